This is an optimization exercise on Yosys and OpenROAD, whose aim is small area, a short achievable clock period and few clock cycles, not a production implementation.
Function was checked by simulation only, so behaviour that the tests miss may differ from the original.
Order is by start time. A run may have started before the one above it ended, and the first run may already hold edits.
Not every run is shown, and edits may drop behaviour that the tests do not exercise.
Power and IR drop assume default switching activity.

===== config.mk =====
export PLATFORM = sky130hd
export DESIGN_NAME = cim_tile
export DESIGN_NICKNAME = cim_tile
export VERILOG_FILES = /design/flow/design.v
export SDC_FILE = /design/flow/constraint.sdc
export NUM_CORES = 4
export LEC_CHECK = 0
export CAP_MARGIN = 20
export CORE_MARGIN = 2
export CORE_UTILIZATION = 40
export SLEW_MARGIN = 20

===== constraint.sdc =====
create_clock -name core_clock -period 4.0 [get_ports {clk}]
set_input_delay 0.8000 -clock core_clock [delete_from_list [all_inputs] [get_ports {clk}]]
set_output_delay 0.8000 -clock core_clock [all_outputs]
set_load 0.01 [all_outputs]

===== design.v =====
`default_nettype none
package cim_pkg;
    typedef enum logic [2:0] {
        NOP                           = 3'd0,
        PATCH_LOAD_BROADCAST_START_OP = 3'd1,
        PATCH_LOAD_BROADCAST_OP       = 3'd2,
        PARAM_STREAM_START_OP         = 3'd3,
        PARAM_STREAM_OP               = 3'd4,
        DENSE_BROADCAST_START_OP      = 3'd5,
        DENSE_BROADCAST_DATA_OP       = 3'd6
    } bus_op_t;
    typedef enum logic [2:0] {
        CIM_IDLE,
        CIM_PATCH_LOAD,
        CIM_CLASS_TOKEN,
        CIM_POS_EMB,
        CIM_DONE
    } cim_state_t;
    typedef struct packed {
        bus_op_t                          op;
        logic [$clog2(4)-1:0]             target_or_sender;
        logic [2:0][16-1:0]      data;
    } bus_word_t;
    typedef struct packed {
        logic                   rd;
        logic                   wr;
        logic [6-1:0] addr;
        logic [16-1:0] wdata;
    } mem_req_t;
    typedef struct packed {
        logic                   start;  
        logic [6-1:0] addr;
        logic [1:0]             len;    
    } tx_cmd_t;
endpackage
`default_nettype wire
`default_nettype none
module cim #(
    parameter int ID = 0
) (
    input  logic               clk,
    input  logic               rst_n,
    input  cim_pkg::bus_word_t bus_in,
    output cim_pkg::bus_word_t bus_out,
    output logic               bus_drive,
    output logic               is_ready
);
    localparam int W   = 16;
    localparam int AW  = 6;
    localparam int IDW = $clog2(4);
    localparam int NR  = 4 + 1;  
    localparam int NP  = 4 + 2;  
    logic [W-1:0] pw [NP];    
    logic [W-1:0] rw [NR];    
    logic [AW-1:0] wptr;      
    logic [1:0]    slot;
    logic [2:0]    pcnt;
    logic          infer;     
    logic          tx_q;
    logic [NR-1:0] sel_q [3];  
    logic          for_me;
    logic          op_pstart, op_pbeat, op_patch_start, op_patch, op_tx;
    logic [W-1:0]  pdata;
    assign for_me         = (bus_in.target_or_sender == IDW'(ID));
    assign op_pstart      = (bus_in.op == cim_pkg::PARAM_STREAM_START_OP);
    assign op_pbeat       = (bus_in.op == cim_pkg::PARAM_STREAM_OP) && for_me;
    assign op_patch_start = (bus_in.op == cim_pkg::PATCH_LOAD_BROADCAST_START_OP);
    assign op_patch       = (bus_in.op == cim_pkg::PATCH_LOAD_BROADCAST_OP) && (pcnt < 3'd4);
    assign op_tx          = (bus_in.op == cim_pkg::DENSE_BROADCAST_START_OP) && for_me;
    assign pdata          = bus_in.data[slot];
    always_ff @(posedge clk) begin
        for (int k = 0; k < NP; k++) begin
            if (op_pbeat && wptr == ((k == 0) ? AW'(0)
                                                : AW'(8 + k - 1))) begin
                pw[k] <= pdata;
            end
        end
    end
    always_ff @(posedge clk) begin
        if (infer) begin
            rw[0] <= pw[0] + pw[1];
        end
        for (int i = 1; i < NR; i++) begin
            if (infer) begin
                rw[i] <= rw[i] + pw[i + 1];
            end else if (op_patch && pcnt == 3'(i - 1)) begin
                rw[i] <= bus_in.data[0];
            end
        end
    end
    always_ff @(posedge clk) begin
        if (op_pstart) begin
            wptr <= bus_in.data[0][AW-1:0];
        end else if (op_pbeat) begin
            wptr <= wptr + AW'(1);
        end
    end
    always_ff @(posedge clk) begin
        if (!rst_n) begin
            slot  <= '0;
            pcnt  <= '0;
            infer <= 1'b0;
            tx_q  <= 1'b0;
        end else begin
            infer <= op_patch && (pcnt == 3'd3);
            tx_q  <= op_tx;
            if (op_pstart) begin
                slot <= '0;
            end else if (op_pbeat) begin
                slot <= (slot == 2'd2) ? 2'd0 : slot + 2'd1;
            end
            if (op_patch_start) begin
                pcnt <= '0;
            end else if (op_patch) begin
                pcnt <= pcnt + 3'd1;
            end
        end
    end
    logic [2:0] a;
    logic       single;
    assign a      = bus_in.data[0][2:0];
    assign single = (bus_in.data[1] == W'(1));
    always_ff @(posedge clk) begin
        if (op_tx) begin
            for (int i = 0; i < NR; i++) begin
                sel_q[0][i] <= !single && (a == 3'(i));
                sel_q[1][i] <= !single && (3'(a + 3'd1) == 3'(i));
                sel_q[2][i] <= single ? (a == 3'(i)) : (3'(a + 3'd2) == 3'(i));
            end
        end
    end
    always_comb begin
        bus_out.op               = tx_q ? cim_pkg::DENSE_BROADCAST_DATA_OP : cim_pkg::NOP;
        bus_out.target_or_sender = IDW'(ID);
        for (int j = 0; j < 3; j++) begin
            bus_out.data[j] = '0;
            for (int i = 0; i < NR; i++) begin
                bus_out.data[j] = bus_out.data[j] | ({W{sel_q[j][i]}} & rw[i]);
            end
        end
    end
    assign bus_drive = tx_q;
    assign is_ready  = 1'b1;
endmodule
`default_nettype wire
`default_nettype none
module cim_tile (
    input  logic        clk,
    input  logic        rst_n,
    input  logic [2:0]  bus_in_op,
    input  logic [1:0]  bus_in_id,
    input  logic [47:0] bus_in_data,
    output logic [2:0]  bus_out_op,
    output logic [1:0]  bus_out_id,
    output logic [47:0] bus_out_data,
    output logic        bus_drive,
    output logic        is_ready
);
    cim_pkg::bus_word_t bi, bo;
    assign bi.op = cim_pkg::bus_op_t'(bus_in_op);
    assign bi.target_or_sender = bus_in_id;
    assign bi.data = bus_in_data;
    assign bus_out_op = bo.op;
    assign bus_out_id = bo.target_or_sender;
    assign bus_out_data = bo.data;
    cim #(.ID(2)) u (.clk(clk), .rst_n(rst_n), .bus_in(bi), .bus_out(bo), .bus_drive(bus_drive), .is_ready(is_ready));
endmodule
`default_nettype wire

===== run.sh =====
#!/bin/bash
# synth_recipe.tcl (not shown) runs the flow's synth.tcl, then flattens the netlist and writes it again
# the make line also repeats each setting of config.mk as NAME=value (left out here)
make -C /OpenROAD-flow-scripts/flow DESIGN_CONFIG=/design/flow/config.mk WORK_HOME=/design/flow/orfs CLKGATE_MAP_FILE= SYNTH_SCRIPT=/design/flow/synth_recipe.tcl finish

==> reports/metrics.json, run 1 <==
{
  "floorplanning": {
    "core_area_mm2": 0.0314,
    "initial_core_util_pct": 40.3,
    "rows": 65,
    "die_width_um": 182,
    "chipHeight_um": 182,
    "io_pins": 110,
    "die_area_mm2": 0.0331
  },
  "worst_setup_path": {
    "worstRegToRegCells": 7,
    "worstPathRequired_ns": 3.20,
    "type_of_element_capturing_the_critical_path": "output port",
    "timing.setup.critical_path_class": "register to output port",
    "crit_fanout": 16,
    "worst_ep_arrival_time_ns": 2.37,
    "critPathLaunchType": "register"
  },
  "layout": {
    "finalNetCount": 1438,
    "final_layout_size_suffix_gt1_share_pct": 6.56,
    "multiInputGateArea_mm2": 0.00626,
    "final.fill_count": 2855,
    "layout-area-overhead-vs-synth_pct": 18.1,
    "layout.area.seq_mm2": 0.00606,
    "final_core_util_pct": 47.7,
    "n_antenna_cell": 0
  },
  "clock_tree": {
    "cts_tree": "built",
    "clock-sinks": 204,
    "cts_hold_bufs": 0,
    "clock-root-buffer": "sky130_fd_sc_hd__clkbuf_16",
    "post_cts.resized_instances": 0,
    "max_buffers_root_to_sink": 3,
    "clock_tree.htree_level_count": 1,
    "worst_skew_pair.late_latency_ns": 0.53,
    "cts_buffers": 24,
    "postCtsSetupBuffers": 0,
    "cts.clk_slew.worst_paths_ns": 0.06
  },
  "yosys": {
    "synth_top_cell_by_area": "sky130_fd_sc_hd__edfxtp_1",
    "most_instantiated_library_cell_after_synthesis": "sky130_fd_sc_hd__edfxtp_1",
    "synth_xor_xnor_area_share_pct": 3.18,
    "synth_common_cells": "sky130_fd_sc_hd__edfxtp_1, sky130_fd_sc_hd__nand2_1, sky130_fd_sc_hd__ha_1",
    "synth-seq-cells": 204,
    "synth-compound-area-share_pct": 21.5,
    "synth-warning-count": 4,
    "synth.yosys.seq_area_share_pct": 47.8,
    "yosys_top_cell_area_share_pct": 46.7,
    "post_synth_fa_ha_maj_area_fraction_pct": 9.19,
    "netlist-cell-type-count": 76,
    "synth_comb_area_leader": "compound AO/OA/AOI/OAI gates",
    "yosys_most_used_dff": "sky130_fd_sc_hd__edfxtp_1",
    "netlist_area_mm2": 0.0127,
    "yosys-top-cells-area": "sky130_fd_sc_hd__edfxtp_1, sky130_fd_sc_hd__ha_1, sky130_fd_sc_hd__nand2_1",
    "synth.area.mux_share_pct": 2.30,
    "synthesized_netlist_cell_count": 1193,
    "synth-edff-count": 197,
    "synth-async-reset-ratio_pct": 0,
    "syn_avg_cell_area_um2": 10.6,
    "synth_simple_gate_area_share_pct": 13.1
  },
  "placed_design": {
    "place.detailed.hpwl_um": 31500,
    "port-buffer-count": 105,
    "gp_congestion": 0.953,
    "place_ws_ns": 0.557
  },
  "run": {
    "max_cap_viol_count": 0
  },
  "global_routing": {
    "grt_overflow_total": 0,
    "grt_antenna_before_repair": 0,
    "grt_start_max_net_pins": 71,
    "gr-usage-all-layers_pct": 24.5,
    "grt_first_pass_wirelength_um": 61400,
    "grt_pass1_vias": 10028
  },
  "timing": {
    "tns_ns": 0,
    "hold_viol": 0,
    "slew_headroom_pct": 32.0,
    "worst_path_setup_slack_after_routing_ns": 0.830,
    "fin_worst_skew_ns": 0.0128,
    "post_route_minimum_period_ns": 3.17,
    "timing.final.crit_share_pct": 79.2,
    "setup_viol": 0,
    "drv_slew": 0,
    "max_slew.worst_pin.slew_ns": 1.01,
    "grt_setup_unrepaired": "false",
    "max_freq_ghz": 0.315
  },
  "power": {
    "power_per_cell_area_mw_per_mm2": 323,
    "vdd.ir_drop.worst_uv": 261,
    "power.leakage_nw": 5.31
  },
  "routing": {
    "detail_route.first_pass.iterations": 9,
    "antenna_violating_nets_post_route": 0,
    "dr.first_iter.drc_count": 1494,
    "via_count": 10713,
    "drt-total-wl_um": 41000,
    "drc": 0,
    "drt-wirelength-per-cell_um": 24.0,
    "vias_per_cell": 6.25
  },
  "status": {
    "outcome": "no timing/DRC/antenna violations"
  },
  "hold_path": {
    "hold_path.class": "register to register",
    "holdPathStages": 2
  }
}
cell type report:
| class | instances | share of cell area [%] |
|---|---|---|
| clock buffers | 27 | 4.09 |
| clock inverters | 17 | 1.10 |
| inverters | 22 | 0.552 |
| multi-input cells | 906 | 41.9 |
| flip-flops and latches | 204 | 40.5 |
| well taps | 402 | 3.36 |
| repair buffers | 135 | 8.53 |
state kept, by name (all words and copies together) (netlist names):
signal / flops
u.wptr: 6
u.slot: 2
u.pcnt: 3
u.tx_q: 1
u.rw: 80
u.sel_q: 15
u.infer: 1
u.pw: 96
path summary, 6_finish.rpt:
kind	from	endpoint	slack [ns]
worst max-delay path	u.sel_q[0][0]	bus_out_data[10]	0.83
worst min-delay path	u.pcnt[2]	u.pcnt[2]	0.50
worst max register to register	u.rw[1][0]	u.rw[1][8]	1.12
worst min register to register	u.pcnt[2]	u.pcnt[2]	0.50
power breakdown:
| group | total [mW] | switching, mW | internal (mW) |
|---|---|---|---|
| clock | 2.17 | 0.879 | 1.29 |
| combinational | 0.283 | 0.158 | 0.125 |
| sequential | 2.39 | 0.0296 | 2.36 |
| total | 4.84 | 1.07 | 3.77 |
cell usage in the layout, fill, tap and decap left out, types with 23 or more instances in the layout:
cell type	synthesis	routed
sky130_fd_sc_hd__edfxtp_1	197	197
sky130_fd_sc_hd__nand2_1	173	173
sky130_fd_sc_hd__clkdlybuf4s50_1	0	105
sky130_fd_sc_hd__ha_1	85	85
sky130_fd_sc_hd__a21oi_1	81	81
sky130_fd_sc_hd__o21ai_0	71	71
sky130_fd_sc_hd__a222oi_1	48	48
sky130_fd_sc_hd__a22oi_1	48	48
sky130_fd_sc_hd__nor2_1	46	46
sky130_fd_sc_hd__buf_4	6	30
sky130_fd_sc_hd__a21o_1	29	29
sky130_fd_sc_hd__xnor2_1	25	25
sky130_fd_sc_hd__clkbuf_16	0	24
sky130_fd_sc_hd__nand3_1	23	23
through the flow:
stage	hold slack [ns]	std cells	instance area (µm²)	power [mW]
floorplan	0.463	1195	12700	2.55
global placement	0.493	1669	14200	2.71
detailed placement	0.495	1669	14200	2.71
CTS	0.507	1713	15000	4.85
global route	0.531	1713	15000	4.96
finish	0.505	1713	15000	4.84
per-layer routing:
layer | up-vias | share of wire [%] | routed length [µm] | GRT usage (%)
met1 | 5203 | 42 | 17400 | 34.5
met4 | 0 | 3.5 | 1420 | 7.81
li1 | 4898 | - | - | -
met2 | 511 | 46 | 18800 | 39.5
met5 | - | 0 | 0 | 0
met3 | 101 | 8.4 | 3430 | 3.21
cells by family after synthesis:
kind of cell | count (synthesis)
DFF | 204
AOI/OAI and AO/OA | 387
muxes | 28
xor gates and xnor gates | 46
buffers and inverters | 85
and+or+nand+nor | 351
adders and majority gates | 90
other | 2
critical path, cell delays in order, from the launching register on:
cell and delay, ns:
sky130_fd_sc_hd__edfxtp_1 0.67, sky130_fd_sc_hd__a222oi_1 0.56, sky130_fd_sc_hd__nand2_1 0.10, sky130_fd_sc_hd__clkdlybuf4s50_1 0.50
Testbench counts, summed over its fixed seeds: cycles 1,617.
==> inputs of run 2 (changes only) <==
--- a/design.v
+++ b/design.v
@@ -35,6 +35,34 @@
 endpackage
 `default_nettype wire
 `default_nettype none
+module cim_add #(
+    parameter int W = 16
+) (
+    input  logic [W-1:0] a,
+    input  logic [W-1:0] b,
+    output logic [W-1:0] y
+);
+    localparam int L = $clog2(W);
+    logic [W-1:0] g [L+1];
+    logic [W-1:0] p [L+1];
+    assign g[0] = a & b;
+    assign p[0] = a ^ b;
+    for (genvar l = 0; l < L; l++) begin : g_lvl
+        for (genvar i = 0; i < W; i++) begin : g_bit
+            if ((i >> l) % 2 == 1) begin : g_comb
+                localparam int J = ((i >> l) << l) - 1;
+                assign g[l+1][i] = g[l][i] | (p[l][i] & g[l][J]);
+                assign p[l+1][i] = p[l][i] & p[l][J];
+            end else begin : g_pass
+                assign g[l+1][i] = g[l][i];
+                assign p[l+1][i] = p[l][i];
+            end
+        end
+    end
+    assign y = p[0] ^ {g[L][W-2:0], 1'b0};
+endmodule
+`default_nettype wire
+`default_nettype none
 module cim #(
     parameter int ID = 0
 ) (
@@ -52,37 +80,44 @@
     localparam int NP  = 4 + 2;  
     logic [W-1:0] pw [NP];    
     logic [W-1:0] rw [NR];    
-    logic [AW-1:0] wptr;      
-    logic [1:0]    slot;
-    logic [2:0]    pcnt;
-    logic          infer;     
-    logic          tx_q;
-    logic [NR-1:0] sel_q [3];  
+    logic [AW-1:0]     wptr;  
+    logic [1:0]        slot;
+    logic [2:0]        pcnt;
+    logic              tx_q;
+    logic [2:0][W-1:0] data_q;
     logic          for_me;
-    logic          op_pstart, op_pbeat, op_patch_start, op_patch, op_tx;
+    logic          op_pstart, op_pbeat, op_patch_start, op_patch, op_last, op_tx;
     logic [W-1:0]  pdata;
     assign for_me         = (bus_in.target_or_sender == IDW'(ID));
     assign op_pstart      = (bus_in.op == cim_pkg::PARAM_STREAM_START_OP);
     assign op_pbeat       = (bus_in.op == cim_pkg::PARAM_STREAM_OP) && for_me;
     assign op_patch_start = (bus_in.op == cim_pkg::PATCH_LOAD_BROADCAST_START_OP);
     assign op_patch       = (bus_in.op == cim_pkg::PATCH_LOAD_BROADCAST_OP) && (pcnt < 3'd4);
+    assign op_last        = op_patch && (pcnt == 3'd3);
     assign op_tx          = (bus_in.op == cim_pkg::DENSE_BROADCAST_START_OP) && for_me;
     assign pdata          = bus_in.data[slot];
     always_ff @(posedge clk) begin
         for (int k = 0; k < NP; k++) begin
             if (op_pbeat && wptr == ((k == 0) ? AW'(0)
-                                                : AW'(8 + k - 1))) begin
+                                              : AW'(8 + k - 1))) begin
                 pw[k] <= pdata;
             end
         end
     end
-    always_ff @(posedge clk) begin
-        if (infer) begin
-            rw[0] <= pw[0] + pw[1];
-        end
-        for (int i = 1; i < NR; i++) begin
-            if (infer) begin
-                rw[i] <= rw[i] + pw[i + 1];
+    logic [W-1:0] sum [NR];
+    cim_add #(.W(W)) add0_i (.a(pw[0]), .b(pw[1]), .y(sum[0]));
+    for (genvar i = 1; i < NR - 1; i++) begin : g_add
+        cim_add #(.W(W)) add_i (.a(rw[i]), .b(pw[i + 1]), .y(sum[i]));
+    end
+    cim_add #(.W(W)) addl_i (.a(bus_in.data[0]), .b(pw[NR]), .y(sum[NR - 1]));
+    always_ff @(posedge clk) begin
+        if (op_last) begin
+            rw[0]      <= sum[0];
+            rw[NR - 1] <= sum[NR - 1];
+        end
+        for (int i = 1; i < NR - 1; i++) begin
+            if (op_last) begin
+                rw[i] <= sum[i];
             end else if (op_patch && pcnt == 3'(i - 1)) begin
                 rw[i] <= bus_in.data[0];
             end
@@ -97,13 +132,11 @@
     end
     always_ff @(posedge clk) begin
         if (!rst_n) begin
-            slot  <= '0;
-            pcnt  <= '0;
-            infer <= 1'b0;
-            tx_q  <= 1'b0;
+            slot <= '0;
+            pcnt <= '0;
+            tx_q <= 1'b0;
         end else begin
-            infer <= op_patch && (pcnt == 3'd3);
-            tx_q  <= op_tx;
+            tx_q <= op_tx;
             if (op_pstart) begin
                 slot <= '0;
             end else if (op_pbeat) begin
@@ -116,28 +149,30 @@
             end
         end
     end
-    logic [2:0] a;
-    logic       single;
+    logic [2:0]        a;
+    logic              single;
+    logic [2:0][W-1:0] rsel;
     assign a      = bus_in.data[0][2:0];
     assign single = (bus_in.data[1] == W'(1));
-    always_ff @(posedge clk) begin
-        if (op_tx) begin
+    always_comb begin
+        for (int j = 0; j < 3; j++) begin
+            rsel[j] = '0;
             for (int i = 0; i < NR; i++) begin
-                sel_q[0][i] <= !single && (a == 3'(i));
-                sel_q[1][i] <= !single && (3'(a + 3'd1) == 3'(i));
-                sel_q[2][i] <= single ? (a == 3'(i)) : (3'(a + 3'd2) == 3'(i));
-            end
-        end
+                if (3'(a + 3'(j)) == 3'(i)) begin
+                    rsel[j] = rw[i];
+                end
+            end
+        end
+    end
+    always_ff @(posedge clk) begin
+        data_q[0] <= single ? '0 : rsel[0];
+        data_q[1] <= single ? '0 : rsel[1];
+        data_q[2] <= single ? rsel[0] : rsel[2];
     end
     always_comb begin
         bus_out.op               = tx_q ? cim_pkg::DENSE_BROADCAST_DATA_OP : cim_pkg::NOP;
         bus_out.target_or_sender = IDW'(ID);
-        for (int j = 0; j < 3; j++) begin
-            bus_out.data[j] = '0;
-            for (int i = 0; i < NR; i++) begin
-                bus_out.data[j] = bus_out.data[j] | ({W{sel_q[j][i]}} & rw[i]);
-            end
-        end
+        bus_out.data             = data_q;
     end
     assign bus_drive = tx_q;
     assign is_ready  = 1'b1;
--- a/config.mk
+++ b/config.mk
@@ -8,4 +8,5 @@
 export CAP_MARGIN = 20
 export CORE_MARGIN = 2
 export CORE_UTILIZATION = 40
+export SETUP_SLACK_MARGIN = 2
 export SLEW_MARGIN = 20
==> reports/metrics.json, run 2 <==
{
  "yosys": {
    "synth-warning-count": {"value": 9, "change": "+5"},
    "netlist_area": {"value": 0.0127, "unit": "mm²", "change": "+0.44%"},
    "netlist-cell-type-count": {"value": 57, "change": "-25%"},
    "synth-edff-count": {"value": 182, "change": "-7.6%"},
    "synth.yosys.seq_area_share": {"value": 51.5, "unit": "%", "change": "+3.6 points"},
    "synth-async-reset-ratio": {"value": 0, "unit": "%", "change": "unchanged"},
    "yosys-top-cells-area": "sky130_fd_sc_hd__edfxtp_1, sky130_fd_sc_hd__dfxtp_1, sky130_fd_sc_hd__ha_1",
    "synth-seq-cells": {"value": 236, "change": "+16%"},
    "yosys_most_used_dff": "sky130_fd_sc_hd__edfxtp_1",
    "synth_common_cells": "sky130_fd_sc_hd__edfxtp_1, sky130_fd_sc_hd__nand2_1, sky130_fd_sc_hd__o21ai_0",
    "yosys_top_cell_area_share": {"value": 43.0, "unit": "%", "change": "-3.7 points"},
    "synthesized_netlist_cell_count": {"value": 1099, "change": "-7.9%"},
    "syn_avg_cell_area": {"value": 11.6, "unit": "µm²", "change": "+9.0%"},
    "synth_top_cell_by_area": "sky130_fd_sc_hd__edfxtp_1",
    "most_instantiated_library_cell_after_synthesis": "sky130_fd_sc_hd__edfxtp_1"
  },
  "global_routing": {
    "grt_pass1_vias": {"value": 9028, "change": "-10%"},
    "grt_start_max_net_pins": {"value": 62, "change": "-13%"},
    "grt_first_pass_wirelength": {"value": 51700, "unit": "µm", "change": "-16%"},
    "gr-usage-all-layers": {"value": 20.2, "unit": "%", "change": "-4.3 points"},
    "grt_overflow_total": {"value": 0, "change": "unchanged"},
    "grt_antenna_before_repair": {"value": 0, "change": "unchanged"}
  },
  "hold_path": {
    "hold_path.class": "register to register",
    "holdPathStages": {"value": 2, "change": "unchanged"},
    "hold_path_end": "u.pcnt[2]",
    "hold_path_startpoint": "u.pcnt[2]"
  },
  "status": {
    "outcome": "no timing/DRC/antenna violations"
  },
  "timing": {
    "max_freq": {"value": 0.379, "unit": "GHz", "change": "+20%"},
    "setup_viol": {"value": 0, "change": "unchanged"},
    "drv_slew": {"value": 0, "change": "unchanged"},
    "timing.final.crit_share": {"value": 65.9, "unit": "%", "change": "-13 points"},
    "slew_headroom": {"value": 53.9, "unit": "%", "change": "+22 points"},
    "max_slew.worst_pin.slew": {"value": 0.687, "unit": "ns", "change": "-0.323 ns"},
    "grt_setup_unrepaired": "true",
    "fin_worst_skew": {"value": 0.0113, "unit": "ns", "change": "-0.00151 ns"},
    "hold_viol": {"value": 0, "change": "unchanged"},
    "tns": {"value": 0, "unit": "ns", "change": "unchanged"},
    "post_route_minimum_period": {"value": 2.64, "unit": "ns", "change": "-0.532 ns"}
  },
  "worst_setup_path": {
    "critical_path.reg2reg.startpoint": "u.rw[1][0]",
    "critPathLaunchType": "register",
    "type_of_element_capturing_the_critical_path": "register",
    "crit_fanout": {"value": 2, "change": "-14"},
    "worst_ep_arrival_time": {"value": 2.92, "unit": "ns", "change": "+0.55 ns"},
    "timing.rr.end": "u.rw[1][9]",
    "worstPathRequired": {"value": 4.28, "unit": "ns", "change": "+1.08 ns"},
    "worstRegToRegCells": {"value": 11, "change": "+4"},
    "regToRegSetupSlack": {"value": 1.36, "unit": "ns", "change": "+0.24 ns"},
    "timing.setup.critical_path_class": "register to register"
  },
  "placed_design": {
    "postPlaceCellArea": {"value": 0.0145, "unit": "mm²", "change": "+1.9%"},
    "port-buffer-count": {"value": 105, "change": "unchanged"},
    "gp_congestion": {"value": 0.851, "change": "-11%"},
    "place.detailed.hpwl": {"value": 24500, "unit": "µm", "change": "-22%"}
  },
  "routing": {
    "met1_wirelength": {"value": 15900, "unit": "µm", "change": "-8.7%"},
    "drc": {"value": 0, "change": "unchanged"},
    "met3_wirelength": {"value": 2580, "unit": "µm", "change": "-25%"},
    "detail_route.first_pass.iterations": {"value": 6, "change": "-3"},
    "vias_per_cell": {"value": 5.59, "change": "-11%"},
    "wl_met2": {"value": 15100, "unit": "µm", "change": "-20%"},
    "dr.first_iter.drc_count": {"value": 948, "change": "-37%"},
    "antenna_violating_nets_post_route": {"value": 0, "change": "unchanged"},
    "top_layer_used": "met4",
    "via_count": {"value": 9382, "change": "-12%"},
    "drt-total-wl": {"value": 34600, "unit": "µm", "change": "-16%"},
    "drt-wirelength-per-cell": {"value": 20.6, "unit": "µm", "change": "-14%"}
  },
  "power": {
    "power_per_cell_area": {"value": 360, "unit": "mW/mm²", "change": "+11%"},
    "vdd.ir_drop.worst": {"value": 307, "unit": "µV", "change": "+18%"},
    "power.leakage": {"value": 6.25, "unit": "nW", "change": "+18%"}
  },
  "floorplanning": {
    "core_area": {"value": 0.0315, "unit": "mm²", "change": "+0.26%"},
    "chipHeight": {"value": 182, "unit": "µm", "change": "+0.22%"},
    "initial_core_util": {"value": 40.4, "unit": "%", "change": "+0.075 points"},
    "die_width": {"value": 182, "unit": "µm", "change": "+0.22%"},
    "rows": {"value": 65, "change": "unchanged"},
    "io_pins": {"value": 110, "change": "unchanged"},
    "die_area": {"value": 0.0332, "unit": "mm²", "change": "+0.43%"}
  },
  "layout": {
    "layout-area-overhead-vs-synth_pct": 29.5,
    "finalNetCount": {"value": 1409, "change": "-2.0%"},
    "n_antenna_cell": {"value": 0, "change": "unchanged"},
    "final_area": {"value": 0.0165, "unit": "mm²", "change": "+10%"},
    "final_layout_size_suffix_gt1_share": {"value": 22.7, "unit": "%", "change": "+16 points"},
    "layout_top_registers": "u.pw (96), u.rw (80), u.data_q (48)",
    "largest_register_ff_count": {"value": 96, "change": "unchanged"},
    "largest-register": "u.pw",
    "mostFrequentLayoutCells": "sky130_fd_sc_hd__edfxtp_1, sky130_fd_sc_hd__nand2_1, sky130_fd_sc_hd__ha_1",
    "final_common_cell": "sky130_fd_sc_hd__edfxtp_1"
  },
  "clock_tree": {
    "cts.clk_slew.worst_paths": {"value": 0.06, "unit": "ns", "change": "about the same"},
    "clock-root-buffer": "sky130_fd_sc_hd__clkbuf_16",
    "cts_buffers": {"value": 27, "change": "+13%"},
    "clock-sinks": {"value": 236, "change": "+16%"},
    "worst_skew_pair.late_latency": {"value": 0.56, "unit": "ns", "change": "+0.03 ns"},
    "max_buffers_root_to_sink": {"value": 3, "change": "unchanged"},
    "cts_tree": "built",
    "clock_tree.htree_level_count": {"value": 1, "change": "unchanged"}
  },
  "run": {
    "max_cap_viol_count": {"value": 0, "change": "unchanged"}
  }
}
[run 2: changes by cell type in the layout (fill, tap and decap cells not counted), moves of 17 or more]
| cell | previous run | this run |
|---|---|---|
| sky130_fd_sc_hd__o21ai_1 | 0 | 56 |
| sky130_fd_sc_hd__a21oi_1 | 81 | 64 |
| sky130_fd_sc_hd__nand3_1 | 23 | 6 |
| sky130_fd_sc_hd__dlygate4sd2_1 | 0 | 57 |
| sky130_fd_sc_hd__nand2_1 | 173 | 107 |
| sky130_fd_sc_hd__ha_1 | 85 | 68 |
| sky130_fd_sc_hd__dfxtp_1 | 6 | 53 |
| sky130_fd_sc_hd__o21ai_0 | 71 | 54 |
| sky130_fd_sc_hd__a222oi_1 | 48 | 0 |
| sky130_fd_sc_hd__buf_6 | 0 | 17 |
| sky130_fd_sc_hd__a22oi_1 | 48 | 4 |
| sky130_fd_sc_hd__clkdlybuf4s50_1 | 105 | 37 |
[run 2: layout make-up]
cell class              count  area, µm²
multi-input cells         777       6520
fillers                  2733      15000
flip-flops and latches    236       6550
clock inverters            14        194
clock buffers              36        769
inverters                  37        158
well taps                 402        503
repair buffers            175       1780
[run 2: layer usage]
metal | vias up | track usage (%)
met3 | 66 | 3.05
met1 | 4535 | 29.6
met4 | 0 | 5.94
li1 | 4385 | -
met2 | 396 | 31.1
met5 | - | 0
[run 2: logic make-up after synthesis]
logic type / after synthesis / synth area share (%)
AOI/OAI and AO/OA: 288 / 14.1
xor gates and xnor gates: 58 / 3.99
adders and majority gates: 100 / 11.0
buffers and inverters: 91 / 3.23
DFF: 236 / 51.5
muxes: 60 / 6.38
other: 2 / 0.0590
and+or+nand+nor: 264 / 9.79
[run 2: per-stage QoR]
stage	setup WS, ns	utilization (%)	hold slack (ns)	cells	power (mW)
finish	1.36	52.3	0.535	1677	5.92
detailed placement	0.815	45.9	0.509	1568	3.30
CTS	1.40	50.8	0.527	1655	5.95
floorplan	1.36	-	0.483	1101	3.08
global route	1.29	52.3	0.567	1677	6.11
global placement	0.854	45.9	0.509	1568	3.29
[run 2: worst max-delay path by stage]
stage	startpoint	endpoint	slack, ns	cells past startpoint
2_1_floorplan	bus_in_data[0]	u.rw[4][11]	1.36	8
3_3_place_gp	bus_in_op[1]	u.pw[5][13]	0.85	4
3_5_place_dp	bus_in_op[1]	u.pw[5][13]	0.82	4
4_1_cts	u.rw[1][0]	u.rw[1][9]	1.40	11
5_1_grt	u.rw[1][0]	u.rw[1][9]	1.29	11
6_report	u.rw[1][0]	u.rw[1][9]	1.36	11
[run 2: report_power, final]
part	total [mW]	internal (mW)	switching, mW
combinational	0.566	0.262	0.304
clock	2.64	1.62	1.03
sequential	2.72	2.69	0.0221
[run 2: critical path, stage by stage, from the launching register on]
cell and delay [ns]:
sky130_fd_sc_hd__edfxtp_1 0.41, sky130_fd_sc_hd__ha_2 0.20, sky130_fd_sc_hd__fa_2 0.37, sky130_fd_sc_hd__a211oi_4 0.32
sky130_fd_sc_hd__o21bai_1 0.12, sky130_fd_sc_hd__a21oi_2 0.15, sky130_fd_sc_hd__o21bai_1 0.12, sky130_fd_sc_hd__nand2_1 0.09
sky130_fd_sc_hd__nand2_2 0.06, sky130_fd_sc_hd__fa_2 0.33, sky130_fd_sc_hd__xnor2_1 0.14, sky130_fd_sc_hd__a21oi_1 0.07
[run 2: timing repair]
item | 4_1_cts | 5_1_grt
endpoints found under the setup margin | 448 | 167
cloned | 5 | 3
endpoints found under the hold margin | 0 | 0
gates resized for setup | 142 | 78
setup buffers | 32 | 19
pin swaps | 41 | 37
hold buffers | 0 | 0
Testbench counts for the RTL of run 2, summed over its fixed seeds: cycles 1,617.
==> inputs of run 3 (changes only) <==
--- a/design.v
+++ b/design.v
@@ -84,7 +84,6 @@
     logic [1:0]        slot;
     logic [2:0]        pcnt;
     logic              tx_q;
-    logic [2:0][W-1:0] data_q;
     logic          for_me;
     logic          op_pstart, op_pbeat, op_patch_start, op_patch, op_last, op_tx;
     logic [W-1:0]  pdata;
@@ -149,30 +148,27 @@
             end
         end
     end
-    logic [2:0]        a;
-    logic              single;
-    logic [2:0][W-1:0] rsel;
+    logic [2:0]    a;
+    logic          single;
+    logic [NR-1:0] sel_q [3];
     assign a      = bus_in.data[0][2:0];
     assign single = (bus_in.data[1] == W'(1));
-    always_comb begin
-        for (int j = 0; j < 3; j++) begin
-            rsel[j] = '0;
-            for (int i = 0; i < NR; i++) begin
-                if (3'(a + 3'(j)) == 3'(i)) begin
-                    rsel[j] = rw[i];
-                end
-            end
+    always_ff @(posedge clk) begin
+        for (int i = 0; i < NR; i++) begin
+            sel_q[0][i] <= !single && (a == 3'(i));
+            sel_q[1][i] <= !single && (3'(a + 3'd1) == 3'(i));
+            sel_q[2][i] <= single ? (a == 3'(i)) : (3'(a + 3'd2) == 3'(i));
         end
-    end
-    always_ff @(posedge clk) begin
-        data_q[0] <= single ? '0 : rsel[0];
-        data_q[1] <= single ? '0 : rsel[1];
-        data_q[2] <= single ? rsel[0] : rsel[2];
     end
     always_comb begin
         bus_out.op               = tx_q ? cim_pkg::DENSE_BROADCAST_DATA_OP : cim_pkg::NOP;
         bus_out.target_or_sender = IDW'(ID);
-        bus_out.data             = data_q;
+        for (int j = 0; j < 3; j++) begin
+            bus_out.data[j] = '0;
+            for (int i = 0; i < NR; i++) begin
+                bus_out.data[j] = bus_out.data[j] | ({W{sel_q[j][i]}} & rw[i]);
+            end
+        end
     end
     assign bus_drive = tx_q;
     assign is_ready  = 1'b1;
--- a/config.mk
+++ b/config.mk
@@ -8,5 +8,5 @@
 export CAP_MARGIN = 20
 export CORE_MARGIN = 2
 export CORE_UTILIZATION = 40
-export SETUP_SLACK_MARGIN = 2
+export SETUP_SLACK_MARGIN = 1.5
 export SLEW_MARGIN = 20
==> reports/metrics.json, run 3 <==
{
  "status": {
    "outcome": "no timing/DRC/antenna violations"
  },
  "routing": {
    "antenna_violating_nets_post_route": {"value": 0, "change": "unchanged"},
    "vias_per_cell": {"value": 5.78, "change": "+3.2%"},
    "detail_route.first_pass.iterations": {"value": 8, "change": "+2"},
    "dr.first_iter.drc_count": {"value": 1279, "change": "+35%"},
    "drt-total-wl": {"value": 33700, "unit": "µm", "change": "-2.7%"},
    "drc": {"value": 0, "change": "unchanged"},
    "via_count": {"value": 8911, "change": "-5.0%"},
    "drt-wirelength-per-cell": {"value": 21.8, "unit": "µm", "change": "+5.7%"}
  },
  "layout": {
    "layout-area-overhead-vs-synth_pct": 23.8,
    "final_layout_size_suffix_gt1_share": {"value": 20.1, "unit": "%", "change": "-2.6 points"},
    "finalNetCount": {"value": 1305, "change": "-7.4%"},
    "final_area": {"value": 0.0141, "unit": "mm²", "change": "-14%"},
    "largest_register_ff_count": {"value": 96, "change": "unchanged"},
    "largest-register": "u.pw",
    "mostFrequentLayoutCells": "sky130_fd_sc_hd__edfxtp_1, sky130_fd_sc_hd__nand2_1, sky130_fd_sc_hd__ha_1",
    "layout_top_registers": "u.pw (96), u.rw (80), u.sel_q (15)",
    "final_common_cell": "sky130_fd_sc_hd__edfxtp_1",
    "final.fill_count": {"value": 2500, "change": "-8.5%"},
    "final_core_util": {"value": 50.6, "unit": "%", "change": "-1.7 points"},
    "layout.cells.non_filler": {"value": 1543, "change": "-8.0%"}
  },
  "worst_setup_path": {
    "critical-path-max-stage-delay": {"value": 0.45, "unit": "ns", "change": "+0.04 ns"},
    "critPathSlowestCell": "sky130_fd_sc_hd__edfxtp_1",
    "worst_path_cell_chain": "buf_4 -> a222oi_1 -> nand2_1 -> buf_2",
    "timing.setup.critical_path_class": "register to output port",
    "crit_fanout": {"value": 2, "change": "unchanged"},
    "worst_ep_arrival_time": {"value": 1.92, "unit": "ns", "change": "-1.00 ns"},
    "type_of_element_capturing_the_critical_path": "output port",
    "critPathLaunchType": "register",
    "worstPathRequired": {"value": 3.20, "unit": "ns", "change": "-1.08 ns"},
    "crit_buf_inv": {"value": 2, "change": "+2"},
    "cp_top_family": "flip-flops"
  },
  "clock_tree": {
    "cts_hold_bufs": {"value": 0, "change": "unchanged"},
    "clock-root-buffer": "sky130_fd_sc_hd__clkbuf_16",
    "cts_tree": "built",
    "cts.clk_slew.worst_paths": {"value": 0.06, "unit": "ns", "change": "about the same"},
    "clock-sinks": {"value": 203, "change": "-14%"},
    "cts_buffers": {"value": 22, "change": "-19%"},
    "clock_tree.htree_level_count": {"value": 1, "change": "unchanged"},
    "max_buffers_root_to_sink": {"value": 3, "change": "unchanged"},
    "worst_skew_pair.late_latency": {"value": 0.51, "unit": "ns", "change": "-0.05 ns"}
  },
  "global_routing": {
    "grt_overflow_total": {"value": 0, "change": "unchanged"},
    "grt_pass1_vias": {"value": 8588, "change": "-4.9%"},
    "grt_antenna_before_repair": {"value": 0, "change": "unchanged"},
    "gr-usage-all-layers": {"value": 21.8, "unit": "%", "change": "+1.5 points"},
    "grt_first_pass_wirelength": {"value": 50200, "unit": "µm", "change": "-2.9%"},
    "grt_start_max_net_pins": {"value": 46, "change": "-26%"}
  },
  "run": {
    "max_cap_viol_count": {"value": 0, "change": "unchanged"}
  },
  "floorplanning": {
    "die_width": {"value": 173, "unit": "µm", "change": "-5.1%"},
    "initial_core_util": {"value": 40.9, "unit": "%", "change": "+0.50 points"},
    "chipHeight": {"value": 173, "unit": "µm", "change": "-5.1%"},
    "io_pins": {"value": 110, "change": "unchanged"},
    "core_area": {"value": 0.0279, "unit": "mm²", "change": "-11%"},
    "rows": {"value": 61, "change": "-6.2%"},
    "die_area": {"value": 0.0299, "unit": "mm²", "change": "-9.9%"}
  },
  "yosys": {
    "most_instantiated_library_cell_after_synthesis": "sky130_fd_sc_hd__edfxtp_1",
    "yosys_top_cell_area_share": {"value": 47.8, "unit": "%", "change": "+4.9 points"},
    "synth-warning-count": {"value": 11, "change": "+2"},
    "netlist_area": {"value": 0.0114, "unit": "mm²", "change": "-10%"},
    "synthesized_netlist_cell_count": {"value": 988, "change": "-10%"},
    "synth_top_cell_by_area": "sky130_fd_sc_hd__edfxtp_1",
    "synth_common_cells": "sky130_fd_sc_hd__edfxtp_1, sky130_fd_sc_hd__nand2_1, sky130_fd_sc_hd__ha_1",
    "netlist-cell-type-count": {"value": 57, "change": "unchanged"},
    "synth-async-reset-ratio": {"value": 0, "unit": "%", "change": "unchanged"},
    "synth-seq-cells": {"value": 203, "change": "-14%"},
    "syn_avg_cell_area": {"value": 11.6, "unit": "µm²", "change": "about the same"},
    "yosys-top-cells-area": "sky130_fd_sc_hd__edfxtp_1, sky130_fd_sc_hd__ha_1, sky130_fd_sc_hd__a222oi_1",
    "yosys_most_used_dff": "sky130_fd_sc_hd__edfxtp_1",
    "synth-edff-count": {"value": 182, "change": "unchanged"},
    "synth.yosys.seq_area_share": {"value": 51.5, "unit": "%", "change": "about the same"}
  },
  "timing": {
    "grt_setup_unrepaired": "true",
    "slew_headroom": {"value": 28.2, "unit": "%", "change": "-26 points"},
    "tns": {"value": 0, "unit": "ns", "change": "unchanged"},
    "post_route_minimum_period": {"value": 2.72, "unit": "ns", "change": "+0.0832 ns"},
    "hold_viol": {"value": 0, "change": "unchanged"},
    "worst_path_setup_slack_after_routing": {"value": 1.28, "unit": "ns", "change": "-0.0832 ns"},
    "finalHoldWorstSlack": {"value": 0.535, "unit": "ns", "change": "-0.000540 ns"},
    "setup_viol": {"value": 0, "change": "unchanged"},
    "drv_slew": {"value": 0, "change": "unchanged"},
    "max_freq": {"value": 0.368, "unit": "GHz", "change": "-3.1%"},
    "fin_worst_skew": {"value": 0.0118, "unit": "ns", "change": "+0.000541 ns"},
    "timing.final.crit_share": {"value": 68.0, "unit": "%", "change": "+2.1 points"},
    "max_slew.worst_pin.slew": {"value": 1.07, "unit": "ns", "change": "+0.379 ns"}
  },
  "power": {
    "power_per_cell_area": {"value": 337, "unit": "mW/mm²", "change": "-6.4%"},
    "fin_total_pwr": {"value": 4.76, "unit": "mW", "change": "-20%"},
    "vdd.ir_drop.worst": {"value": 218, "unit": "µV", "change": "-29%"},
    "power.leakage": {"value": 5.38, "unit": "nW", "change": "-14%"}
  },
  "hold_path": {
    "hold_path.class": "register to register"
  },
  "placed_design": {
    "place_ws": {"value": 0.625, "unit": "ns", "change": "-0.190 ns"},
    "place.detailed.hpwl": {"value": 24300, "unit": "µm", "change": "-0.81%"},
    "gp_congestion": {"value": 0.833, "change": "-2.2%"},
    "dp.cells": {"value": 1444, "change": "-7.9%"},
    "postPlaceCellArea": {"value": 0.0130, "unit": "mm²", "change": "-10%"},
    "port-buffer-count": {"value": 105, "change": "unchanged"}
  }
}
## run 3: changes by cell type in the layout (fill, tap and decap cells not counted), sizes merged, moves of 17 or more
cell	before	now
a21oi	77	45
a222oi	0	48
a22oi	4	48
buf	66	113
dfxtp	54	21
dlygate4sd2	57	9
mux2i	35	16
nor2	69	40
nor3	6	23
o21ai	117	67
## run 3: worst register-to-register path, stage by stage (launching register included)
cell and delay, ns:
sky130_fd_sc_hd__edfxtp_1 0.39, sky130_fd_sc_hd__ha_2 0.20, sky130_fd_sc_hd__fa_2 0.37, sky130_fd_sc_hd__a211oi_2 0.29
sky130_fd_sc_hd__buf_4 0.16, sky130_fd_sc_hd__o211ai_1 0.26, sky130_fd_sc_hd__a211oi_2 0.38, sky130_fd_sc_hd__or3_1 0.16
sky130_fd_sc_hd__a31oi_1 0.07
## run 3: worst paths after layout
kind / startpoint / end / slack [ns] / cells past startpoint
worst min register to register: u.pcnt[2] / u.pcnt[2] / 0.53 / 2
worst max register to register: u.rw[1][0] / u.rw[1][14] / 1.47 / 8
worst max-delay path: u.rw[0][4] / bus_out_data[20] / 1.28 / 4
worst min-delay path: u.pcnt[2] / u.pcnt[2] / 0.53 / 2
## run 3: report_power, final
| part | internal [mW] | switching (mW) |
|---|---|---|
| Combinational | 0.196 | 0.246 |
| Sequential | 2.33 | 0.0535 |
| Clock | 1.12 | 0.822 |
## run 3: cell type report
cell class	count	area, µm²	share of cell area [%]
Antenna cell	1	2.50	0.0177
Clock buffer	30	643	4.55
Clock inverter	8	37.5	0.265
Inverter	40	155	1.10
Multi-Input combinational cell	703	5450	38.5
Sequential cell	203	5930	41.9
Tap cell	378	473	3.34
Timing Repair Buffer	180	1450	10.3
## run 3: timing repair
item / CTS / global route
setup endpoints to repair: 211 / 151
pin swaps: 114 / 70
cloned: 2 / 1
setup buffers: 49 / 8
resized for setup: 217 / 48
## run 3: cells by family (layout without fill, tap and decap cells)
family	Yosys count	after routing	share of synthesized area (%)
DFF	203	203	51.5
adders and majority gates	100	100	12.3
xor gates and xnor gates	51	51	3.91
other	2	5	0.0657
buffers and inverters	87	258	3.23
AOI/OAI and AO/OA	282	282	17.3
muxes	17	17	1.50
and+or+nand+nor	246	249	10.2
## run 3: layer usage
metal,vias to the layer above,part of all wire (%),track usage [%]
met5,-,0,0
met4,0,3.6,8.19
met3,79,8.4,3.08
met2,442,45,35.1
met1,4267,43,29.9
li1,4123,-,-
Testbench counts for the RTL of run 3, summed over its fixed seeds: cycles 1,617.
==> inputs of run 4 (changes only) <==
--- a/design.v
+++ b/design.v
@@ -35,34 +35,6 @@
 endpackage
 `default_nettype wire
 `default_nettype none
-module cim_add #(
-    parameter int W = 16
-) (
-    input  logic [W-1:0] a,
-    input  logic [W-1:0] b,
-    output logic [W-1:0] y
-);
-    localparam int L = $clog2(W);
-    logic [W-1:0] g [L+1];
-    logic [W-1:0] p [L+1];
-    assign g[0] = a & b;
-    assign p[0] = a ^ b;
-    for (genvar l = 0; l < L; l++) begin : g_lvl
-        for (genvar i = 0; i < W; i++) begin : g_bit
-            if ((i >> l) % 2 == 1) begin : g_comb
-                localparam int J = ((i >> l) << l) - 1;
-                assign g[l+1][i] = g[l][i] | (p[l][i] & g[l][J]);
-                assign p[l+1][i] = p[l][i] & p[l][J];
-            end else begin : g_pass
-                assign g[l+1][i] = g[l][i];
-                assign p[l+1][i] = p[l][i];
-            end
-        end
-    end
-    assign y = p[0] ^ {g[L][W-2:0], 1'b0};
-endmodule
-`default_nettype wire
-`default_nettype none
 module cim #(
     parameter int ID = 0
 ) (
@@ -79,7 +51,6 @@
     localparam int NR  = 4 + 1;  
     localparam int NP  = 4 + 2;  
     logic [W-1:0] pw [NP];    
-    logic [W-1:0] rw [NR];    
     logic [AW-1:0]     wptr;  
     logic [1:0]        slot;
     logic [2:0]        pcnt;
@@ -103,24 +74,47 @@
             end
         end
     end
-    logic [W-1:0] sum [NR];
-    cim_add #(.W(W)) add0_i (.a(pw[0]), .b(pw[1]), .y(sum[0]));
-    for (genvar i = 1; i < NR - 1; i++) begin : g_add
-        cim_add #(.W(W)) add_i (.a(rw[i]), .b(pw[i + 1]), .y(sum[i]));
+    localparam int H = W / 2;
+    logic [H-1:0] rlo [NR];
+    logic [H-1:0] rhi [NR];
+    logic [NR-1:0] cy;        
+    logic          infer_hi;  
+    logic [H-1:0] slo [NR];
+    logic [H-1:0] shi [NR];
+    logic [NR-1:0] clo;
+    logic [H-1:0] ahi [NR];  
+    for (genvar i = 0; i < NR; i++) begin : g_add
+        logic [H-1:0] alo;
+        if (i == 0) begin : g_cls
+            assign alo    = pw[0][H-1:0];
+            assign ahi[i] = pw[0][W-1:H];
+        end else if (i == NR - 1) begin : g_lst
+            assign alo    = bus_in.data[0][H-1:0];
+            assign ahi[i] = rhi[i];
+        end else begin : g_mid
+            assign alo    = rlo[i];
+            assign ahi[i] = rhi[i];
+        end
+        assign {clo[i], slo[i]} = {1'b0, alo} + {1'b0, pw[i + 1][H-1:0]};
+        assign shi[i] = ahi[i] + pw[i + 1][W-1:H] + H'(cy[i]);
     end
-    cim_add #(.W(W)) addl_i (.a(bus_in.data[0]), .b(pw[NR]), .y(sum[NR - 1]));
     always_ff @(posedge clk) begin
-        if (op_last) begin
-            rw[0]      <= sum[0];
-            rw[NR - 1] <= sum[NR - 1];
-        end
-        for (int i = 1; i < NR - 1; i++) begin
+        for (int i = 0; i < NR; i++) begin
             if (op_last) begin
-                rw[i] <= sum[i];
+                rlo[i] <= slo[i];
+                cy[i]  <= clo[i];
             end else if (op_patch && pcnt == 3'(i - 1)) begin
-                rw[i] <= bus_in.data[0];
+                rlo[i] <= bus_in.data[0][H-1:0];
+            end
+            if (infer_hi) begin
+                rhi[i] <= shi[i];
+            end else if (op_patch && pcnt == 3'(i - 1)) begin
+                rhi[i] <= bus_in.data[0][W-1:H];
             end
         end
+    end
+    always_ff @(posedge clk) begin
+        infer_hi <= op_last;
     end
     always_ff @(posedge clk) begin
         if (op_pstart) begin
@@ -166,7 +160,7 @@
         for (int j = 0; j < 3; j++) begin
             bus_out.data[j] = '0;
             for (int i = 0; i < NR; i++) begin
-                bus_out.data[j] = bus_out.data[j] | ({W{sel_q[j][i]}} & rw[i]);
+                bus_out.data[j] = bus_out.data[j] | ({W{sel_q[j][i]}} & {rhi[i], rlo[i]});
             end
         end
     end
==> flow/run.sh (new file) <==
#!/bin/bash
# The standard layout, with plain buf_1 cells as the port buffers instead of the delay cells
# that buffer_ports picks on its own. Each tool's output is in the orfs logs; make's own output
# goes to standard.log.
set -o pipefail
export BUFFER_PORTS_ARGS="-buffer_cell sky130_fd_sc_hd__buf_1"
bash standard.sh > standard.log 2>&1
==> standard.sh (new file) <==
#!/bin/bash
# synth_recipe.tcl (not shown) runs the flow's synth.tcl, then flattens the netlist and writes it again
# the make line also repeats each setting of config.mk as NAME=value (left out here)
make -C /OpenROAD-flow-scripts/flow DESIGN_CONFIG=/design/flow/config.mk WORK_HOME=/design/flow/orfs CLKGATE_MAP_FILE= SYNTH_SCRIPT=/design/flow/synth_recipe.tcl "${@:-finish}"
--- a/config.mk
+++ b/config.mk
@@ -7,6 +7,6 @@
 export LEC_CHECK = 0
 export CAP_MARGIN = 20
 export CORE_MARGIN = 2
-export CORE_UTILIZATION = 40
-export SETUP_SLACK_MARGIN = 1.5
+export CORE_UTILIZATION = 60
+export SETUP_SLACK_MARGIN = 2
 export SLEW_MARGIN = 20
removed: run.sh
==> reports/metrics.json, run 4 <==
{
  "status": {
    "outcome": "no timing/DRC/antenna violations"
  },
  "routing": {
    "drt-total-wl": {"value": 33900, "unit": "µm", "change": "+0.52%"},
    "drc": {"value": 0, "change": "unchanged"},
    "antenna_violating_nets_post_route": {"value": 0, "change": "unchanged"},
    "vias_per_cell": {"value": 6.45, "change": "+12%"},
    "detail_route.first_pass.iterations": {"value": 9, "change": "+1"},
    "via_count": {"value": 9489, "change": "+6.5%"},
    "dr.first_iter.drc_count": {"value": 1409, "change": "+10%"},
    "drt-wirelength-per-cell": {"value": 23.0, "unit": "µm", "change": "+5.4%"}
  },
  "worst_setup_path": {
    "worst_path_cell_chain": "a222oi_1 -> nand2_1 -> buf_1",
    "worst_setup_startpoint": "u.rlo[0][3]",
    "regToRegSetupSlack": {"value": 1.76, "unit": "ns", "change": "+0.29 ns"},
    "critPathLaunchType": "register",
    "worstPathRequired": {"value": 3.20, "unit": "ns", "change": "about the same"},
    "cp-endpoint": "bus_out_data[3]",
    "timing.setup.critical_path_class": "register to output port",
    "critical-path-max-stage-delay": {"value": 0.47, "unit": "ns", "change": "+0.02 ns"},
    "critical_path.reg2reg.startpoint": "u.rhi[3][0]",
    "critPathSlowestCell": "sky130_fd_sc_hd__edfxtp_1",
    "worstRegToRegCells": {"value": 9, "change": "+1"},
    "worst_ep_arrival_time": {"value": 1.65, "unit": "ns", "change": "-0.27 ns"},
    "crit_fanout": {"value": 3, "change": "+1"},
    "timing.rr.end": "u.rhi[3][6]",
    "type_of_element_capturing_the_critical_path": "output port"
  },
  "layout": {
    "final_layout_size_suffix_gt1_share": {"value": 19.7, "unit": "%", "change": "-0.45 points"},
    "layout-area-overhead-vs-synth_pct": 19.8,
    "largest-register": "u.pw",
    "final_common_cell": "sky130_fd_sc_hd__edfxtp_1",
    "n_antenna_cell": {"value": 0, "change": "-1"},
    "mostFrequentLayoutCells": "sky130_fd_sc_hd__edfxtp_1, sky130_fd_sc_hd__nand2_1, sky130_fd_sc_hd__buf_1",
    "layout.area.seq": {"value": 0.00611, "unit": "mm²", "change": "+3.0%"},
    "final.fill_count": {"value": 1358, "change": "-46%"},
    "final_core_util": {"value": 73.1, "unit": "%", "change": "+23 points"},
    "largest_register_ff_count": {"value": 96, "change": "unchanged"},
    "final_area": {"value": 0.0142, "unit": "mm²", "change": "+0.64%"},
    "layout_top_registers": "u.pw (96), u.rhi (40), u.rlo (40)",
    "layout.cells.non_filler": {"value": 1471, "change": "-4.7%"},
    "multiInputGateArea": {"value": 0.00601, "unit": "mm²", "change": "+10%"},
    "finalNetCount": {"value": 1340, "change": "+2.7%"}
  },
  "floorplanning": {
    "die_width": {"value": 145, "unit": "µm", "change": "-16%"},
    "chipHeight": {"value": 145, "unit": "µm", "change": "-16%"},
    "io_pins": {"value": 110, "change": "unchanged"},
    "die_area": {"value": 0.0209, "unit": "mm²", "change": "-30%"},
    "core_area": {"value": 0.0195, "unit": "mm²", "change": "-30%"},
    "rows": {"value": 51, "change": "-16%"},
    "initial_core_util": {"value": 61.1, "unit": "%", "change": "+20 points"}
  },
  "timing": {
    "fin_worst_skew": {"value": 0.0203, "unit": "ns", "change": "+0.00855 ns"},
    "finalHoldWorstSlack": {"value": 0.514, "unit": "ns", "change": "-0.0211 ns"},
    "tns": {"value": 0, "unit": "ns", "change": "unchanged"},
    "drv_slew": {"value": 0, "change": "unchanged"},
    "grt_setup_unrepaired": "true",
    "timing.final.crit_share": {"value": 61.3, "unit": "%", "change": "-6.8 points"},
    "post_route_minimum_period": {"value": 2.45, "unit": "ns", "change": "-0.270 ns"},
    "hold_viol": {"value": 0, "change": "unchanged"},
    "max_slew.worst_pin.slew": {"value": 0.737, "unit": "ns", "change": "-0.329 ns"},
    "max_freq": {"value": 0.408, "unit": "GHz", "change": "+11%"},
    "setup_viol": {"value": 0, "change": "unchanged"},
    "worst_path_setup_slack_after_routing": {"value": 1.55, "unit": "ns", "change": "+0.270 ns"},
    "slew_headroom": {"value": 50.5, "unit": "%", "change": "+22 points"}
  },
  "yosys": {
    "yosys_top_cell_area_share": {"value": 47.3, "unit": "%", "change": "-0.56 points"},
    "netlist_area": {"value": 0.0119, "unit": "mm²", "change": "+4.0%"},
    "synth-seq-cells": {"value": 209, "change": "+3.0%"},
    "synth.yosys.seq_area_share": {"value": 51.0, "unit": "%", "change": "-0.54 points"},
    "synth-warning-count": {"value": 8, "change": "-3"},
    "synth_common_cells": "sky130_fd_sc_hd__edfxtp_1, sky130_fd_sc_hd__nand2_1, sky130_fd_sc_hd__o21ai_0",
    "synth-edff-count": {"value": 187, "change": "+2.7%"},
    "netlist-cell-type-count": {"value": 59, "change": "+3.5%"},
    "synth_top_cell_by_area": "sky130_fd_sc_hd__edfxtp_1",
    "syn_avg_cell_area": {"value": 11.3, "unit": "µm²", "change": "-2.1%"},
    "yosys-top-cells-area": "sky130_fd_sc_hd__edfxtp_1, sky130_fd_sc_hd__ha_1, sky130_fd_sc_hd__nand2_1",
    "synthesized_netlist_cell_count": {"value": 1049, "change": "+6.2%"},
    "most_instantiated_library_cell_after_synthesis": "sky130_fd_sc_hd__edfxtp_1",
    "synth-async-reset-ratio": {"value": 0, "unit": "%", "change": "unchanged"},
    "yosys_most_used_dff": "sky130_fd_sc_hd__edfxtp_1"
  },
  "clock_tree": {
    "max_buffers_root_to_sink": {"value": 3, "change": "unchanged"},
    "cts_hold_bufs": {"value": 0, "change": "unchanged"},
    "clock-root-buffer": "sky130_fd_sc_hd__clkbuf_16",
    "cts.clk_slew.worst_paths": {"value": 0.06, "unit": "ns", "change": "about the same"},
    "cts_buffers": {"value": 23, "change": "+4.5%"},
    "worst_skew_pair.late_latency": {"value": 0.51, "unit": "ns", "change": "about the same"},
    "clock_tree.htree_level_count": {"value": 1, "change": "unchanged"},
    "clock-sinks": {"value": 209, "change": "+3.0%"},
    "cts_tree": "built"
  },
  "global_routing": {
    "gr-usage-all-layers": {"value": 31.5, "unit": "%", "change": "+9.8 points"},
    "grt_antenna_before_repair": {"value": 0, "change": "unchanged"},
    "grt_first_pass_wirelength": {"value": 49000, "unit": "µm", "change": "-2.3%"},
    "grt_start_max_net_pins": {"value": 39, "change": "-15%"},
    "grt_pass1_vias": {"value": 8467, "change": "-1.4%"},
    "grt_overflow_total": {"value": 0, "change": "unchanged"}
  },
  "placed_design": {
    "place_ws": {"value": 1.19, "unit": "ns", "change": "+0.565 ns"},
    "postPlaceCellArea": {"value": 0.0125, "unit": "mm²", "change": "-3.5%"},
    "port-buffer-count": {"value": 105, "change": "unchanged"},
    "dp.cells": {"value": 1378, "change": "-4.6%"},
    "place.detailed.hpwl": {"value": 23800, "unit": "µm", "change": "-2.1%"},
    "gp_congestion": {"value": 0.958, "change": "+15%"}
  },
  "power": {
    "power.leakage": {"value": 5.23, "unit": "nW", "change": "-2.8%"},
    "vdd.ir_drop.worst": {"value": 310, "unit": "µV", "change": "+42%"},
    "power_per_cell_area": {"value": 341, "unit": "mW/mm²", "change": "+1.4%"},
    "fin_total_pwr": {"value": 4.86, "unit": "mW", "change": "+2.0%"}
  },
  "hold_path": {
    "hold_path.class": "input port to register"
  },
  "run": {
    "max_cap_viol_count": {"value": 0, "change": "unchanged"}
  }
}
==> run 4: changes by cell type after synthesis, sizes merged, moves of 6 or more <==
cell / before / now
o21bai: 6 / 18
a21o: 12 / 25
inv: 39 / 29
o211ai: 9 / 1
o31a: 0 / 6
nand3: 12 / 5
nand2: 118 / 132
a211oi: 11 / 24
nor2: 40 / 52
o21ai: 67 / 97
nor2b: 5 / 12
==> run 4: kinds of logic after synthesis <==
| kind of cell | count (synthesis) | share of synthesized area, % |
|---|---|---|
| other cells | 2 | 0.0632 |
| buf+inv | 77 | 2.75 |
| simple gates | 261 | 10.4 |
| fa+ha+maj | 96 | 11.1 |
| compound gates | 336 | 19.5 |
| mux | 21 | 1.78 |
| flops | 209 | 51.0 |
| xor+xnor | 47 | 3.46 |
==> run 4: metal layers <==
| layer | vias to the layer above | GRT usage [%] | wire length (µm) |
|---|---|---|---|
| met2 | 579 | 44.7 | 13900 |
| met4 | 0 | 6.44 | 507 |
| li1 | 4322 | - | - |
| met3 | 48 | 7.70 | 4480 |
| met1 | 4540 | 49.5 | 15000 |
| met5 | - | 0 | 0 |
==> run 4: worst min-delay path by stage <==
stage / start / to / slack (ns) / cells after the start
after floorplan: u.pcnt[2] / u.pcnt[2] / 0.50 / 2
after global placement: u.pcnt[2] / u.pcnt[2] / 0.55 / 2
after detailed placement: u.pcnt[2] / u.pcnt[2] / 0.56 / 2
after CTS: rst_n / u.slot[0] / 0.53 / 3
after global routing: bus_in_data[0] / u.sel_q[2][0] / 0.51 / 2
final: bus_in_data[0] / u.sel_q[2][0] / 0.51 / 2
==> run 4: layout make-up <==
type	count	area share [%]
well taps	265	2.33
clock inverters	7	0.439
repair buffers	158	6.54
repair inverters	1	0.0352
clock buffers	35	4.71
flip-flops and latches	209	42.9
inverters	29	0.809
multi-input cells	767	42.2
==> run 4: power breakdown <==
part / switching (mW) / internal, mW
Sequential: 0.0600 / 2.40
Combinational: 0.210 / 0.141
Clock: 0.836 / 1.22
Total: 1.11 / 3.75
==> run 4: repair_timing <==
action,in CTS,in global routing
endpoints found under the setup margin,269,246
gates resized for setup,101,80
setup buffers,24,23
cloned,1,3
pin swaps,90,104
endpoints found under the hold margin,0,0
==> run 4: critical path, delay by kind of cell (launching register included) <==
| kind | cells | cell delay (ns) |
|---|---|---|
| compound gates | 1 | 0.38 |
| buf+inv | 1 | 0.15 |
| simple gates | 1 | 0.14 |
| flops | 1 | 0.47 |
Testbench counts for the RTL of run 4, summed over its fixed seeds: cycles 1,617.
==> inputs of run 5 (changes only) <==
--- a/config.mk
+++ b/config.mk
@@ -8,5 +8,8 @@
 export CAP_MARGIN = 20
 export CORE_MARGIN = 2
 export CORE_UTILIZATION = 60
+export CTS_BUF_LIST = sky130_fd_sc_hd__clkbuf_8
+export CTS_CLUSTER_DIAMETER = 60
+export CTS_CLUSTER_SIZE = 30
 export SETUP_SLACK_MARGIN = 2
 export SLEW_MARGIN = 20
==> reports/metrics.json, run 5 <==
{
  "clock_tree": {
    "max_buffers_root_to_sink": {"value": 3, "change": "unchanged"},
    "worst_skew_pair.late_latency": {"value": 0.55, "unit": "ns", "change": "+0.04 ns"},
    "clock_tree.htree_level_count": {"value": 1, "change": "unchanged"},
    "clock-sinks": {"value": 209, "change": "unchanged"},
    "clock-root-buffer": "sky130_fd_sc_hd__clkbuf_8",
    "cts_tree": "built",
    "cts_buffers": {"value": 18, "change": "-22%"},
    "cts.clk_slew.worst_paths": {"value": 0.12, "unit": "ns", "change": "+0.06 ns"}
  },
  "power": {
    "vdd.ir_drop.worst": {"value": 323, "unit": "µV", "change": "+3.9%"},
    "power.leakage": {"value": 5.06, "unit": "nW", "change": "-3.3%"},
    "power_per_cell_area": {"value": 300, "unit": "mW/mm²", "change": "-12%"}
  },
  "worst_setup_path": {
    "critPathSlowestCell": "sky130_fd_sc_hd__edfxtp_1",
    "crit_fanout": {"value": 4, "change": "+1"},
    "cp_top_family": "flip-flops",
    "worst_path_cell_chain": "a222oi_1 -> nand2_1 -> clkbuf_2",
    "worstPathRequired": {"value": 3.20, "unit": "ns", "change": "about the same"},
    "crit_buf_inv": {"value": 1, "change": "unchanged"},
    "timing.setup.critical_path_class": "register to output port",
    "critical-path-max-stage-delay": {"value": 0.53, "unit": "ns", "change": "+0.06 ns"},
    "worst_ep_arrival_time": {"value": 1.74, "unit": "ns", "change": "+0.09 ns"},
    "type_of_element_capturing_the_critical_path": "output port",
    "critPathLaunchType": "register"
  },
  "timing": {
    "timing.final.crit_share": {"value": 63.5, "unit": "%", "change": "+2.2 points"},
    "setup_viol": {"value": 0, "change": "unchanged"},
    "max_freq": {"value": 0.394, "unit": "GHz", "change": "-3.5%"},
    "grt_setup_unrepaired": "true",
    "worst_path_setup_slack_after_routing": {"value": 1.46, "unit": "ns", "change": "-0.0894 ns"},
    "tns": {"value": 0, "unit": "ns", "change": "unchanged"},
    "fin_worst_skew": {"value": 0.0306, "unit": "ns", "change": "+0.0103 ns"},
    "post_route_minimum_period": {"value": 2.54, "unit": "ns", "change": "+0.0894 ns"},
    "hold_viol": {"value": 0, "change": "unchanged"},
    "slew_headroom": {"value": 31.8, "unit": "%", "change": "-19 points"},
    "max_slew.worst_pin.slew": {"value": 1.01, "unit": "ns", "change": "+0.275 ns"},
    "drv_slew": {"value": 0, "change": "unchanged"}
  },
  "global_routing": {
    "grt_pass1_vias": {"value": 8411, "change": "-0.66%"},
    "grt_start_max_net_pins": {"value": 39, "change": "unchanged"},
    "gr-usage-all-layers": {"value": 31.5, "unit": "%", "change": "-0.036 points"},
    "grt_first_pass_wirelength": {"value": 48900, "unit": "µm", "change": "-0.37%"},
    "grt_overflow_total": {"value": 0, "change": "unchanged"},
    "grt_antenna_before_repair": {"value": 0, "change": "unchanged"}
  },
  "layout": {
    "layout-area-overhead-vs-synth_pct": 17.1,
    "layout.area.seq": {"value": 0.00611, "unit": "mm²", "change": "about the same"},
    "mostFrequentLayoutCells": "sky130_fd_sc_hd__edfxtp_1, sky130_fd_sc_hd__nand2_1, sky130_fd_sc_hd__buf_1",
    "finalNetCount": {"value": 1336, "change": "-0.30%"},
    "final_common_cell": "sky130_fd_sc_hd__edfxtp_1",
    "layout_top_registers": "u.pw (96), u.rhi (40), u.rlo (40)",
    "largest-register": "u.pw",
    "largest_register_ff_count": {"value": 96, "change": "unchanged"},
    "final_layout_size_suffix_gt1_share": {"value": 18.9, "unit": "%", "change": "-0.77 points"},
    "final.fill_count": {"value": 1403, "change": "+3.3%"},
    "n_antenna_cell": {"value": 0, "change": "unchanged"},
    "multiInputGateArea": {"value": 0.00603, "unit": "mm²", "change": "+0.29%"},
    "final_area": {"value": 0.0139, "unit": "mm²", "change": "-2.3%"}
  },
  "yosys": {
    "synthesized_netlist_cell_count": {"value": 1049, "change": "unchanged"},
    "synth-edff-count": {"value": 187, "change": "unchanged"},
    "yosys_top_cell_area_share": {"value": 47.3, "unit": "%", "change": "unchanged"},
    "netlist-cell-type-count": {"value": 59, "change": "unchanged"},
    "synth_common_cells": "sky130_fd_sc_hd__edfxtp_1, sky130_fd_sc_hd__nand2_1, sky130_fd_sc_hd__o21ai_0",
    "syn_avg_cell_area": {"value": 11.3, "unit": "µm²", "change": "unchanged"},
    "most_instantiated_library_cell_after_synthesis": "sky130_fd_sc_hd__edfxtp_1",
    "synth-seq-cells": {"value": 209, "change": "unchanged"},
    "yosys-top-cells-area": "sky130_fd_sc_hd__edfxtp_1, sky130_fd_sc_hd__ha_1, sky130_fd_sc_hd__nand2_1",
    "netlist_area": {"value": 0.0119, "unit": "mm²", "change": "unchanged"},
    "synth.yosys.seq_area_share": {"value": 51.0, "unit": "%", "change": "unchanged"},
    "yosys_most_used_dff": "sky130_fd_sc_hd__edfxtp_1",
    "synth-async-reset-ratio": {"value": 0, "unit": "%", "change": "unchanged"},
    "synth-warning-count": {"value": 8, "change": "unchanged"},
    "synth_top_cell_by_area": "sky130_fd_sc_hd__edfxtp_1"
  },
  "routing": {
    "via_count": {"value": 9412, "change": "-0.81%"},
    "antenna_violating_nets_post_route": {"value": 0, "change": "unchanged"},
    "dr.first_iter.drc_count": {"value": 1287, "change": "-8.7%"},
    "drc": {"value": 0, "change": "unchanged"},
    "drt-wirelength-per-cell": {"value": 23.0, "unit": "µm", "change": "-0.24%"},
    "detail_route.first_pass.iterations": {"value": 8, "change": "-1"},
    "vias_per_cell": {"value": 6.44, "change": "-0.20%"},
    "drt-total-wl": {"value": 33600, "unit": "µm", "change": "-0.85%"}
  },
  "placed_design": {
    "gp_congestion": {"value": 0.958, "change": "unchanged"},
    "place_ws": {"value": 1.19, "unit": "ns", "change": "unchanged"},
    "place.detailed.hpwl": {"value": 23800, "unit": "µm", "change": "unchanged"},
    "port-buffer-count": {"value": 105, "change": "unchanged"},
    "postPlaceCellArea": {"value": 0.0125, "unit": "mm²", "change": "unchanged"}
  },
  "floorplanning": {
    "rows": {"value": 51, "change": "unchanged"},
    "initial_core_util": {"value": 61.1, "unit": "%", "change": "unchanged"},
    "die_width": {"value": 145, "unit": "µm", "change": "unchanged"},
    "chipHeight": {"value": 145, "unit": "µm", "change": "unchanged"},
    "core_area": {"value": 0.0195, "unit": "mm²", "change": "unchanged"},
    "die_area": {"value": 0.0209, "unit": "mm²", "change": "unchanged"},
    "io_pins": {"value": 110, "change": "unchanged"}
  },
  "status": {
    "outcome": "no timing/DRC/antenna violations"
  },
  "hold_path": {
    "hold_path.class": "input port to register"
  },
  "run": {
    "max_cap_viol_count": {"value": 0, "change": "unchanged"}
  }
}
## run 5: cell count changes in the layout (fill, tap and decap cells not counted), moves of 3 or more
cell,before,now
sky130_fd_sc_hd__clkbuf_8,5,21
sky130_fd_sc_hd__clkbuf_16,24,0
sky130_fd_sc_hd__ha_2,5,1
sky130_fd_sc_hd__clkbuf_2,11,8
sky130_fd_sc_hd__ha_1,67,70
sky130_fd_sc_hd__buf_6,13,16
sky130_fd_sc_hd__buf_1,89,96
sky130_fd_sc_hd__clkbuf_1,7,0
sky130_fd_sc_hd__clkinv_8,0,3
sky130_fd_sc_hd__buf_4,38,35
## run 5: per-stage QoR
step	utilization, %	std cells	hold slack [ns]	total power [mW]
after CTS	69.0	1439	0.476	4.17
after global placement	64.5	1378	0.549	2.82
after detailed placement	64.5	1378	0.556	2.82
final	71.5	1462	0.501	4.18
after global routing	71.5	1462	0.497	4.31
after floorplan	-	1051	0.501	2.68
## run 5: power by group
part / switching, mW / total [mW] / internal [mW] / leakage [nW]
Combinational: 0.209 / 0.346 / 0.137 / 2.98
Clock: 0.798 / 1.38 / 0.582 / 0.207
Sequential: 0.0599 / 2.45 / 2.39 / 1.88
## run 5: path summary, 6_finish.rpt
kind	start	end	slack, ns	cells past startpoint
setup / recovery	u.rhi[4][1]	bus_out_data[9]	1.46	3
hold / removal	rst_n	u.slot[0]	0.50	3
setup reg to reg	u.rhi[3][0]	u.rhi[3][6]	1.68	10
hold reg to reg	u.pcnt[2]	u.pcnt[2]	0.57	2
## run 5: logic make-up after synthesis
kind of cell / after synthesis / synth area share (%)
AO/OA/AOI/OAI: 336 / 19.5
buffers and inverters: 77 / 2.75
AND/OR/NAND/NOR: 261 / 10.4
other: 2 / 0.0632
multiplexers: 21 / 1.78
adder cells (fa/ha/maj): 96 / 11.1
flip-flops: 209 / 51.0
XOR/XNOR: 47 / 3.46
## run 5: tightest hold or removal path, cell delays in order
cell and delay (ns):
sky130_fd_sc_hd__buf_1 0.09, sky130_fd_sc_hd__nand2_1 0.08, sky130_fd_sc_hd__nor2_1 0.05
## run 5: what timing repair did
action	in CTS	in global routing
endpoints found under the hold margin	0	0
setup endpoints to repair	272	165
gates cloned	1	2
pin swaps	81	97
hold buffers	0	0
setup buffers	28	21
resized for setup	91	79
## run 5: final cells by class
cell class	instances	area share (%)
Sequential cell	209	43.9
Multi-Input combinational cell	767	43.3
Timing Repair Buffer	159	6.53
Tap cell	265	2.38
Clock buffer	21	2.08
Clock inverter	11	0.890
Inverter	29	0.845
Timing Repair inverter	1	0.0360
## run 5: metal layers
layer  wire (µm)  global-route usage, %  up-vias
met5           0                      0        -
met4         577                   6.49        0
met3        4870                   8.16       52
met2       13800                   44.6      593
met1       14300                   49.1     4459
li1            -                      -     4308
==> inputs of run 6 (changes only) <==
--- a/config.mk
+++ b/config.mk
@@ -7,9 +7,6 @@
 export LEC_CHECK = 0
 export CAP_MARGIN = 20
 export CORE_MARGIN = 2
-export CORE_UTILIZATION = 60
-export CTS_BUF_LIST = sky130_fd_sc_hd__clkbuf_8
-export CTS_CLUSTER_DIAMETER = 60
-export CTS_CLUSTER_SIZE = 30
+export CORE_UTILIZATION = 50
 export SETUP_SLACK_MARGIN = 2
 export SLEW_MARGIN = 20
==> reports/metrics.json, run 6 <==
{
  "global_routing": {
    "met2_usage": {"value": 40.7, "unit": "%", "change": "-3.9 points"},
    "grtUsageMet1": {"value": 42.7, "unit": "%", "change": "-6.5 points"},
    "grt_pass1_vias": {"value": 8696, "change": "+3.4%"},
    "grt_antenna_before_repair": {"value": 0, "change": "unchanged"},
    "grt_overflow_total": {"value": 0, "change": "unchanged"},
    "gr-max-usage-layer": "met1",
    "grt_util_met3": {"value": 5.64, "unit": "%", "change": "-2.5 points"},
    "grt_first_pass_wirelength": {"value": 51600, "unit": "µm", "change": "+5.6%"},
    "grt_start_max_net_pins": {"value": 37, "change": "-5.1%"},
    "gr-usage-all-layers": {"value": 28.0, "unit": "%", "change": "-3.5 points"}
  },
  "floorplanning": {
    "chipHeight": {"value": 158, "unit": "µm", "change": "+9.3%"},
    "die_width": {"value": 158, "unit": "µm", "change": "+9.3%"},
    "initial_core_util": {"value": 50.8, "unit": "%", "change": "-10 points"},
    "die_area": {"value": 0.0250, "unit": "mm²", "change": "+19%"},
    "io_pins": {"value": 110, "change": "unchanged"},
    "core_area": {"value": 0.0234, "unit": "mm²", "change": "+20%"},
    "rows": {"value": 56, "change": "+9.8%"}
  },
  "worst_setup_path": {
    "worstPathRequired": {"value": 3.20, "unit": "ns", "change": "about the same"},
    "crit_buf_inv": {"value": 2, "change": "+1"},
    "critPathLaunchType": "register",
    "type_of_element_capturing_the_critical_path": "output port",
    "critPathSlowestCell": "sky130_fd_sc_hd__dfxtp_4",
    "worstRegToRegCells": {"value": 9, "change": "-1"},
    "timing.setup.critical_path_class": "register to output port",
    "worst_ep_arrival_time": {"value": 1.69, "unit": "ns", "change": "-0.05 ns"},
    "crit_fanout": {"value": 8, "change": "+4"},
    "critical_path.reg2reg.startpoint": "u.rhi[4][0]",
    "cp_top_family": "flip-flops",
    "critical-path-max-stage-delay": {"value": 0.40, "unit": "ns", "change": "-0.13 ns"},
    "worst_path_cell_chain": "buf_12 -> a222oi_1 -> nand2_1 -> buf_1",
    "timing.rr.end": "u.rhi[4][6]",
    "regToRegSetupSlack": {"value": 1.81, "unit": "ns", "change": "+0.13 ns"}
  },
  "timing": {
    "post_route_minimum_period": {"value": 2.49, "unit": "ns", "change": "-0.0550 ns"},
    "hold_viol": {"value": 0, "change": "unchanged"},
    "timing.final.crit_share": {"value": 62.1, "unit": "%", "change": "-1.4 points"},
    "max_slew.worst_pin.slew": {"value": 1.03, "unit": "ns", "change": "+0.0152 ns"},
    "max_freq": {"value": 0.402, "unit": "GHz", "change": "+2.2%"},
    "setup_viol": {"value": 0, "change": "unchanged"},
    "fin_worst_skew": {"value": 0.0158, "unit": "ns", "change": "-0.0148 ns"},
    "grt_setup_unrepaired": "true",
    "drv_slew": {"value": 0, "change": "unchanged"},
    "slew_headroom": {"value": 30.8, "unit": "%", "change": "-1.0 points"},
    "tns": {"value": 0, "unit": "ns", "change": "unchanged"}
  },
  "layout": {
    "finalNetCount": {"value": 1337, "change": "+0.075%"},
    "largest_register_ff_count": {"value": 96, "change": "unchanged"},
    "final_layout_size_suffix_gt1_share": {"value": 19.4, "unit": "%", "change": "+0.50 points"},
    "final_common_cell": "sky130_fd_sc_hd__edfxtp_1",
    "layout-area-overhead-vs-synth_pct": 20.4,
    "layout.cells.non_filler": {"value": 1521, "change": "+4.0%"},
    "largest-register": "u.pw",
    "n_antenna_cell": {"value": 0, "change": "unchanged"},
    "layout_top_registers": "u.pw (96), u.rhi (40), u.rlo (40)",
    "mostFrequentLayoutCells": "sky130_fd_sc_hd__edfxtp_1, sky130_fd_sc_hd__nand2_1, sky130_fd_sc_hd__buf_1"
  },
  "yosys": {
    "synth.yosys.seq_area_share": {"value": 51.0, "unit": "%", "change": "unchanged"},
    "syn_avg_cell_area": {"value": 11.3, "unit": "µm²", "change": "unchanged"},
    "yosys-top-cells-area": "sky130_fd_sc_hd__edfxtp_1, sky130_fd_sc_hd__ha_1, sky130_fd_sc_hd__nand2_1",
    "most_instantiated_library_cell_after_synthesis": "sky130_fd_sc_hd__edfxtp_1",
    "yosys_most_used_dff": "sky130_fd_sc_hd__edfxtp_1",
    "synthesized_netlist_cell_count": {"value": 1049, "change": "unchanged"},
    "synth-warning-count": {"value": 8, "change": "unchanged"},
    "netlist_area": {"value": 0.0119, "unit": "mm²", "change": "unchanged"},
    "synth-async-reset-ratio": {"value": 0, "unit": "%", "change": "unchanged"},
    "synth_common_cells": "sky130_fd_sc_hd__edfxtp_1, sky130_fd_sc_hd__nand2_1, sky130_fd_sc_hd__o21ai_0",
    "yosys_top_cell_area_share": {"value": 47.3, "unit": "%", "change": "unchanged"},
    "synth-edff-count": {"value": 187, "change": "unchanged"},
    "synth_top_cell_by_area": "sky130_fd_sc_hd__edfxtp_1",
    "synth-seq-cells": {"value": 209, "change": "unchanged"},
    "netlist-cell-type-count": {"value": 59, "change": "unchanged"}
  },
  "clock_tree": {
    "cts.clk_slew.worst_paths": {"value": 0.06, "unit": "ns", "change": "-0.06 ns"},
    "clock_tree.htree_level_count": {"value": 1, "change": "unchanged"},
    "cts_tree": "built",
    "clock-sinks": {"value": 209, "change": "unchanged"},
    "worst_skew_pair.late_latency": {"value": 0.51, "unit": "ns", "change": "-0.04 ns"},
    "cts_buffers": {"value": 23, "change": "+5"},
    "clock-root-buffer": "sky130_fd_sc_hd__clkbuf_16",
    "max_buffers_root_to_sink": {"value": 3, "change": "unchanged"}
  },
  "power": {
    "power.leakage": {"value": 5.26, "unit": "nW", "change": "+3.8%"},
    "power.switching": {"value": 1.14, "unit": "mW", "change": "+6.6%"},
    "cellInternalPower": {"value": 3.70, "unit": "mW", "change": "+19%"},
    "share_comb_of_total_power": {"value": 7.8, "unit": "%", "change": "-0.5 points"},
    "clkPwrFrac": {"value": 41.5, "unit": "%", "change": "+8.5 points"},
    "share_seq_of_total_power": {"value": 50.8, "unit": "%", "change": "-7.9 points"},
    "vdd.ir_drop.worst": {"value": 306, "unit": "µV", "change": "-5.2%"},
    "switching_share": {"value": 23.5, "unit": "%", "change": "-2.0 points"},
    "power_per_cell_area": {"value": 338, "unit": "mW/mm²", "change": "+13%"}
  },
  "routing": {
    "antenna_violating_nets_post_route": {"value": 0, "change": "unchanged"},
    "detail_route.first_pass.iterations": {"value": 10, "change": "+2"},
    "drt-wirelength-per-cell": {"value": 23.8, "unit": "µm", "change": "+3.8%"},
    "dr.first_iter.drc_count": {"value": 1322, "change": "+2.7%"},
    "via_count": {"value": 9381, "change": "-0.33%"},
    "drt-total-wl": {"value": 36200, "unit": "µm", "change": "+8.0%"},
    "drc": {"value": 0, "change": "unchanged"},
    "vias_per_cell": {"value": 6.17, "change": "-4.2%"}
  },
  "placed_design": {
    "dp.cells": {"value": 1435, "change": "+4.1%"},
    "port-buffer-count": {"value": 105, "change": "unchanged"},
    "place.detailed.hpwl": {"value": 24900, "unit": "µm", "change": "+4.3%"},
    "gp_congestion": {"value": 0.891, "change": "-7.0%"}
  },
  "run": {
    "max_cap_viol_count": {"value": 0, "change": "unchanged"}
  },
  "hold_path": {
    "holdPathStages": {"value": 2, "change": "-1"},
    "hold_path.class": "register to register",
    "hold_path_startpoint": "u.pcnt[2]",
    "hold_path_end": "u.pcnt[2]"
  },
  "status": {
    "outcome": "no timing/DRC/antenna violations"
  }
}
[run 6: cell counts after synthesis]
No cell type changed its count.
[run 6: power by group through the flow]
stage / clock network, mW / logic, mW / registers [mW]
after floorplan: 0 / 0.224 / 2.46
after global placement: 0 / 0.327 / 2.51
after detailed placement: 0 / 0.331 / 2.51
after CTS: 2.02 / 0.339 / 2.46
after global routing: 2.09 / 0.414 / 2.46
final: 2.01 / 0.375 / 2.46
[run 6: tightest hold or removal path, delay by kind of cell (launching register included)]
family	cells	cell delay, ns
compound gates	1	0.06
buf+inv	1	0.09
flops	1	0.35
[run 6: worst max path at each step]
stage	slack, ns	end	start	cells after the start
4_1_cts	1.57	bus_out_data[47]	u.rhi[0][7]	3
6_report	1.51	bus_out_data[19]	u.sel_q[1][0]	4
3_5_place_dp	1.09	u.rlo[0][3]	bus_in_op[2]	7
3_3_place_gp	1.18	u.rlo[1][3]	bus_in_op[2]	7
5_1_grt	1.46	bus_out_data[10]	u.rhi[0][2]	3
2_1_floorplan	1.69	u.cy[4]	bus_in_data[0]	7
[run 6: cell families after synthesis]
| logic type | Yosys count | share of synthesized area, % |
|---|---|---|
| compound gates | 336 | 19.5 |
| xor+xnor | 47 | 3.46 |
| fa+ha+maj | 96 | 11.1 |
| buf+inv | 77 | 2.75 |
| flops | 209 | 51.0 |
| mux | 21 | 1.78 |
| other cells | 2 | 0.0632 |
| simple gates | 261 | 10.4 |
[run 6: cell type report]
cell class	count	area, µm²
Inverter	29	125
Multi-Input combinational cell	769	6030
Fill cell	1973	9100
Tap cell	319	399
Sequential cell	209	6110
Timing Repair Buffer	154	935
Clock buffer	33	666
Clock inverter	8	41.3
[run 6: what timing repair did]
item,in CTS,in global routing
hold buffers,0,0
setup buffers,23,18
gates cloned,0,4
gates resized for setup,89,97
setup endpoints to repair,196,252
pin swaps,92,86
[run 6: through the flow]
step | util (%) | setup WS, ns | cell area, µm² | hold slack [ns] | total power, mW
after global placement | 54.0 | 1.18 | 12600 | 0.537 | 2.83
after global routing | 61.1 | 1.46 | 14300 | 0.580 | 4.96
after CTS | 59.0 | 1.57 | 13800 | 0.553 | 4.81
final | 61.1 | 1.51 | 14300 | 0.552 | 4.84
after detailed placement | 54.0 | 1.09 | 12600 | 0.546 | 2.84
after floorplan | - | 1.69 | 12000 | 0.501 | 2.68
[run 6: layer usage]
| metal | wire length [µm] | vias up |
|---|---|---|
| met5 | 0 | - |
| met1 | 16000 | 4450 |
| met3 | 4200 | 81 |
| met4 | 1130 | 0 |
| met2 | 14900 | 538 |
| li1 | - | 4312 |
==> inputs of run 7 (changes only) <==
--- a/config.mk
+++ b/config.mk
@@ -7,6 +7,6 @@
 export LEC_CHECK = 0
 export CAP_MARGIN = 20
 export CORE_MARGIN = 2
-export CORE_UTILIZATION = 50
-export SETUP_SLACK_MARGIN = 2
+export CORE_UTILIZATION = 60
+export SETUP_SLACK_MARGIN = 2.5
 export SLEW_MARGIN = 20
==> reports/metrics.json, run 7 <==
{
  "worst_setup_path": {
    "worst_ep_arrival_time": {"value": 1.83, "unit": "ns", "change": "+0.14 ns"},
    "critPathLaunchType": "register",
    "critical-path-max-stage-delay": {"value": 0.53, "unit": "ns", "change": "+0.13 ns"},
    "worst_path_cell_chain": "buf_6 -> a222oi_1 -> nand2_1 -> clkbuf_2",
    "timing.setup.critical_path_class": "register to output port",
    "worstPathRequired": {"value": 3.20, "unit": "ns", "change": "about the same"},
    "crit_fanout": {"value": 5, "change": "-3"},
    "critPathSlowestCell": "sky130_fd_sc_hd__a222oi_1",
    "crit_buf_inv": {"value": 2, "change": "unchanged"},
    "type_of_element_capturing_the_critical_path": "output port",
    "cp_top_family": "compound AO/OA/AOI/OAI gates"
  },
  "routing": {
    "detail_route.first_pass.iterations": {"value": 12, "change": "+2"},
    "drc": {"value": 0, "change": "unchanged"},
    "via_count": {"value": 9960, "change": "+6.2%"},
    "drt-wirelength-per-cell": {"value": 24.1, "unit": "µm", "change": "+1.0%"},
    "antenna_violating_nets_post_route": {"value": 0, "change": "unchanged"},
    "drt-total-wl": {"value": 36700, "unit": "µm", "change": "+1.3%"},
    "vias_per_cell": {"value": 6.53, "change": "+5.8%"},
    "dr.first_iter.drc_count": {"value": 1368, "change": "+3.5%"}
  },
  "yosys": {
    "synth-warning-count": {"value": 8, "change": "unchanged"},
    "most_instantiated_library_cell_after_synthesis": "sky130_fd_sc_hd__edfxtp_1",
    "syn_avg_cell_area": {"value": 11.3, "unit": "µm²", "change": "unchanged"},
    "synth_common_cells": "sky130_fd_sc_hd__edfxtp_1, sky130_fd_sc_hd__nand2_1, sky130_fd_sc_hd__o21ai_0",
    "yosys-top-cells-area": "sky130_fd_sc_hd__edfxtp_1, sky130_fd_sc_hd__ha_1, sky130_fd_sc_hd__nand2_1",
    "netlist-cell-type-count": {"value": 59, "change": "unchanged"},
    "synth.yosys.seq_area_share": {"value": 51.0, "unit": "%", "change": "unchanged"},
    "yosys_top_cell_area_share": {"value": 47.3, "unit": "%", "change": "unchanged"},
    "synth_top_cell_by_area": "sky130_fd_sc_hd__edfxtp_1",
    "yosys_most_used_dff": "sky130_fd_sc_hd__edfxtp_1",
    "synth-seq-cells": {"value": 209, "change": "unchanged"},
    "synthesized_netlist_cell_count": {"value": 1049, "change": "unchanged"},
    "synth-async-reset-ratio": {"value": 0, "unit": "%", "change": "unchanged"},
    "netlist_area": {"value": 0.0119, "unit": "mm²", "change": "unchanged"},
    "synth-edff-count": {"value": 187, "change": "unchanged"}
  },
  "timing": {
    "drv_slew": {"value": 0, "change": "unchanged"},
    "slew_headroom": {"value": 55.5, "unit": "%", "change": "+25 points"},
    "max_freq": {"value": 0.381, "unit": "GHz", "change": "-5.4%"},
    "hold_viol": {"value": 0, "change": "unchanged"},
    "max_slew.worst_pin.slew": {"value": 0.666, "unit": "ns", "change": "-0.362 ns"},
    "post_route_minimum_period": {"value": 2.63, "unit": "ns", "change": "+0.142 ns"},
    "setup_viol": {"value": 0, "change": "unchanged"},
    "timing.final.crit_share": {"value": 65.7, "unit": "%", "change": "+3.6 points"},
    "tns": {"value": 0, "unit": "ns", "change": "unchanged"},
    "fin_worst_skew": {"value": 0.0175, "unit": "ns", "change": "+0.00164 ns"},
    "grt_setup_unrepaired": "true"
  },
  "clock_tree": {
    "clock-root-buffer": "sky130_fd_sc_hd__clkbuf_16",
    "worst_skew_pair.late_latency": {"value": 0.51, "unit": "ns", "change": "about the same"},
    "clock_tree.htree_level_count": {"value": 1, "change": "unchanged"},
    "cts_tree": "built",
    "cts_buffers": {"value": 22, "change": "-4.3%"},
    "max_buffers_root_to_sink": {"value": 3, "change": "unchanged"},
    "cts.clk_slew.worst_paths": {"value": 0.06, "unit": "ns", "change": "about the same"},
    "clock-sinks": {"value": 209, "change": "unchanged"}
  },
  "hold_path": {
    "hold_path.class": "input port to register"
  },
  "layout": {
    "final_layout_size_suffix_gt1_share": {"value": 32.6, "unit": "%", "change": "+13 points"},
    "final.fill_count": {"value": 1097, "change": "-44%"},
    "layout_top_registers": "u.pw (96), u.rhi (40), u.rlo (40)",
    "final_common_cell": "sky130_fd_sc_hd__edfxtp_1",
    "final_core_util": {"value": 81.4, "unit": "%", "change": "+20 points"},
    "layout.cells.non_filler": {"value": 1526, "change": "+0.33%"},
    "n_antenna_cell": {"value": 0, "change": "unchanged"},
    "layout-area-overhead-vs-synth_pct": 33.4,
    "mostFrequentLayoutCells": "sky130_fd_sc_hd__edfxtp_1, sky130_fd_sc_hd__nand2_1, sky130_fd_sc_hd__buf_1",
    "largest-register": "u.pw",
    "largest_register_ff_count": {"value": 96, "change": "unchanged"},
    "finalNetCount": {"value": 1396, "change": "+4.4%"}
  },
  "floorplanning": {
    "core_area": {"value": 0.0195, "unit": "mm²", "change": "-17%"},
    "die_width": {"value": 145, "unit": "µm", "change": "-8.5%"},
    "chipHeight": {"value": 145, "unit": "µm", "change": "-8.5%"},
    "initial_core_util": {"value": 61.1, "unit": "%", "change": "+10 points"},
    "die_area": {"value": 0.0209, "unit": "mm²", "change": "-16%"},
    "rows": {"value": 51, "change": "-8.9%"},
    "io_pins": {"value": 110, "change": "unchanged"}
  },
  "power": {
    "power.leakage": {"value": 5.88, "unit": "nW", "change": "+12%"},
    "vdd.ir_drop.worst": {"value": 331, "unit": "µV", "change": "+8.4%"},
    "power_per_cell_area": {"value": 306, "unit": "mW/mm²", "change": "-9.6%"}
  },
  "global_routing": {
    "grt_antenna_before_repair": {"value": 0, "change": "unchanged"},
    "grt_overflow_total": {"value": 0, "change": "unchanged"},
    "grt_pass1_vias": {"value": 9174, "change": "+5.5%"},
    "grt_start_max_net_pins": {"value": 21, "change": "-43%"},
    "grt_first_pass_wirelength": {"value": 52500, "unit": "µm", "change": "+1.6%"},
    "gr-usage-all-layers": {"value": 33.8, "unit": "%", "change": "+5.8 points"}
  },
  "run": {
    "max_cap_viol_count": {"value": 0, "change": "unchanged"}
  },
  "status": {
    "outcome": "no timing/DRC/antenna violations"
  },
  "placed_design": {
    "place.detailed.hpwl": {"value": 23200, "unit": "µm", "change": "-6.6%"},
    "port-buffer-count": {"value": 105, "change": "unchanged"},
    "gp_congestion": {"value": 0.893, "change": "+0.22%"},
    "dp.cells": {"value": 1379, "change": "-3.9%"}
  }
}
run 7: cell counts after synthesis:
Identical to the previous run, type by type.
run 7: repair_timing:
| action | in CTS | in global routing |
|---|---|---|
| hold buffers | 0 | 0 |
| setup buffers | 60 | 33 |
| pin swaps | 118 | 117 |
| gates cloned | 12 | 2 |
| endpoints found under the setup margin | 439 | 367 |
| resized for setup | 215 | 127 |
run 7: per-layer routing:
| layer | up-vias | global-route usage, % | share of wire [%] |
|---|---|---|---|
| met5 | - | 0 | 0 |
| met1 | 4778 | 49.5 | 40 |
| met2 | 656 | 52.3 | 45 |
| met4 | 0 | 9.04 | 2.6 |
| li1 | 4446 | - | - |
| met3 | 80 | 6.42 | 12 |
run 7: worst paths after layout:
kind                       start         endpoint  slack (ns)  depth (start not counted)
hold / removal    bus_in_data[0]    u.sel_q[0][0]        0.58                          2
hold reg to reg        u.pcnt[0]        u.pcnt[0]        0.59                          2
setup reg to reg     u.rhi[3][0]      u.rhi[3][6]        1.75                          9
setup / recovery   u.sel_q[0][0]  bus_out_data[5]        1.37                          4
run 7: logic make-up after synthesis:
kind of cell	synth area share, %
mux	1.78
buf+inv	2.75
flops	51.0
xor+xnor	3.46
other cells	0.0632
simple gates	10.4
fa+ha+maj	11.1
compound gates	19.5
run 7: layout make-up:
cell class	instances	area (µm²)	share of cell area (%)
Multi-Input combinational cell	769	6810	43.0
Sequential cell	209	6110	38.6
Timing Repair Buffer	209	1700	10.7
Clock buffer	30	633	4.00
Tap cell	265	332	2.09
Inverter	29	141	0.892
Timing Repair inverter	5	68.8	0.434
Clock inverter	10	46.3	0.292
run 7: per-stage QoR:
step	hold WS, ns	setup WS (ns)	instance area (µm²)	power, mW
2_1_floorplan	0.501	1.69	12500	2.71
3_3_place_gp	0.541	1.16	12900	2.84
3_5_place_dp	0.552	1.11	12900	2.85
4_1_cts	0.533	1.49	15100	4.80
5_1_grt	0.587	1.36	15800	4.97
6_report	0.582	1.37	15800	4.85
run 7: where the power goes:
part           internal, mW  switching (mW)  leakage [nW]
combinational         0.191           0.263          3.67
sequential             2.39          0.0528          1.88
clock                  1.11           0.838         0.341
==> inputs of run 8 (changes only) <==
--- a/config.mk
+++ b/config.mk
@@ -8,5 +8,5 @@
 export CAP_MARGIN = 20
 export CORE_MARGIN = 2
 export CORE_UTILIZATION = 60
-export SETUP_SLACK_MARGIN = 2.5
+export SETUP_SLACK_MARGIN = 1.75
 export SLEW_MARGIN = 20
==> reports/metrics.json, run 8 <==
{
  "power": {
    "power_per_cell_area": {"value": 359, "unit": "mW/mm²", "change": "+17%"},
    "vdd.ir_drop.worst": {"value": 276, "unit": "µV", "change": "-17%"},
    "power.leakage": {"value": 5.05, "unit": "nW", "change": "-14%"},
    "fin_total_pwr": {"value": 4.91, "unit": "mW", "change": "+1.4%"}
  },
  "global_routing": {
    "gr-usage-all-layers": {"value": 32.3, "unit": "%", "change": "-1.5 points"},
    "grt_first_pass_wirelength": {"value": 49700, "unit": "µm", "change": "-5.3%"},
    "grt_start_max_net_pins": {"value": 37, "change": "+76%"},
    "grt_antenna_before_repair": {"value": 0, "change": "unchanged"},
    "grt_pass1_vias": {"value": 8597, "change": "-6.3%"},
    "grt_overflow_total": {"value": 0, "change": "unchanged"}
  },
  "hold_path": {
    "hold_path_end": "u.pcnt[2]",
    "hold_path_startpoint": "u.pcnt[2]",
    "holdPathStages": {"value": 2, "change": "unchanged"},
    "hold_path.class": "register to register"
  },
  "yosys": {
    "synth.yosys.seq_area_share": {"value": 51.0, "unit": "%", "change": "unchanged"},
    "yosys_top_cell_area_share": {"value": 47.3, "unit": "%", "change": "unchanged"},
    "netlist-cell-type-count": {"value": 59, "change": "unchanged"},
    "synth-async-reset-ratio": {"value": 0, "unit": "%", "change": "unchanged"},
    "synth-edff-count": {"value": 187, "change": "unchanged"},
    "synth_common_cells": "sky130_fd_sc_hd__edfxtp_1, sky130_fd_sc_hd__nand2_1, sky130_fd_sc_hd__o21ai_0",
    "synth-seq-cells": {"value": 209, "change": "unchanged"},
    "synth-warning-count": {"value": 8, "change": "unchanged"},
    "yosys-top-cells-area": "sky130_fd_sc_hd__edfxtp_1, sky130_fd_sc_hd__ha_1, sky130_fd_sc_hd__nand2_1",
    "most_instantiated_library_cell_after_synthesis": "sky130_fd_sc_hd__edfxtp_1",
    "yosys_most_used_dff": "sky130_fd_sc_hd__edfxtp_1",
    "syn_avg_cell_area": {"value": 11.3, "unit": "µm²", "change": "unchanged"},
    "synthesized_netlist_cell_count": {"value": 1049, "change": "unchanged"},
    "netlist_area": {"value": 0.0119, "unit": "mm²", "change": "unchanged"},
    "synth_top_cell_by_area": "sky130_fd_sc_hd__edfxtp_1"
  },
  "run": {
    "max_cap_viol_count": {"value": 0, "change": "unchanged"}
  },
  "worst_setup_path": {
    "type_of_element_capturing_the_critical_path": "output port",
    "worstPathRequired": {"value": 3.20, "unit": "ns", "change": "about the same"},
    "crit_buf_inv": {"value": 1, "change": "-1"},
    "cp_top_family": "flip-flops",
    "timing.setup.critical_path_class": "register to output port",
    "critical-path-max-stage-delay": {"value": 0.50, "unit": "ns", "change": "-0.03 ns"},
    "worst_ep_arrival_time": {"value": 1.67, "unit": "ns", "change": "-0.16 ns"},
    "critPathLaunchType": "register",
    "regToRegSetupSlack": {"value": 1.74, "unit": "ns", "change": "about the same"},
    "worstRegToRegCells": {"value": 9, "change": "unchanged"},
    "crit_fanout": {"value": 3, "change": "-2"},
    "worst_path_cell_chain": "a222oi_1 -> nand2_1 -> buf_1",
    "critPathSlowestCell": "sky130_fd_sc_hd__edfxtp_1",
    "critical_path.reg2reg.startpoint": "u.rhi[3][0]",
    "timing.rr.end": "u.rhi[3][6]"
  },
  "floorplanning": {
    "core_area": {"value": 0.0195, "unit": "mm²", "change": "unchanged"},
    "chipHeight": {"value": 145, "unit": "µm", "change": "unchanged"},
    "initial_core_util": {"value": 61.1, "unit": "%", "change": "unchanged"},
    "io_pins": {"value": 110, "change": "unchanged"},
    "die_width": {"value": 145, "unit": "µm", "change": "unchanged"},
    "rows": {"value": 51, "change": "unchanged"},
    "die_area": {"value": 0.0209, "unit": "mm²", "change": "unchanged"}
  },
  "timing": {
    "fin_worst_skew": {"value": 0.0139, "unit": "ns", "change": "-0.00354 ns"},
    "slew_headroom": {"value": 29.8, "unit": "%", "change": "-26 points"},
    "setup_viol": {"value": 0, "change": "unchanged"},
    "max_freq": {"value": 0.406, "unit": "GHz", "change": "+6.6%"},
    "timing.final.crit_share": {"value": 61.6, "unit": "%", "change": "-4.0 points"},
    "finalHoldWorstSlack": {"value": 0.555, "unit": "ns", "change": "-0.0270 ns"},
    "worst_path_setup_slack_after_routing": {"value": 1.53, "unit": "ns", "change": "+0.162 ns"},
    "max_slew.worst_pin.slew": {"value": 1.04, "unit": "ns", "change": "+0.376 ns"},
    "hold_viol": {"value": 0, "change": "unchanged"},
    "post_route_minimum_period": {"value": 2.47, "unit": "ns", "change": "-0.162 ns"},
    "drv_slew": {"value": 0, "change": "unchanged"},
    "tns": {"value": 0, "unit": "ns", "change": "unchanged"},
    "grt_setup_unrepaired": "true"
  },
  "routing": {
    "vias_per_cell": {"value": 6.53, "change": "about the same"},
    "drt-wirelength-per-cell": {"value": 23.5, "unit": "µm", "change": "-2.4%"},
    "via_count": {"value": 9416, "change": "-5.5%"},
    "antenna_violating_nets_post_route": {"value": 0, "change": "unchanged"},
    "drt-total-wl": {"value": 33900, "unit": "µm", "change": "-7.7%"},
    "detail_route.first_pass.iterations": {"value": 9, "change": "-3"},
    "drc": {"value": 0, "change": "unchanged"},
    "dr.first_iter.drc_count": {"value": 1231, "change": "-10%"}
  },
  "clock_tree": {
    "cts.clk_slew.worst_paths": {"value": 0.06, "unit": "ns", "change": "about the same"},
    "max_buffers_root_to_sink": {"value": 3, "change": "unchanged"},
    "cts_buffers": {"value": 23, "change": "+4.5%"},
    "clock-root-buffer": "sky130_fd_sc_hd__clkbuf_16",
    "clock_tree.htree_level_count": {"value": 1, "change": "unchanged"},
    "cts_tree": "built",
    "clock-sinks": {"value": 209, "change": "unchanged"},
    "worst_skew_pair.late_latency": {"value": 0.51, "unit": "ns", "change": "about the same"}
  },
  "layout": {
    "n_antenna_cell": {"value": 0, "change": "unchanged"},
    "final_core_util": {"value": 70.4, "unit": "%", "change": "-11 points"},
    "final_layout_size_suffix_gt1_share": {"value": 14.7, "unit": "%", "change": "-18 points"},
    "largest-register": "u.pw",
    "layout_top_registers": "u.pw (96), u.rhi (40), u.rlo (40)",
    "layout-area-overhead-vs-synth_pct": 15.4,
    "final_common_cell": "sky130_fd_sc_hd__edfxtp_1",
    "final.fill_count": {"value": 1471, "change": "+34%"},
    "layout.cells.non_filler": {"value": 1443, "change": "-5.4%"},
    "mostFrequentLayoutCells": "sky130_fd_sc_hd__edfxtp_1, sky130_fd_sc_hd__nand2_1, sky130_fd_sc_hd__buf_1",
    "largest_register_ff_count": {"value": 96, "change": "unchanged"},
    "final_area": {"value": 0.0137, "unit": "mm²", "change": "-14%"},
    "finalNetCount": {"value": 1313, "change": "-5.9%"}
  },
  "placed_design": {
    "place_ws": {"value": 1.20, "unit": "ns", "change": "+0.0910 ns"},
    "gp_congestion": {"value": 0.956, "change": "+7.1%"},
    "port-buffer-count": {"value": 105, "change": "unchanged"},
    "postPlaceCellArea": {"value": 0.0125, "unit": "mm²", "change": "-3.0%"},
    "place.detailed.hpwl": {"value": 24100, "unit": "µm", "change": "+3.9%"},
    "dp.cells": {"value": 1378, "change": "-0.073%"}
  },
  "status": {
    "outcome": "no timing/DRC/antenna violations"
  }
}
==> run 8: cell counts after synthesis <==
No cell type changed its count.
==> run 8: final cells by class <==
cell class                      count  area [µm²]  area share [%]
Clock buffer                       31         677            4.94
Clock inverter                     10        91.3           0.666
Timing Repair Buffer              134         646            4.71
Sequential cell                   209        6110            44.6
Tap cell                          265         332            2.42
Inverter                           29         111           0.812
Multi-Input combinational cell    765        5740            41.9
==> run 8: timing repair <==
action | in CTS | in global routing
setup buffers | 7 | 17
endpoints found under the setup margin | 154 | 177
pin swaps | 31 | 40
gates resized for setup | 56 | 48
hold buffers | 0 | 0
==> run 8: worst min-delay path, cell delays in order, from the launching register on <==
cell and delay (ns):
sky130_fd_sc_hd__dfxtp_1 0.36, sky130_fd_sc_hd__inv_1 0.09, sky130_fd_sc_hd__a21oi_1 0.06
==> run 8: cells by family after synthesis <==
logic type / Yosys count / share of synthesized area [%]
AOI/OAI and AO/OA: 336 / 19.5
buffers and inverters: 77 / 2.75
and+or+nand+nor: 261 / 10.4
xor gates and xnor gates: 47 / 3.46
adders and majority gates: 96 / 11.1
muxes: 21 / 1.78
other: 2 / 0.0632
DFF: 209 / 51.0
==> run 8: worst max path at each step <==
stage          depth (start not counted)      startpoint  slack, ns               end
3_3_place_gp                           6    bus_in_op[2]       1.32       u.rlo[0][3]
6_report                               3     u.rhi[0][1]       1.53  bus_out_data[41]
4_1_cts                                3     u.rhi[0][7]       1.56  bus_out_data[31]
3_5_place_dp                           6    bus_in_op[2]       1.20       u.rlo[1][3]
2_1_floorplan                          7  bus_in_data[0]       1.69           u.cy[4]
5_1_grt                                3     u.rhi[0][0]       1.44  bus_out_data[40]
==> run 8: power by group <==
part           internal (mW)  switching [mW]
sequential              2.39          0.0653
combinational          0.132           0.206
clock                   1.26           0.861
total                   3.78            1.13
==> run 8: routing by layer <==
layer | vias up | global-route usage [%] | wire [µm]
met5 | - | 0 | 0
met4 | 0 | 8.23 | 705
met3 | 61 | 6.91 | 4680
met2 | 571 | 47.3 | 14200
met1 | 4515 | 49.4 | 14300
li1 | 4269 | - | -
==> inputs of run 9 (changes only) <==
--- a/config.mk
+++ b/config.mk
@@ -7,6 +7,6 @@
 export LEC_CHECK = 0
 export CAP_MARGIN = 20
 export CORE_MARGIN = 2
-export CORE_UTILIZATION = 60
-export SETUP_SLACK_MARGIN = 1.75
+export CORE_UTILIZATION = 65
+export SETUP_SLACK_MARGIN = 2
 export SLEW_MARGIN = 20
==> reports/metrics.json, run 9 <==
{
  "yosys": {
    "yosys_top_cell_area_share": {"value": 47.3, "unit": "%", "change": "unchanged"},
    "synth_common_cells": "sky130_fd_sc_hd__edfxtp_1, sky130_fd_sc_hd__nand2_1, sky130_fd_sc_hd__o21ai_0",
    "netlist_area": {"value": 0.0119, "unit": "mm²", "change": "unchanged"},
    "yosys_most_used_dff": "sky130_fd_sc_hd__edfxtp_1",
    "synth.yosys.seq_area_share": {"value": 51.0, "unit": "%", "change": "unchanged"},
    "synth_top_cell_by_area": "sky130_fd_sc_hd__edfxtp_1",
    "most_instantiated_library_cell_after_synthesis": "sky130_fd_sc_hd__edfxtp_1",
    "netlist-cell-type-count": {"value": 59, "change": "unchanged"},
    "synth-seq-cells": {"value": 209, "change": "unchanged"},
    "yosys-top-cells-area": "sky130_fd_sc_hd__edfxtp_1, sky130_fd_sc_hd__ha_1, sky130_fd_sc_hd__nand2_1",
    "synthesized_netlist_cell_count": {"value": 1049, "change": "unchanged"},
    "synth-warning-count": {"value": 8, "change": "unchanged"},
    "syn_avg_cell_area": {"value": 11.3, "unit": "µm²", "change": "unchanged"},
    "synth-async-reset-ratio": {"value": 0, "unit": "%", "change": "unchanged"},
    "synth-edff-count": {"value": 187, "change": "unchanged"}
  },
  "timing": {
    "post_route_minimum_period": {"value": 2.48, "unit": "ns", "change": "+0.0171 ns"},
    "hold_viol": {"value": 0, "change": "unchanged"},
    "max_freq": {"value": 0.403, "unit": "GHz", "change": "-0.69%"},
    "slew_headroom": {"value": 28.0, "unit": "%", "change": "-1.9 points"},
    "fin_worst_skew": {"value": 0.0189, "unit": "ns", "change": "+0.00494 ns"},
    "timing.final.crit_share": {"value": 62.1, "unit": "%", "change": "+0.43 points"},
    "worst_path_setup_slack_after_routing": {"value": 1.52, "unit": "ns", "change": "-0.0171 ns"},
    "max_slew.worst_pin.slew": {"value": 1.07, "unit": "ns", "change": "+0.0275 ns"},
    "tns": {"value": 0, "unit": "ns", "change": "unchanged"},
    "finalHoldWorstSlack": {"value": 0.558, "unit": "ns", "change": "+0.00296 ns"},
    "drv_slew": {"value": 0, "change": "unchanged"},
    "setup_viol": {"value": 0, "change": "unchanged"},
    "grt_setup_unrepaired": "true"
  },
  "global_routing": {
    "grt_pass1_vias": {"value": 9182, "change": "+6.8%"},
    "grt_start_max_net_pins": {"value": 39, "change": "+5.4%"},
    "grt_antenna_before_repair": {"value": 0, "change": "unchanged"},
    "grt_overflow_total": {"value": 0, "change": "unchanged"},
    "grt_first_pass_wirelength": {"value": 51600, "unit": "µm", "change": "+3.9%"},
    "gr-usage-all-layers": {"value": 34.6, "unit": "%", "change": "+2.3 points"}
  },
  "power": {
    "fin_total_pwr": {"value": 4.82, "unit": "mW", "change": "-1.9%"},
    "cellInternalPower": {"value": 3.69, "unit": "mW", "change": "-2.6%"},
    "power.switching": {"value": 1.14, "unit": "mW", "change": "+0.50%"},
    "share_seq_of_total_power": {"value": 50.9, "unit": "%", "change": "+0.8 points"},
    "share_comb_of_total_power": {"value": 7.3, "unit": "%", "change": "+0.4 points"},
    "switching_share": {"value": 23.6, "unit": "%", "change": "+0.56 points"},
    "clkPwrFrac": {"value": 41.8, "unit": "%", "change": "-1.3 points"},
    "power.leakage": {"value": 5.28, "unit": "nW", "change": "+4.6%"},
    "vdd.ir_drop.worst": {"value": 393, "unit": "µV", "change": "+42%"},
    "power_per_cell_area": {"value": 338, "unit": "mW/mm²", "change": "-5.8%"}
  },
  "worst_setup_path": {
    "regToRegSetupSlack": {"value": 1.65, "unit": "ns", "change": "-0.09 ns"},
    "critPathSlowestCell": "sky130_fd_sc_hd__a222oi_1",
    "worstPathRequired": {"value": 3.20, "unit": "ns", "change": "about the same"},
    "type_of_element_capturing_the_critical_path": "output port",
    "crit_fanout": {"value": 16, "change": "+13"},
    "timing.setup.critical_path_class": "register to output port",
    "critical-path-max-stage-delay": {"value": 0.47, "unit": "ns", "change": "-0.03 ns"},
    "critPathLaunchType": "register",
    "worst_ep_arrival_time": {"value": 1.68, "unit": "ns", "change": "about the same"},
    "worst_path_cell_chain": "a222oi_1 -> nand2_1 -> buf_1"
  },
  "floorplanning": {
    "io_pins": {"value": 110, "change": "unchanged"},
    "core_area": {"value": 0.0180, "unit": "mm²", "change": "-7.7%"},
    "die_width": {"value": 139, "unit": "µm", "change": "-3.8%"},
    "initial_core_util": {"value": 66.1, "unit": "%", "change": "+5.1 points"},
    "die_area": {"value": 0.0194, "unit": "mm²", "change": "-7.5%"},
    "rows": {"value": 49, "change": "-3.9%"},
    "chipHeight": {"value": 139, "unit": "µm", "change": "-3.8%"}
  },
  "clock_tree": {
    "cts_tree": "built",
    "clock_tree.htree_level_count": {"value": 1, "change": "unchanged"},
    "clock-root-buffer": "sky130_fd_sc_hd__clkbuf_16",
    "cts_buffers": {"value": 23, "change": "unchanged"},
    "clock-sinks": {"value": 209, "change": "unchanged"},
    "cts_hold_bufs": {"value": 0, "change": "unchanged"},
    "max_buffers_root_to_sink": {"value": 3, "change": "unchanged"},
    "worst_skew_pair.late_latency": {"value": 0.52, "unit": "ns", "change": "about the same"},
    "cts.clk_slew.worst_paths": {"value": 0.06, "unit": "ns", "change": "about the same"}
  },
  "layout": {
    "layout_top_registers": "u.pw (96), u.rhi (40), u.rlo (40)",
    "n_antenna_cell": {"value": 0, "change": "unchanged"},
    "largest-register": "u.pw",
    "largest_register_ff_count": {"value": 96, "change": "unchanged"},
    "finalNetCount": {"value": 1350, "change": "+2.8%"},
    "layout.cells.non_filler": {"value": 1445, "change": "+0.14%"},
    "layout-area-overhead-vs-synth_pct": 20.2,
    "mostFrequentLayoutCells": "sky130_fd_sc_hd__edfxtp_1, sky130_fd_sc_hd__nand2_1, sky130_fd_sc_hd__buf_1",
    "final_common_cell": "sky130_fd_sc_hd__edfxtp_1",
    "final_layout_size_suffix_gt1_share": {"value": 21.0, "unit": "%", "change": "+6.3 points"}
  },
  "routing": {
    "detail_route.first_pass.iterations": {"value": 13, "change": "+4"},
    "dr.first_iter.drc_count": {"value": 1557, "change": "+26%"},
    "drt-total-wl": {"value": 34400, "unit": "µm", "change": "+1.6%"},
    "drc": {"value": 0, "change": "unchanged"},
    "vias_per_cell": {"value": 6.76, "change": "+3.5%"},
    "antenna_violating_nets_post_route": {"value": 0, "change": "unchanged"},
    "drt-wirelength-per-cell": {"value": 23.8, "unit": "µm", "change": "+1.4%"},
    "via_count": {"value": 9763, "change": "+3.7%"}
  },
  "run": {
    "max_cap_viol_count": {"value": 0, "change": "unchanged"}
  },
  "hold_path": {
    "hold_path.class": "register to register"
  },
  "placed_design": {
    "place_ws": {"value": 1.15, "unit": "ns", "change": "-0.0483 ns"},
    "port-buffer-count": {"value": 105, "change": "unchanged"},
    "gp_congestion": {"value": 0.927, "change": "-3.0%"},
    "dp.cells": {"value": 1343, "change": "-2.5%"},
    "place.detailed.hpwl": {"value": 23600, "unit": "µm", "change": "-2.3%"}
  },
  "status": {
    "outcome": "no timing/DRC/antenna violations"
  }
}
run 9: cell type report:
cell class | instances | area, µm²
clock buffers | 32 | 619
clock inverters | 10 | 82.6
fillers | 1128 | 3690
inverters | 29 | 120
multi-input cells | 765 | 6050
flip-flops and latches | 209 | 6110
well taps | 229 | 287
repair buffers | 170 | 1000
repair inverters | 1 | 5.00
run 9: metrics by stage:
step	cell area (µm²)	utilization, %
finish	14300	79.5
global route	14300	79.5
global placement	12500	69.6
floorplan	12000	-
CTS	13900	77.1
detailed placement	12500	69.6
run 9: cells by family after synthesis:
group	share of synthesized area [%]
AND/OR/NAND/NOR	10.4
adder cells (fa/ha/maj)	11.1
multiplexers	1.78
buffers and inverters	2.75
other	0.0632
AO/OA/AOI/OAI	19.5
XOR/XNOR	3.46
flip-flops	51.0
run 9: layer usage:
metal  global-route usage (%)  share of wire (%)
met1                     53.8                 41
met2                     51.0                 42
met3                     6.98                 15
met4                     7.76                2.3
met5                        0                  0
run 9: critical path: cells and delay by family, from the launching register on:
family	cells	cell delay [ns]
AO/OA/AOI/OAI	1	0.47
flip-flops	1	0.43
buffers and inverters	1	0.15
AND/OR/NAND/NOR	1	0.11
run 9: final timing paths:
path / to / cells past startpoint / start
setup reg to reg: u.rhi[3][6] / 9 / u.rhi[3][0]
hold reg to reg: u.pcnt[2] / 2 / u.pcnt[2]
hold / removal: u.pcnt[2] / 2 / u.pcnt[2]
setup / recovery: bus_out_data[18] / 3 / u.sel_q[1][0]
run 9: what timing repair did:
action                                  CTS  global route
setup buffers                            42            17
endpoints found under the setup margin  272           205
resized for setup                       108            83
pin swaps                                96            88
gates cloned                              1             0
run 9: power by group through the flow:
stage | Combinational (mW) | Sequential, mW | Clock (mW)
3_3_place_gp | 0.315 | 2.50 | 0
6_report | 0.351 | 2.46 | 2.02
5_1_grt | 0.384 | 2.45 | 2.09
3_5_place_dp | 0.322 | 2.50 | 0
2_1_floorplan | 0.224 | 2.46 | 0
4_1_cts | 0.335 | 2.45 | 2.01

-- port drivers added, routing unchanged --
The flow's constraints put no driver on any port. The routed layouts listed below were extracted and timed again, unchanged, in two steps. Step 1 (the two cells are an assumption about what drives the block):
set clk [get_ports {clk}]
set_driving_cell -lib_cell sky130_fd_sc_hd__clkbuf_16 $clk
set_driving_cell -lib_cell sky130_fd_sc_hd__buf_2 [delete_from_list [all_inputs] $clk]
Step 2, shift: input delay + t, output delay - t, t = (earliest + latest rising clock arrival at the registers) / 2. This alone moves slack from input paths to output paths. a / b / c = no drivers / after step 1 / after step 2; a / b = the first two.
run	shift t [ns]	setup slack, ns	worst hold slack (ns)	slew at the worst register clock pin (ns)
run 1	0.570	0.830 / 0.782 / 0.541	0.505 / 0.505 / 0.505	0.06 / 0.06
run 2	0.601	1.363 / 1.363 / 0.975	0.535 / 0.535 / 0.535	0.06 / 0.06
run 3	0.550	1.279 / 1.234 / 1.018	0.535 / 0.535 / 0.535	0.06 / 0.06
run 4	0.549	1.549 / 1.505 / 1.458	0.514 / 0.510 / 0.563	0.06 / 0.06
run 5	0.572	1.460 / 1.420 / 1.389	0.501 / 0.488 / 0.573	0.12 / 0.12
run 6	0.550	1.515 / 1.469 / 1.471	0.552 / 0.542 / 0.552	0.06 / 0.06
run 7	0.552	1.373 / 1.326 / 1.535	0.582 / 0.558 / 0.586	0.06 / 0.06
run 8	0.548	1.535 / 1.488 / 1.301	0.555 / 0.551 / 0.555	0.06 / 0.06
run 9	0.558	1.518 / 1.470 / 1.486	0.558 / 0.543 / 0.558	0.06 / 0.06
After both steps every run listed still meets setup and hold. For run 2, which loses most, drivers alone change the setup slack by 0.000 ns; drivers and shift together by -0.388 ns.
